Source: an optimization exercise on an open RTL-to-GDS flow (aim: small area). Production flows keep margins and buffers that such runs may drop.
At most, simulation tests tie the RTL to the original design; equivalence was not proved.
Order is by start time. A run may have started before the one above it ended, and the first run may already hold edits.
Some runs may be left out. An edit can pass the tests and still lose a function that they never use.
For run 11, only the layout was checked, not whether the RTL still works.
Power is estimated from default activity; no workload was simulated.

--- flow/config.mk ---
export PLATFORM = sky130hd
export DESIGN_NAME = wb_regfile
export DESIGN_NICKNAME = wb_regfile
export VERILOG_FILES = /design/flow/design.v
export SDC_FILE = /design/flow/constraint.sdc
export NUM_CORES = 4
export LEC_CHECK = 0
export CAP_MARGIN = 20
export CORE_MARGIN = 2
export CORE_UTILIZATION = 30
export SLEW_MARGIN = 20
--- flow/constraint.sdc ---
create_clock -name core_clock -period 8.0 [get_ports {clk}]
set_input_delay 1.6000 -clock core_clock [delete_from_list [all_inputs] [get_ports {clk}]]
set_output_delay 1.6000 -clock core_clock [all_outputs]
set_load 0.01 [all_outputs]
--- flow/design.v ---
module wb_regfile (
   input  logic        clk,
   input  logic        reset,
   input  logic [31:0] Read_data_in,
   input  logic [31:0] result_in,
   input  logic [31:0] link_in,
   input  logic [4:0]  RtorRd_in,
   input  logic [1:0]  MemtoReg_in,
   input  logic        RegWr_in,
   input  logic        MemRead_in,
   input  logic [4:0]  rs_addr,
   input  logic [4:0]  rt_addr,
   output logic [31:0] rs_data,
   output logic [31:0] rt_data,
   output logic [31:0] wb_data_o,
   output logic [4:0]  wb_addr_o,
   output logic        wb_en_o,
   output logic [31:0] wb_cnt,
   output logic [31:0] load_cnt
);
   logic [31:0] wb_cnt_r;
   logic [31:0] load_cnt_r;
   logic        cnt_en_s;
   logic        cnt_ld_s;
   wb_regfile_core u_core (
      .clk          (clk),
      .reset        (reset),
      .Read_data_in (Read_data_in),
      .result_in    (result_in),
      .link_in      (link_in),
      .RtorRd_in    (RtorRd_in),
      .MemtoReg_in  (MemtoReg_in),
      .RegWr_in     (RegWr_in),
      .rs_addr      (rs_addr),
      .rt_addr      (rt_addr),
      .rs_data      (rs_data),
      .rt_data      (rt_data),
      .wb_data_o    (wb_data_o),
      .wb_addr_o    (wb_addr_o),
      .wb_en_o      (wb_en_o)
   );
   assign cnt_en_s = reset && RegWr_in && (RtorRd_in != 5'd0);
   assign cnt_ld_s = cnt_en_s && MemRead_in && (MemtoReg_in == 2'b01);
   always_ff @(posedge clk or negedge reset) begin
      if (!reset) begin
         wb_cnt_r   <= 32'd0;
         load_cnt_r <= 32'd0;
      end else begin
         if (cnt_en_s) begin
            wb_cnt_r <= wb_cnt_r + 32'd1;
         end
         if (cnt_ld_s) begin
            load_cnt_r <= load_cnt_r + 32'd1;
         end
      end
   end
   assign wb_cnt   = wb_cnt_r;
   assign load_cnt = load_cnt_r;
endmodule

package pipeline_pkg;
   localparam int XLEN   = 32;
   localparam int REG_AW = 5;
   typedef enum logic [1:0] {
      MTR_ALU  = 2'b00,
      MTR_MEM  = 2'b01,
      MTR_LINK = 2'b10,
      MTR_RSVD = 2'b11
   } mtr_sel_e;
   function automatic logic is_load_wb(input logic mem_read, input logic [1:0] mtr);
      is_load_wb = mem_read && (mtr == MTR_MEM);
   endfunction
endpackage
module wb_mux
#(
   parameter int XLEN = pipeline_pkg::XLEN
) (
   input  logic [1:0]      MemtoReg_in,
   input  logic [XLEN-1:0] Read_data_in,
   input  logic [XLEN-1:0] result_in,
   input  logic [XLEN-1:0] link_in,
   output logic [XLEN-1:0] wb_data
);
   logic [XLEN-1:0] sel_data_s;
   always_comb begin
      sel_data_s = result_in;
      case (MemtoReg_in)
         pipeline_pkg::MTR_ALU:  sel_data_s = result_in;
         pipeline_pkg::MTR_MEM:  sel_data_s = Read_data_in;
         pipeline_pkg::MTR_LINK: sel_data_s = link_in;
         pipeline_pkg::MTR_RSVD: sel_data_s = result_in;
         default:  sel_data_s = result_in;
      endcase
   end
   assign wb_data = sel_data_s;
endmodule
module wb_regfile_core
#(
   parameter int XLEN = pipeline_pkg::XLEN,
   parameter int NREG = 32
) (
   input  logic              clk,
   input  logic              reset,
   input  logic [XLEN-1:0]   Read_data_in,
   input  logic [XLEN-1:0]   result_in,
   input  logic [XLEN-1:0]   link_in,
   input  logic [pipeline_pkg::REG_AW-1:0] RtorRd_in,
   input  logic [1:0]        MemtoReg_in,
   input  logic              RegWr_in,
   input  logic [pipeline_pkg::REG_AW-1:0] rs_addr,
   input  logic [pipeline_pkg::REG_AW-1:0] rt_addr,
   output logic [XLEN-1:0]   rs_data,
   output logic [XLEN-1:0]   rt_data,
   output logic [XLEN-1:0]   wb_data_o,
   output logic [pipeline_pkg::REG_AW-1:0] wb_addr_o,
   output logic              wb_en_o
);
   localparam logic [pipeline_pkg::REG_AW-1:0] ZERO_ADDR = {pipeline_pkg::REG_AW{1'b0}};
   logic [XLEN-1:0] regs_r [NREG];
   logic [XLEN-1:0] wb_data_s;
   logic            wb_en_s;
   logic [XLEN-1:0] rs_data_s;
   logic [XLEN-1:0] rt_data_s;
   wb_mux #(
      .XLEN (XLEN)
   ) u_wb_mux (
      .MemtoReg_in  (MemtoReg_in),
      .Read_data_in (Read_data_in),
      .result_in    (result_in),
      .link_in      (link_in),
      .wb_data      (wb_data_s)
   );
   always_comb begin
      wb_en_s = 1'b0;
      if (reset && RegWr_in && (RtorRd_in != ZERO_ADDR)) begin
         wb_en_s = 1'b1;
      end else begin
         wb_en_s = 1'b0;
      end
   end
   always_ff @(posedge clk or negedge reset) begin
      if (!reset) begin
         for (int i = 0; i < NREG; i++) begin
            regs_r[i] <= {XLEN{1'b0}};
         end
      end else if (wb_en_s) begin
         regs_r[RtorRd_in] <= wb_data_s;
      end
   end
   always_comb begin
      rs_data_s = {XLEN{1'b0}};
      if (rs_addr == ZERO_ADDR) begin
         rs_data_s = {XLEN{1'b0}};
      end else begin
         rs_data_s = regs_r[rs_addr];
      end
   end
   always_comb begin
      rt_data_s = {XLEN{1'b0}};
      if (rt_addr == ZERO_ADDR) begin
         rt_data_s = {XLEN{1'b0}};
      end else begin
         rt_data_s = regs_r[rt_addr];
      end
   end
   assign rs_data   = rs_data_s;
   assign rt_data   = rt_data_s;
   assign wb_data_o = wb_data_s;
   assign wb_addr_o = RtorRd_in;
   assign wb_en_o   = wb_en_s;
endmodule
--- flow/run.sh ---
#!/bin/bash
# synth_recipe.tcl (not shown) runs the flow's synth.tcl, then flattens the netlist and writes it again
# the make line also repeats each setting of config.mk as NAME=value (left out here)
make -C /OpenROAD-flow-scripts/flow DESIGN_CONFIG=/design/flow/config.mk WORK_HOME=/design/flow/orfs CLKGATE_MAP_FILE= SYNTH_SCRIPT=/design/flow/synth_recipe.tcl finish
==> run notes, run 1 <==
* Post-route antenna net violation count at 0
* Top cell type's share of synthesized area at 0.522
* Num rows at 150
* Initial drt markers at 9816
* CP max FO at 15
* Post CTS Setup Buffer Count at 0
* Synthesis-to-layout area growth at 21.3%
* Setup crit end kind: primary output
* Worst-path clk slew at 0.06 ns
* Initial cell density of the core at 0.302
* Kind of critical path: input port to primary output
* Hold path depth at 1
* Skew final at 0.0104 ns
* Nets at ~5900
* Hold Slack at 0.474 ns
* Crit path top cell by count: clkdlybuf4s50_1
* Worst vdd ir at ~0.19 mV
* Worst slew pin tran at 1.26 ns
* R2R setup slack at 5.74 ns
* Root Driver: clkbuf_16
* Cell Count, Final, Fillers Out at 8106
* Skew-Pair Late Insertion Delay at 0.78 ns
* CTS resizes at 0
* YS warnings at 4
* Number of buffers and inverters on the critical path at 3
* Post-synthesis instance total at 5661
* Die W at 415 um
* Post-CTS Hold Buffers at 0
* Pre-Repair DR Iteration Count at 14
* Vias in the first global route at 49100
* Count of input and output buffers at 282
* Area after DPL at 57100 sq um
* Fmax achieved at 129 MHz
* Final slew viol count at 0
* Via count at 52200
* Syn nets at approximately 5800
* Post-layout min period at 7.73 ns
* Inst Count DP at 7867
* Synthesized flop and latch total at about 1100
* Die height at 415 um
* Fill cell count at 17000
* Most common cell in the synthesized netlist: nand2_1
* Critical Path, Cell by Cell: clkdlybuf4s50_1, or3b_1, nor2_4, buf_4, a22o_1, nor4_1, a21oi_1, clkdlybuf4s50_1
* Initial antenna violation count at 14
* Share of flip-flops with an asynchronous set or reset at 1.00
* Status: finished clean
* RR Startpoint: wb_cnt_r[2]
* Data required, critical path at 6.40 ns
* Power Density at about 230 nW/um^2
* Worst Hold Path EP: load_cnt_r[31]
* Design area at 61400 sq um
* Mapped Area at 50600 sq um
* Core area at 167000 sq um
* GRT Util Overall at 0.319
* Top post-synthesis cells by count: 1195 x nand2_1, 1056 x dfrtp_1, 801 x a22oi_1
* Htree depth at 3
* Hold_sp: load_cnt_r[31]
* Lkg Pwr at 26.0 nW
* Pin count of the biggest net entering global routing at 168
* Clock buffer depth at 3
* Share of layout cells above drive strength 1 at 0.108
* Setup_tns at 0 ns
* CP startpoint: rs_addr[3]
* Num CTS Buffers at approximately 120
* Synth unique cells at 64
* Dpl hpwl at 172000 um
* DRT Wirelength at 283000 um
* Levels on crit path at 8
* Hold Crit Class: flop to flop
* CP arrival at ~6.1 ns
* TritonCTS clock tree: built
* Synth top area cells: dfrtp_1 52%, a22oi_1 12%, nand2_1 8.9%
* Clock sinks at 1056
* Capturing point of the worst reg2reg path: wb_cnt_r[19]
* R2R cell count at 6
* Cell taking the most area after synthesis: dfrtp_1
* DRC viols at 0
* Total Die Area at between 150000 and 200000 sq um
* Crit-path max cell delay at roughly 0.93 ns
* I/O pin cnt at 283
* Final count of hold timing violations at 0
* Final period utilization at 0.967
* Unrepaired setup endpoints after global routing: false
* Sequential area share after synthesis at 0.522
* Max transition margin at 0.157
* GPL Wtd Cong at 1.01
* Wirelength per Cell at around 35 um
* MaxCap Viol Count at 0
* Delay-heaviest family, CP: buffers and inverters
* Number of flops mapped to enable cells by yosys at 0
* Main synth FF type: dfrtp_1
* Vias per cell at about 6.4
* Final setup violating endpoints at 0
* First-pass GRT wire length at ~390000 um
* Avg Cell Area, Syn at 8.94 sq um
* Startpoint types: input port
* Grt ovf at 0
* CP max-delay cell: or3b_1
* Total Power at around 14 mW
## registers in the layout (all words and copies together), names as in the netlist
| register | count |
|---|---|
| load_cnt_r | 32 |
| u_core.regs_r | 992 |
| wb_cnt_r | 32 |
## layer usage
layer  global-route usage  share of wire
met5                    0        0.00059
met3                0.107           0.13
met2                0.454           0.41
met1                0.406           0.37
met4                0.217          0.085
## how the worst max path moves through the flow
stage / endpoint / slack (ns)
after floorplan: rt_data[8] / 3.02
after global placement: rs_data[30] / 0.58
after detailed placement: rs_data[30] / 0.57
after CTS: rs_data[30] / 0.55
after global routing: rs_data[27] / 0.36
final: rs_data[19] / 0.27
## metrics by stage
step,utilization,setup slack [ns]
2_1_floorplan,-,3.02
3_3_place_gp,0.341,0.578
3_5_place_dp,0.341,0.566
4_1_cts,0.366,0.554
5_1_grt,0.366,0.362
6_report,0.367,0.265
## cells in the final DEF (no fill, tap or decap), types with 20 or more instances in the layout
| master | count |
|---|---|
| nand3_1 | 76 |
| nand2_4 | 29 |
| clkbuf_1 | 20 |
| o21ai_1 | 276 |
| a22oi_1 | 801 |
| nand4_1 | 124 |
| a221oi_1 | 25 |
| a21oi_1 | 146 |
| buf_4 | 238 |
| a21oi_2 | 33 |
| inv_1 | 44 |
| clkbuf_8 | 26 |
| nand2_1 | 1162 |
| clkinv_2 | 22 |
| a31oi_1 | 31 |
| buf_12 | 25 |
| nor4_1 | 22 |
| nor2_1 | 110 |
| and3_1 | 32 |
| a222oi_1 | 34 |
| nor2_4 | 43 |
| clkdlybuf4s50_1 | 274 |
| dfrtp_1 | 1056 |
| o21ai_0 | 735 |
| xnor2_1 | 45 |
| a22o_1 | 31 |
| clkbuf_16 | 118 |
| nor3_1 | 63 |
## report_power, final
| group | total (mW) | internal [mW] | switching (mW) |
|---|---|---|---|
| sequential | 6.64 | 5.94 | 0.703 |
| combinational | 1.74 | 0.605 | 1.13 |
| clock | 5.93 | 3.45 | 2.48 |
| total | 14.3 | 10.0 | 4.32 |
## layout make-up
class,count,area [sq um],share of cell area
sequential,1056,26400,0.431
antenna,13,32.5,0.000530
inverter,44,165,0.00269
clock inverter,60,802,0.0131
tap,2204,2760,0.0449
timing repair buffer,545,5110,0.0832
multi-input combinational,4020,22700,0.370
clock buffer,164,3390,0.0552
## kinds of logic after synthesis
| logic type | count (synthesis) | synth area share |
|---|---|---|
| and+or+nand+nor | 1764 | 0.150 |
| muxes | 23 | 0.00485 |
| adders and majority gates | 5 | 0.00124 |
| AOI/OAI and AO/OA | 2166 | 0.266 |
| buffers and inverters | 585 | 0.0447 |
| xor gates and xnor gates | 62 | 0.0107 |
| DFF | 1056 | 0.522 |
==> run 2, diff against run 1 <==
--- a/flow/design.v
+++ b/flow/design.v
@@ -96,2 +96,53 @@
 endmodule
+module rf_aoi222 (
+   input  logic a1, a2, b1, b2, c1, c2,
+   output logic y
+);
+   assign y = ~((a1 & a2) | (b1 & b2) | (c1 & c2));
+endmodule
+module rf_nand2 (
+   input  logic a, b,
+   output logic y
+);
+   assign y = ~(a & b);
+endmodule
+module rf_nand3 (
+   input  logic a, b, c,
+   output logic y
+);
+   assign y = ~(a & b & c);
+endmodule
+module rf_nand4 (
+   input  logic a, b, c, d,
+   output logic y
+);
+   assign y = ~(a & b & c & d);
+endmodule
+module rf_or3 (
+   input  logic a, b, c,
+   output logic y
+);
+   assign y = a | b | c;
+endmodule
+module rf_rdbit (
+   input  logic [31:1] sel,
+   input  logic [31:1] d,
+   output logic        y
+);
+   logic [10:0] p_n;
+   logic [2:0]  q;
+   for (genvar g = 0; g < 10; g++) begin : g_aoi
+      rf_aoi222 u_aoi (
+         .a1 (sel[3*g+1]), .a2 (d[3*g+1]),
+         .b1 (sel[3*g+2]), .b2 (d[3*g+2]),
+         .c1 (sel[3*g+3]), .c2 (d[3*g+3]),
+         .y  (p_n[g])
+      );
+   end
+   rf_nand2 u_n31 (.a (sel[31]), .b (d[31]), .y (p_n[10]));
+   rf_nand4 u_q0 (.a (p_n[0]), .b (p_n[1]), .c (p_n[2]),  .d (p_n[3]), .y (q[0]));
+   rf_nand4 u_q1 (.a (p_n[4]), .b (p_n[5]), .c (p_n[6]),  .d (p_n[7]), .y (q[1]));
+   rf_nand3 u_q2 (.a (p_n[8]), .b (p_n[9]), .c (p_n[10]),              .y (q[2]));
+   rf_or3   u_y  (.a (q[0]),   .b (q[1]),   .c (q[2]),                 .y (y));
+endmodule
 module wb_regfile_core
@@ -118,7 +169,10 @@
    localparam logic [pipeline_pkg::REG_AW-1:0] ZERO_ADDR = {pipeline_pkg::REG_AW{1'b0}};
-   logic [XLEN-1:0] regs_r [NREG];
+   logic [XLEN-1:0] regs_r [1:31];
+   logic [31:1]     valid_r;
    logic [XLEN-1:0] wb_data_s;
    logic            wb_en_s;
-   logic [XLEN-1:0] rs_data_s;
-   logic [XLEN-1:0] rt_data_s;
+   logic [31:1]     wr_sel_s;
+   logic [31:1]     rs_sel_s;
+   logic [31:1]     rt_sel_s;
+   logic [31:1]     bit_s [XLEN];
    wb_mux #(
@@ -132,8 +186,8 @@
    );
+   assign wb_en_s = reset && RegWr_in && (RtorRd_in != ZERO_ADDR);
    always_comb begin
-      wb_en_s = 1'b0;
-      if (reset && RegWr_in && (RtorRd_in != ZERO_ADDR)) begin
-         wb_en_s = 1'b1;
-      end else begin
-         wb_en_s = 1'b0;
+      for (int i = 1; i < 32; i++) begin
+         wr_sel_s[i] = RegWr_in && (RtorRd_in == 5'(i));
+         rs_sel_s[i] = valid_r[i] && (rs_addr == 5'(i));
+         rt_sel_s[i] = valid_r[i] && (rt_addr == 5'(i));
       end
@@ -142,27 +196,21 @@
       if (!reset) begin
-         for (int i = 0; i < NREG; i++) begin
-            regs_r[i] <= {XLEN{1'b0}};
+         valid_r <= '0;
+      end else begin
+         valid_r <= valid_r | wr_sel_s;
+      end
+   end
+   always_ff @(posedge clk) begin
+      for (int i = 1; i < 32; i++) begin
+         if (wr_sel_s[i]) begin
+            regs_r[i] <= wb_data_s;
          end
-      end else if (wb_en_s) begin
-         regs_r[RtorRd_in] <= wb_data_s;
-      end
-   end
-   always_comb begin
-      rs_data_s = {XLEN{1'b0}};
-      if (rs_addr == ZERO_ADDR) begin
-         rs_data_s = {XLEN{1'b0}};
-      end else begin
-         rs_data_s = regs_r[rs_addr];
-      end
-   end
-   always_comb begin
-      rt_data_s = {XLEN{1'b0}};
-      if (rt_addr == ZERO_ADDR) begin
-         rt_data_s = {XLEN{1'b0}};
-      end else begin
-         rt_data_s = regs_r[rt_addr];
-      end
-   end
-   assign rs_data   = rs_data_s;
-   assign rt_data   = rt_data_s;
+      end
+   end
+   for (genvar b = 0; b < XLEN; b++) begin : g_bit
+      for (genvar i = 1; i < 32; i++) begin : g_col
+         assign bit_s[b][i] = regs_r[i][b];
+      end
+      rf_rdbit u_rs (.sel (rs_sel_s), .d (bit_s[b]), .y (rs_data[b]));
+      rf_rdbit u_rt (.sel (rt_sel_s), .d (bit_s[b]), .y (rt_data[b]));
+   end
    assign wb_data_o = wb_data_s;
--- a/flow/config.mk
+++ b/flow/config.mk
@@ -11 +11,2 @@
 export SLEW_MARGIN = 20
+export SYNTH_HIERARCHICAL = 1
==> run 2 against run 1 <==
Compared with the run above:
- die area decreased by 14%
- first-iteration DRC count fell by 20%
- critical endpoint is now rt_data[22]
- worst setup slack gained 0.67 ns
- critical path type unchanged
- total power fell by 11%
- flip-flop and latch count increased by 31
==> run notes, run 2 <==
* MaxCap Viol Count at 0 (unchanged)
* Avg Cell Area, Syn at 17.1 sq um (+91%)
* Skew final at 0.0108 ns (+0.000445 ns)
* Met1 Use GR at 0.291 (-0.115)
* Root Driver: clkbuf_16
* Die height at 385 um (-7.2%)
* Syn nets at 2664 (-54%)
* Post-route antenna net violation count at 0 (unchanged)
* Total Die Area at 148000 sq um (-14%)
* Synthesized flop and latch total at 1087 (+2.9%)
* Core area at 144000 sq um (-14%)
* Via count at 32600 (-37%)
* Final slew viol count at 0 (unchanged)
* Top cell type's share of synthesized area at 0.685 (+0.163)
* Htree depth at 3 (unchanged)
* GRT Util Overall at 0.214 (-0.105)
* Vias in the first global route at 31100 (-37%)
* Fill cell count at 13400 (-21%)
* Main synth FF type: edfxtp_1
* Wirelength per Cell at 32.9 um (-5.6%)
* Most frequent cells in the layout: 992 x edfxtp_1, 640 x a222oi_1, 281 x clkdlybuf4s50_1
* M3 GR Usage at 0.0612 (-0.0462)
* Die W at 385 um (-7.2%)
* Synthesis-to-layout area growth at 22.3%
* Vias per cell at 6.52 (+1.2%)
* Max transition margin at 0.191 (+0.0346)
* Number of buffers and inverters on the critical path at 3 (unchanged)
* Worst-path clk slew at 0.06 ns (about the same)
* Kind of critical path: input port to primary output
* Clock sinks at 1087 (+2.9%)
* Final period utilization at 0.883 (-0.0839)
* Share of layout cells above drive strength 1 at 0.124 (+0.0162)
* DRC viols at 0 (unchanged)
* Status: finished clean
* Top reg by flops: u_core.regs_r
* Power Density at 239 nW/um^2 (+2.7%)
* Post-synthesis instance total at 2543 (-55%)
* Post CTS Setup Buffer Count at 0 (unchanged)
* Synth unique cells at 46 (-28%)
* Post-CTS Hold Buffers at 0 (unchanged)
* Crit path top cell by count: clkdlybuf4s50_1
* Worst slew pin tran at 1.21 ns (-0.0518 ns)
* Critical Path, Cell by Cell: clkdlybuf4s50_1, nor3b_1, and3_1, buf_4, a222oi_1, nand4_1, or3_1, clkdlybuf4s50_1
* GPL Wtd Cong at 0.903 (-11%)
* Num rows at 139 (-7.3%)
* Final count of hold timing violations at 0 (unchanged)
* Sequential area share after synthesis at 0.740 (+0.217)
* Startpoint types: input port
* Total Power at 12.7 mW (-11%)
* Share of flip-flops with an asynchronous set or reset at 0.0874 (-0.913)
* Crit-path max cell delay at 0.84 ns (-0.09 ns)
* Synth top area cells: edfxtp_1 69%, a222oi_1 15%, dfrtp_1 5.5%
* Initial antenna violation count at 13 (-1)
* Setup_tns at 0 ns (unchanged)
* Number of flops mapped to enable cells by yosys at 992 (+992)
* CTS resizes at 0 (unchanged)
* Hold Slack at 0.473 ns (-0.00126 ns)
* Mapped Area at 43500 sq um (-14%)
* Dpl hpwl at 99700 um (-42%)
* CP max FO at 14 (-1)
* TritonCTS clock tree: built
* Max reg flops at 992 (unchanged)
* Fmax achieved at 142 MHz (+9.5%)
* Lkg Pwr at 16.4 nW (-37%)
* First-pass GRT wire length at 229000 um (-42%)
* Num CTS Buffers at 103 (-12%)
* Largest regs: u_core.regs_r (992), load_cnt_r (32), wb_cnt_r (32)
* Post-layout min period at 7.06 ns (-0.671 ns)
* Grt met2 use at 0.312 (-0.143)
* Clock buffer depth at 3 (unchanged)
* Pin count of the biggest net entering global routing at 65 (-61%)
* Final core area utilization at 0.370 (+0.00363)
* Setup crit end kind: primary output
* Initial cell density of the core at 0.303 (+0.000522)
* Most common cell in the synthesized netlist: edfxtp_1
* Nets at 3133 (-47%)
* Initial drt markers at 7855 (-20%)
* DRT Wirelength at 165000 um (-42%)
* Pre-Repair DR Iteration Count at 14 (unchanged)
* Unrepaired setup endpoints after global routing: false
* Final setup violating endpoints at 0 (unchanged)
* Top post-synthesis cells by count: 992 x edfxtp_1, 640 x a222oi_1, 154 x nand4_1
* CP arrival at 5.46 ns (-0.67 ns)
* Data required, critical path at 6.40 ns (about the same)
* Count of input and output buffers at 282 (unchanged)
* YS warnings at 13 (+9)
* Grt ovf at 0 (unchanged)
* Hold Crit Class: flop to flop
* Delay-heaviest family, CP: simple AND/OR/NAND/NOR gates
* CP max-delay cell: and3_1
* I/O pin cnt at 283 (unchanged)
* Cell taking the most area after synthesis: edfxtp_1
* Worst vdd ir at 0.160 mV (-14%)
* Commonest non-fill, non-tap cell in the layout: edfxtp_1
* Skew-Pair Late Insertion Delay at 0.70 ns (-0.08 ns)
* Busiest metal layer after global routing: met2
[run 2: changes by cell type in the layout (fill, tap and decap cells not counted), sizes merged, moves of 40 or more]
cell	delta
a21oi	-179
a222oi	+606
a22oi	-769
and3	+40
buf	-151
dfrtp	-961
edfxtp	+992
inv	-45
nand2	-1077
nor2	-110
nor3	-71
o21ai	-979
or3	+61
[run 2: worst paths after layout]
kind / startpoint / depth (start not counted) / to / slack [ns]
hold reg to reg: wb_cnt_r[31] / 1 / wb_cnt_r[31] / 0.47
min in group asynchronous: reset / 1 / wb_cnt_r[31] / 0.90
setup / recovery: rt_addr[1] / 8 / rt_data[22] / 0.94
hold / removal: wb_cnt_r[31] / 1 / wb_cnt_r[31] / 0.47
max in group asynchronous: reset / 2 / load_cnt_r[26] / 5.96
setup reg to reg: load_cnt_r[0] / 6 / load_cnt_r[18] / 5.90
[run 2: cell type report]
type | count | area [sq um] | share of cell area
antenna | 5 | 12.5 | 0.000235
sequential | 1087 | 32200 | 0.605
timing repair buffer | 400 | 3710 | 0.0697
multi-input combinational | 1416 | 11500 | 0.217
clock buffer | 134 | 2790 | 0.0524
inverter | 4 | 15.0 | 0.000282
tap | 1903 | 2380 | 0.0448
clock inverter | 60 | 592 | 0.0111
[run 2: where the power goes]
group / internal, mW / switching, mW
Sequential: 6.42 / 0.104
Clock: 2.79 / 2.18
Combinational: 0.458 / 0.787
Total: 9.66 / 3.07
[run 2: logic make-up after synthesis]
logic type,after synthesis,synth area share
adder cells (fa/ha/maj),4,0.00115
multiplexers,1,0.000259
buffers and inverters,40,0.00518
AND/OR/NAND/NOR,611,0.0784
AO/OA/AOI/OAI,738,0.163
XOR/XNOR,62,0.0125
flip-flops,1087,0.740
[run 2: per-stage QoR]
| step | area, sq um | setup slack, ns | std cells |
|---|---|---|---|
| final | 53200 | 0.936 | 5009 |
| after global routing | 53200 | 0.958 | 5006 |
| after CTS | 53200 | 1.15 | 5004 |
| after detailed placement | 49800 | 1.16 | 4810 |
| after global placement | 49800 | 1.14 | 4810 |
| after floorplan | 43500 | 1.68 | 2543 |
[run 2: Yosys stat by module, one instance, submodules excluded, excerpt]
module	cells inside	flip-flops and latches
wb_regfile_core	1215	1023
rf_or3	1	0
rf_nand3	1	0
rf_nand4	1	0
rf_nand2	1	0
wb_regfile	255	64
rf_aoi222	1	0
[run 2: metal layers]
metal | vias to the layer above | routed length (um)
met2 | 2952 | 70900
met1 | 16300 | 59900
met5 | - | 27
met4 | 4 | 9100
li1 | 13000 | -
met3 | 398 | 24900
==> run 3, diff against run 2 <==
==> flow/flow/run.sh (new file) <==
#!/bin/bash
# Layout flow: the standard ORFS flow (standard.sh), with two changes in
# how the layout is built:
#  - port buffers are the smallest buffer (buf_1) instead of the default pick;
#  - CTS does not insert dummy loads.
# Each tool's full output goes to a log file in this folder.
set -e
cp standard.sh standard_sh_copy.log
export BUFFER_PORTS_ARGS="-buffer_cell sky130_fd_sc_hd__buf_1"
export CTS_ARGS="-sink_clustering_enable -repair_clock_nets -dont_use_dummy_load"
bash standard.sh > standard_flow.log 2>&1
==> flow/standard.sh (new file) <==
#!/bin/bash
# synth_recipe.tcl (not shown) runs the flow's synth.tcl, then flattens the netlist and writes it again
# the make line also repeats each setting of config.mk as NAME=value (left out here)
make -C /OpenROAD-flow-scripts/flow DESIGN_CONFIG=/design/flow/config.mk WORK_HOME=/design/flow/orfs CLKGATE_MAP_FILE= SYNTH_SCRIPT=/design/flow/synth_recipe.tcl "${@:-finish}"
removed: flow/run.sh
==> run 3 against run 2 <==
Compared with the run above:
- highest routed layer unchanged
- critical endpoint is now rs_data[21]
- register-to-register slack got worse by 0.12 ns
- sequential share of layout area increased by 3.3 points
- cell area is 5.2% lower
- first-iteration DRC count is 3.9% lower
- flip-flop and latch count stayed put
- synthesized cell count did not move
- combinational power shrank 13%
- routed wire length grew 1.6%
- global-route usage is 0.23 points higher
==> run notes, run 3 <==
* Final period utilization at 0.803 (-0.0797)
* Int Pwr at 8.97 mW (-7.2%)
* Pin count of the biggest net entering global routing at 65 (unchanged)
* Vias in the first global route at 31100 (+0.071%)
* Initial cell density of the core at 0.303 (unchanged)
* Sequential area share after synthesis at 0.740 (unchanged)
* Top cell type's share of synthesized area at 0.685 (unchanged)
* Main synth FF type: edfxtp_1
* Synth top area cells: edfxtp_1 69%, a222oi_1 15%, dfrtp_1 5.5%
* Fill cell count at 13800 (+2.5%)
* P_sw at 2.85 mW (-7.2%)
* Htree depth at 3 (unchanged)
* Initial antenna violation count at 11 (-2)
* Post-synthesis instance total at 2543 (unchanged)
* Post-route antenna net violation count at 0 (unchanged)
* Worst slew pin tran at 1.27 ns (+0.0551 ns)
* Unrepaired setup endpoints after global routing: false
* Startpoint types: input port
* Final slew viol count at 0 (unchanged)
* Busiest metal layer after global routing: met2
* Clock power share at 0.357 (-0.033)
* Num CTS Buffers at 104 (+0.97%)
* GRT Util Overall at 0.216 (+0.00231)
* Syn nets at 2664 (unchanged)
* I/O pin cnt at 283 (unchanged)
* Final setup violating endpoints at 0 (unchanged)
* Data required, critical path at 6.40 ns (about the same)
* Root Driver: clkbuf_16
* Mapped Area at 43500 sq um (unchanged)
* Clock sinks at 1087 (unchanged)
* GPL Wtd Cong at 0.881 (-2.4%)
* Power Density at 234 nW/um^2 (-2.2%)
* CTS resizes at 0 (unchanged)
* Grt ovf at 0 (unchanged)
* Final count of hold timing violations at 0 (unchanged)
* Vias per cell at 6.69 (+2.6%)
* Post CTS Setup Buffer Count at 0 (unchanged)
* Max reg flops at 992 (unchanged)
* Share of flip-flops with an asynchronous set or reset at 0.0874 (unchanged)
* Fmax achieved at 156 MHz (+9.9%)
* Total Power at 11.8 mW (-7.2%)
* Top post-synthesis cells by count: 992 x edfxtp_1, 640 x a222oi_1, 154 x nand4_1
* Commonest non-fill, non-tap cell in the layout: edfxtp_1
* Switching Fraction at 0.241 (about the same)
* Kind of critical path: input port to primary output
* CP startpoint: rs_addr[1]
* First-pass GRT wire length at 230000 um (+0.44%)
* Count of input and output buffers at 282 (unchanged)
* Number of flops mapped to enable cells by yosys at 992 (unchanged)
* Status: finished clean
* Critical Path, Cell by Cell: buf_1, nor3b_1, and3_2, a222oi_1, nand4_1, or3_1, buf_1
* Crit-path max cell delay at 1.12 ns (+0.28 ns)
* Worst-path clk slew at 0.05 ns (about the same)
* Hold_sp: wb_cnt_r[31]
* Cell taking the most area after synthesis: edfxtp_1
* YS warnings at 13 (unchanged)
* Clock buffer depth at 3 (unchanged)
* Total Die Area at 148000 sq um (unchanged)
* Synthesis-to-layout area growth at 16.0%
* Avg Cell Area, Syn at 17.1 sq um (unchanged)
* CP max-delay cell: and3_2
* Core area at 144000 sq um (unchanged)
* Synth unique cells at 46 (unchanged)
* Most common cell in the synthesized netlist: edfxtp_1
* Met1 Use GR at 0.280 (-0.0115)
* Dpl hpwl at 97800 um (-1.9%)
* DRT Wirelength at 167000 um (+1.6%)
* Share of layout cells above drive strength 1 at 0.107 (-0.0166)
* Part of the power in registers at 0.551 (+0.039)
* CP max FO at 32 (+18)
* DRC viols at 0 (unchanged)
* Most frequent cells in the layout: 992 x edfxtp_1, 640 x a222oi_1, 281 x buf_1
* Lkg Pwr at 15.2 nW (-7.6%)
* Num rows at 139 (unchanged)
* Largest regs: u_core.regs_r (992), load_cnt_r (32), wb_cnt_r (32)
* TritonCTS clock tree: built
* Hold Crit Class: flop to flop
* MaxCap Viol Count at 0 (unchanged)
* Die W at 385 um (unchanged)
* Synthesized flop and latch total at 1087 (unchanged)
* Crit path top cell by count: buf_1
* Skew final at 0.0433 ns (+0.0325 ns)
* Initial drt markers at 7550 (-3.9%)
* Max transition margin at 0.155 (-0.0367)
* Die height at 385 um (unchanged)
* RR Startpoint: load_cnt_r[5]
* Setup crit end kind: primary output
* M3 GR Usage at 0.0719 (+0.0107)
* Post-layout min period at 6.43 ns (-0.638 ns)
* Top reg by flops: u_core.regs_r
* Skew-Pair Late Insertion Delay at 0.68 ns (-0.02 ns)
* Worst vdd ir at 0.159 mV (-0.77%)
* Via count at 32700 (+0.14%)
* Part of the power in combinational logic at 0.091 (-0.007)
* Grt met2 use at 0.319 (+0.00686)
* CP arrival at 4.83 ns (-0.63 ns)
* Pre-Repair DR Iteration Count at 14 (unchanged)
* Nets at 3106 (-0.86%)
* Setup_tns at 0 ns (unchanged)
* Wirelength per Cell at 34.3 um (+4.1%)
* Post-CTS Hold Buffers at 0 (unchanged)
run 3: cell counts after synthesis:
No cell type changed its count.
run 3: per-module statistics from Yosys, one instance, submodules excluded, a selection:
module | cell area (sq um) | cells
rf_nand2 | 3.75 | 1
wb_regfile | 2910 | 255
rf_or3 | 6.26 | 1
rf_aoi222 | 10.0 | 1
rf_nand3 | 5.00 | 1
rf_nand4 | 6.26 | 1
wb_regfile_core | 31800 | 1215
run 3: worst max-delay path: cells and delay by family:
| kind | cells | cell delay (ns) |
|---|---|---|
| AOI/OAI and AO/OA | 1 | 0.31 |
| and+or+nand+nor | 4 | 2.28 |
| buffers and inverters | 2 | 0.59 |
run 3: cell families after synthesis:
family,Yosys count,synth area share
AOI/OAI and AO/OA,738,0.163
xor gates and xnor gates,62,0.0125
adders and majority gates,4,0.00115
buffers and inverters,40,0.00518
DFF,1087,0.740
muxes,1,0.000259
and+or+nand+nor,611,0.0784
run 3: worst paths after layout:
check / slack (ns) / end / depth (start not counted)
max: 1.57 / rs_data[21] / 7
min: 0.47 / wb_cnt_r[31] / 1
max reg2reg: 5.78 / load_cnt_r[31] / 5
min reg2reg: 0.47 / wb_cnt_r[31] / 1
max in group asynchronous: 5.85 / wb_cnt_r[22] / 2
min in group asynchronous: 1.02 / wb_cnt_r[1] / 1
run 3: area by class of cell:
cell class	count	area, sq um	share of cell area
Sequential cell	1087	32200	0.638
Antenna cell	4	10.0	0.000198
Inverter	4	15.0	0.000298
Timing Repair Buffer	372	1740	0.0345
Multi-Input combinational cell	1416	11500	0.229
Clock buffer	104	2600	0.0516
Tap cell	1903	2380	0.0472
run 3: routing by layer:
layer / vias up / part of all wire
li1: 12800 / -
met1: 16300 / 0.35
met2: 3073 / 0.43
met3: 479 / 0.16
met4: 10 / 0.061
met5: - / 0.00042
run 3: power by group through the flow:
stage	clock [mW]	sequential [mW]	combinational, mW
after floorplan	0	6.62	0.464
after global placement	0	6.62	1.05
after detailed placement	0	6.62	1.06
after CTS	4.26	6.51	1.06
after global routing	4.48	6.52	1.13
final	4.22	6.51	1.08
run 3: stage by stage:
step            util  worst slack, ns  std cells  hold slack [ns]  cell area, sq um
5_1_grt        0.351             1.60       4888            0.502             50400
3_3_place_gp   0.333             1.99       4782            0.454             47800
6_report       0.351             1.57       4890            0.470             50400
3_5_place_dp   0.333             1.93       4782            0.460             47800
2_1_floorplan      -             1.68       2543            0.448             43500
4_1_cts        0.351             1.93       4886            0.477             50400
==> run 4, diff against run 3 <==
--- a/flow/design.v
+++ b/flow/design.v
@@ -73,2 +73,8 @@
 endpackage
+module rf_inv (
+   input  logic a,
+   output logic y
+);
+   assign y = ~a;
+endmodule
 module wb_mux
@@ -83,14 +89,19 @@
 );
-   logic [XLEN-1:0] sel_data_s;
-   always_comb begin
-      sel_data_s = result_in;
-      case (MemtoReg_in)
-         pipeline_pkg::MTR_ALU:  sel_data_s = result_in;
-         pipeline_pkg::MTR_MEM:  sel_data_s = Read_data_in;
-         pipeline_pkg::MTR_LINK: sel_data_s = link_in;
-         pipeline_pkg::MTR_RSVD: sel_data_s = result_in;
-         default:  sel_data_s = result_in;
-      endcase
-   end
-   assign wb_data = sel_data_s;
+   logic sel_mem_s;
+   logic sel_link_s;
+   logic sel_alu_s;
+   assign sel_mem_s  = (MemtoReg_in == pipeline_pkg::MTR_MEM);
+   assign sel_link_s = (MemtoReg_in == pipeline_pkg::MTR_LINK);
+   assign sel_alu_s  = (MemtoReg_in == pipeline_pkg::MTR_ALU) ||
+                       (MemtoReg_in == pipeline_pkg::MTR_RSVD);
+   for (genvar b = 0; b < XLEN; b++) begin : g_bit
+      logic sel_n;
+      rf_aoi222 u_aoi (
+         .a1 (sel_mem_s),  .a2 (Read_data_in[b]),
+         .b1 (sel_link_s), .b2 (link_in[b]),
+         .c1 (sel_alu_s),  .c2 (result_in[b]),
+         .y  (sel_n)
+      );
+      rf_inv u_inv (.a (sel_n), .y (wb_data[b]));
+   end
 endmodule
==> flow/flow/run.sh (replaced) <==
#!/bin/bash
# Layout flow: the standard ORFS flow (standard.sh), with these changes in
# how the layout is built:
#  - port buffers are the smallest buffer (buf_1) instead of the default pick;
#  - CTS uses clkbuf_8 with sink clusters of up to 20 and inserts no dummy loads.
# Each tool's full output goes to a log file in this folder.
set -e
export BUFFER_PORTS_ARGS="-buffer_cell sky130_fd_sc_hd__buf_1"
export CTS_ARGS="-sink_clustering_enable -repair_clock_nets -dont_use_dummy_load -buf_list {sky130_fd_sc_hd__clkbuf_8} -sink_clustering_size 20 -sink_clustering_max_diameter 50"
bash standard.sh > standard_flow.log 2>&1
--- a/flow/config.mk
+++ b/flow/config.mk
@@ -9,3 +9,3 @@
 export CORE_MARGIN = 2
-export CORE_UTILIZATION = 30
+export CORE_UTILIZATION = 65
 export SLEW_MARGIN = 20
==> run 4 against run 3 <==
Compared with the run above:
- still clean
- non-clock buffer count is 30 higher
- critical path depth grew 1
- die area shrank 53%
- total power is 14% lower
- cell area down 4.9%
- sequential power about the same
- highest routed layer unchanged
==> run notes, run 4 <==
* Lkg Pwr at 15.3 nW (+0.55%)
* Htree depth at 3 (unchanged)
* CP startpoint: rt_addr[4]
* TritonCTS clock tree: built
* Reg area at 32200 sq um (unchanged)
* Post-synthesis instance total at 2525 (-0.71%)
* YS warnings at 12 (-1)
* Final period utilization at 0.769 (-0.0343)
* Post CTS Setup Buffer Count at 0 (unchanged)
* Crit-path max cell delay at 0.92 ns (-0.20 ns)
* Synthesis-to-layout area growth at 10.3%
* CP arrival at 4.55 ns (-0.28 ns)
* Max transition margin at 0.213 (+0.0586)
* Pin count of the biggest net entering global routing at 52 (-20%)
* Cell taking the most area after synthesis: edfxtp_1
* Synth unique cells at 45 (-2.2%)
* Mapped Area at 43500 sq um (about the same)
* First-pass GRT wire length at 219000 um (-4.6%)
* Post-route antenna net violation count at 0 (unchanged)
* Die W at 263 um (-32%)
* Kind of critical path: input port to primary output
* Num CTS Buffers at 90 (-13%)
* GRT Util Overall at 0.440 (+0.224)
* DRC viols at 0 (unchanged)
* Share of flip-flops with an asynchronous set or reset at 0.0874 (unchanged)
* Footprint of the multi-input gates at 11200 sq um (-2.5%)
* Commonest non-fill, non-tap cell in the layout: edfxtp_1
* Hold_sp: load_cnt_r[31]
* R2R setup slack at 5.98 ns (+0.20 ns)
* Initial cell density of the core at 0.659 (+0.356)
* Clock sinks at 1087 (unchanged)
* CP max-delay cell: and3_1
* Main synth FF type: edfxtp_1
* Initial drt markers at 9904 (+31%)
* Hold Slack at 0.482 ns (+0.0120 ns)
* Synth top area cells: edfxtp_1 68%, a222oi_1 15%, dfrtp_1 5.5%
* Share of layout cells above drive strength 1 at 0.0883 (-0.0190)
* Cell Count, Final, Fillers Out at 3863 (-21%)
* Setup_tns at 0 ns (unchanged)
* Setup crit end kind: primary output
* Data required, critical path at 6.40 ns (about the same)
* Post-layout min period at 6.15 ns (-0.275 ns)
* Status: finished clean
* Num rows at 94 (-32%)
* Avg Cell Area, Syn at 17.2 sq um (+0.72%)
* Worst slew pin tran at 1.18 ns (-0.0892 ns)
* Power Density at 212 nW/um^2 (-9.4%)
* Vias in the first global route at 32400 (+4.3%)
* Crit path top cell by count: buf_1
* Vias per cell at 8.68 (+30%)
* Synthesized flop and latch total at 1087 (unchanged)
* Root Driver: clkbuf_8
* Inst Count DP at 3761 (-21%)
* Worst-path clk slew at 0.08 ns (+0.03 ns)
* RR Startpoint: wb_cnt_r[5]
* Largest regs: u_core.regs_r (992), load_cnt_r (32), wb_cnt_r (32)
* Startpoint types: input port
* Grt ovf at 0 (unchanged)
* Fmax achieved at 163 MHz (+4.5%)
* Hold path depth at 1 (unchanged)
* Final count of hold timing violations at 0 (unchanged)
* CP max FO at 18 (-44%)
* MaxCap Viol Count at 0 (unchanged)
* Most frequent cells in the layout: 992 x edfxtp_1, 672 x a222oi_1, 281 x buf_1
* Die height at 263 um (-32%)
* GPL Wtd Cong at 0.964 (+9.4%)
* Total Die Area at 69000 sq um (-53%)
* Via count at 33500 (+2.6%)
* Count of input and output buffers at 282 (unchanged)
* Top cell type's share of synthesized area at 0.685 (about the same)
* Max reg flops at 992 (unchanged)
* Nets at 3112 (+0.19%)
* Dpl hpwl at 90200 um (-7.8%)
* Most common cell in the synthesized netlist: edfxtp_1
* Unrepaired setup endpoints after global routing: false
* Skew final at 0.0630 ns (+0.0197 ns)
* I/O pin cnt at 283 (unchanged)
* Clock buffer depth at 3 (unchanged)
* Worst vdd ir at 0.167 mV (+5.1%)
* Number of flops mapped to enable cells by yosys at 992 (unchanged)
* Wirelength per Cell at 40.0 um (+17%)
* Top post-synthesis cells by count: 992 x edfxtp_1, 672 x a222oi_1, 142 x nand4_1
* Final slew viol count at 0 (unchanged)
* Post-CTS Hold Buffers at 0 (unchanged)
* Syn nets at 2646 (-0.68%)
* Worst Hold Path EP: load_cnt_r[31]
* DRT Wirelength at 155000 um (-7.7%)
* Initial antenna violation count at 11 (unchanged)
* Top reg by flops: u_core.regs_r
* Pre-Repair DR Iteration Count at 13 (-1)
* Skew-Pair Late Insertion Delay at 0.76 ns (+0.08 ns)
* Core area at 66000 sq um (-54%)
* Sequential area share after synthesis at 0.740 (about the same)
* CTS resizes at 0 (unchanged)
* Final setup violating endpoints at 0 (unchanged)
* R2R cell count at 4 (-1)
* Capturing point of the worst reg2reg path: wb_cnt_r[27]
* Hold Crit Class: flop to flop
* Critical Path, Cell by Cell: buf_1, nor3b_1, and3_1, buf_4, a222oi_1, nand4_1, or3_1, buf_1
* Fill cell count at 4155 (-70%)
[run 4: cell types whose count changed after synthesis, moves of 29 or more]
cell,previous run,this run
o21ai_1,30,0
inv_1,4,44
nand2_1,118,89
a222oi_1,640,672
a22oi_1,32,0
[run 4: kinds of logic after synthesis]
family	after synthesis	share of synthesized area
AOI/OAI and AO/OA	710	0.162
xor gates and xnor gates	62	0.0125
adders and majority gates	4	0.00115
buffers and inverters	72	0.00760
DFF	1087	0.740
muxes	1	0.000345
and+or+nand+nor	589	0.0764
[run 4: worst max path at each step]
stage | endpoint | cells past startpoint | slack [ns]
4_1_cts | rt_data[6] | 8 | 2.06
2_1_floorplan | rs_data[0] | 6 | 1.68
3_5_place_dp | rt_data[6] | 8 | 2.08
6_report | rt_data[6] | 8 | 1.85
3_3_place_gp | rt_data[6] | 7 | 1.95
5_1_grt | rs_data[31] | 8 | 1.88
[run 4: routing by layer]
layer  track usage  routed length [um]  up-vias
li1              -                   -    12800
met1         0.559               48000    16200
met2         0.668               68900     3755
met3         0.128               25500      726
met4         0.284               12100        8
met5             0                  96        -
[run 4: stage by stage]
stage | utilization | total power, mW | instance area (sq um) | setup slack, ns
finish | 0.727 | 10.2 | 48000 | 1.85
global route | 0.727 | 10.4 | 47900 | 1.88
CTS | 0.726 | 10.1 | 47900 | 2.06
detailed placement | 0.707 | 7.55 | 46700 | 2.08
global placement | 0.706 | 7.52 | 46600 | 1.95
floorplan | - | 7.06 | 43500 | 1.68
[run 4: cell type report]
class / count / share of cell area
antenna: 10 / 0.000522
clock buffer: 90 / 0.0258
inverter: 44 / 0.00344
multi-input combinational: 1366 / 0.234
sequential: 1087 / 0.671
tap: 864 / 0.0225
timing repair buffer: 402 / 0.0427
[run 4: report_power, final]
group          switching [mW]  internal (mW)
Combinational           0.707          0.264
Clock                    1.70           1.00
Sequential             0.0896           6.42
Total                    2.49           7.69
[run 4: modules after synthesis, one instance, submodules excluded, excerpt]
module | flops+latches | copies in the design | cell area, sq um
rf_aoi222 | 0 | 672 | 10.0
rf_inv | 0 | 32 | 3.75
rf_nand2 | 0 | 64 | 3.75
rf_nand3 | 0 | 64 | 5.00
rf_nand4 | 0 | 128 | 6.26
wb_regfile | 64 | 1 | 3080
wb_regfile_core | 1023 | 1 | 31800
[run 4: worst max-delay path, delay by kind of cell]
| kind | cells | cell delay (ns) |
|---|---|---|
| and+or+nand+nor | 4 | 1.93 |
| buffers and inverters | 3 | 0.87 |
| AOI/OAI and AO/OA | 1 | 0.14 |
==> run 5, diff against run 4 <==
--- a/flow/flow/run.sh
+++ b/flow/flow/run.sh
@@ -4,2 +4,3 @@
 #  - port buffers are the smallest buffer (buf_1) instead of the default pick;
+#  - timing repair after global routing downsizes cells with slack to spare;
 #  - CTS uses clkbuf_8 with sink clusters of up to 20 and inserts no dummy loads.
@@ -9,2 +10,3 @@
 export CTS_ARGS="-sink_clustering_enable -repair_clock_nets -dont_use_dummy_load -buf_list {sky130_fd_sc_hd__clkbuf_8} -sink_clustering_size 20 -sink_clustering_max_diameter 50"
+export RECOVER_POWER=100
 bash standard.sh > standard_flow.log 2>&1
--- a/flow/config.mk
+++ b/flow/config.mk
@@ -9,3 +9,3 @@
 export CORE_MARGIN = 2
-export CORE_UTILIZATION = 65
+export CORE_UTILIZATION = 50
 export SLEW_MARGIN = 20
==> run 5 against run 4 <==
Compared with the run above:
- now fails the layout checks on capacitance limit, slew limit
- first-iteration DRC count is 17% lower
- final cell count rose by 8.0%
- register-to-register slack got worse by 0.32 ns
- worst setup slack worse by 1.1 ns
- flip-flop and latch count unchanged
- critical path type unchanged
- largest power group unchanged
==> run notes, run 5 <==
* Status: finished with violations
* SO Viols: capacitance limit, slew limit
* Max transition margin at -1.30 (-1.51)
* Avg Cell Area, Syn at 17.2 sq um (unchanged)
* Capturing point of the worst reg2reg path: wb_cnt_r[30]
* CTS resizes at 0 (unchanged)
* GPL Wtd Cong at 0.976 (+1.3%)
* Sequential area share after synthesis at 0.740 (unchanged)
* R2R cell count at 4 (unchanged)
* Top cell type's share of synthesized area at 0.685 (unchanged)
* Setup_tns at 0 ns (unchanged)
* Synth top area cells: edfxtp_1 68%, a222oi_1 15%, dfrtp_1 5.5%
* Synth unique cells at 45 (unchanged)
* CP max FO at 20 (+2)
* YS warnings at 12 (unchanged)
* Vias in the first global route at 32000 (-1.2%)
* Largest regs: u_core.regs_r (992), load_cnt_r (32), wb_cnt_r (32)
* Top post-synthesis cells by count: 992 x edfxtp_1, 672 x a222oi_1, 142 x nand4_1
* Lkg Pwr at 15.2 nW (-0.68%)
* MaxCap Viol Count at 40 (+40)
* Root Driver: clkbuf_8
* CP arrival at 5.61 ns (+1.06 ns)
* Pin count of the biggest net entering global routing at 65 (+25%)
* R2R setup slack at 5.66 ns (-0.32 ns)
* Pre-Repair DR Iteration Count at 11 (-2)
* Wirelength per Cell at 37.4 um (-6.6%)
* Final period utilization at 0.901 (+0.132)
* Vias per cell at 7.78 (-10%)
* Grt ovf at 0 (unchanged)
* Num CTS Buffers at 110 (+22%)
* I/O pin cnt at 283 (unchanged)
* Initial antenna violation count at 1 (-10)
* Worst vdd ir at 0.142 mV (-15%)
* Mapped Area at 43500 sq um (unchanged)
* Most common cell in the synthesized netlist: edfxtp_1
* Cell Count, Final, Fillers Out at 4173 (+8.0%)
* GRT Util Overall at 0.339 (-0.100)
* Reg area at 32200 sq um (unchanged)
* Final count of hold timing violations at 0 (unchanged)
* Hold path depth at 1 (unchanged)
* Share of flip-flops with an asynchronous set or reset at 0.0874 (unchanged)
* Worst slew pin tran at 3.45 ns (+2.27 ns)
* Post-CTS Hold Buffers at 0 (unchanged)
* Cell taking the most area after synthesis: edfxtp_1
* Skew-Pair Late Insertion Delay at 0.77 ns (about the same)
* Skew final at 0.0281 ns (-0.0349 ns)
* Post-route antenna net violation count at 0 (unchanged)
* Fmax achieved at 139 MHz (-15%)
* Post-synthesis instance total at 2525 (unchanged)
* Count of input and output buffers at 282 (unchanged)
* Kind of critical path: input port to primary output
* Max reg flops at 992 (unchanged)
* Num rows at 108 (+15%)
* Post-layout min period at 7.21 ns (+1.05 ns)
* Hold_sp: load_cnt_r[31]
* Final core area utilization at 0.558 (-0.169)
* Share of layout cells above drive strength 1 at 0.0710 (-0.0173)
* Inst Count DP at 4058 (+7.9%)
* Unrepaired setup endpoints after global routing: false
* Final setup violating endpoints at 0 (unchanged)
* Die W at 299 um (+14%)
* TritonCTS clock tree: built
* Setup crit end kind: primary output
* Main synth FF type: edfxtp_1
* Core area at 86500 sq um (+31%)
* Power Density at 217 nW/um^2 (+2.1%)
* Top reg by flops: u_core.regs_r
* Htree depth at 3 (unchanged)
* Startpoint types: input port
* Syn nets at 2646 (unchanged)
* Most frequent cells in the layout: 992 x edfxtp_1, 672 x a222oi_1, 272 x buf_1
* Worst Hold Path EP: load_cnt_r[31]
* Data required, critical path at 6.40 ns (about the same)
* Initial drt markers at 8259 (-17%)
* Die height at 299 um (+14%)
* Clock buffer depth at 3 (unchanged)
* Initial cell density of the core at 0.503 (-0.156)
* Worst-path clk slew at 0.10 ns (+0.02 ns)
* Via count at 32500 (-3.2%)
* Post CTS Setup Buffer Count at 0 (unchanged)
* Commonest non-fill, non-tap cell in the layout: edfxtp_1
* RR Startpoint: wb_cnt_r[5]
* Final slew viol count at 1330 (+1330)
* Total Power at 10.5 mW (+2.7%)
* Number of flops mapped to enable cells by yosys at 992 (unchanged)
* Dpl hpwl at 88600 um (-1.7%)
* Nets at 3136 (+0.77%)
* Synthesis-to-layout area growth at 11.0%
* Synthesized flop and latch total at 1087 (unchanged)
* Footprint of the multi-input gates at 11200 sq um (-0.41%)
* DRT Wirelength at 156000 um (+0.89%)
* DRC viols at 0 (unchanged)
* Fill cell count at 6934 (+67%)
* First-pass GRT wire length at 218000 um (-0.35%)
* Total Die Area at 89400 sq um (+30%)
* Hold Crit Class: flop to flop
* Clock sinks at 1087 (unchanged)
-- run 5: cell count changes in the layout (fill, tap and decap cells not counted), sizes merged --
| cell | delta |
|---|---|
| buf | -67 |
| diode | -5 |
| clkbuf | +91 |
| inv | +3 |
| clkinv | -3 |
-- run 5: area by class of cell --
type                    count  area share
clock buffers             110      0.0314
repair buffers            406      0.0367
well taps                1155      0.0299
flip-flops and latches   1087       0.666
multi-input cells        1366       0.232
diodes                      5    0.000259
inverters                  44     0.00342
-- run 5: worst max-delay path by stage --
stage	to	startpoint
2_1_floorplan	rs_data[0]	rs_addr[4]
3_3_place_gp	rs_data[5]	rs_addr[0]
3_5_place_dp	rs_data[27]	rs_addr[1]
4_1_cts	rs_data[27]	rs_addr[1]
5_1_grt	rt_data[25]	rt_addr[4]
6_report	rt_data[2]	rt_addr[4]
-- run 5: where the power goes --
part           switching (mW)  internal, mW  leakage, nW  total [mW]
combinational           0.698         0.248         4.60       0.946
clock                    1.77          1.21        0.791        2.99
sequential             0.0893          6.43         9.78        6.52
total                    2.56          7.89         15.2        10.5
-- run 5: cells by family (layout without fill, tap and decap cells) --
| logic type | after synthesis | in the layout | synth area share |
|---|---|---|---|
| flops | 1087 | 1087 | 0.740 |
| compound gates | 710 | 710 | 0.162 |
| simple gates | 589 | 589 | 0.0764 |
| buf+inv | 72 | 560 | 0.00760 |
| xor+xnor | 62 | 62 | 0.0125 |
| fa+ha+maj | 4 | 4 | 0.00115 |
| mux | 1 | 1 | 0.000345 |
| other cells | 0 | 5 | 0 |
-- run 5: metal layers --
metal / track usage / wire (um) / part of all wire / vias up
met5: 0 / 0 / 0 / -
met4: 0.175 / 9270 / 0.059 / 0
met3: 0.0822 / 22200 / 0.14 / 461
met2: 0.517 / 69500 / 0.45 / 2931
met1: 0.456 / 55100 / 0.35 / 16200
li1: - / - / - / 12900
-- run 5: stage by stage --
step / hold slack (ns) / area (sq um) / setup slack, ns
floorplan: 0.448 / 43500 / 1.68
global placement: 0.458 / 47000 / 1.87
detailed placement: 0.459 / 47000 / 1.80
CTS: 0.479 / 48500 / 1.79
global route: 0.501 / 48300 / 0.844
finish: 0.481 / 48300 / 0.794
-- run 5: worst max-delay path: stages --
cell and delay, ns:
clkbuf_1 0.26, nor3b_1 0.52, and3_1 0.96, clkbuf_1 1.29, a222oi_1 0.20, nand4_1 0.27, or3_1 0.30, buf_1 0.20
-- run 5: modules after synthesis, one instance, submodules excluded, a selection --
module           cell area, sq um  cells inside  flops+latches
rf_or3                       6.26             1              0
wb_regfile                   3080           282             64
rf_aoi222                    10.0             1              0
rf_nand4                     6.26             1              0
wb_regfile_core             31800          1215           1023
rf_nand2                     3.75             1              0
rf_nand3                     5.00             1              0
rf_inv                       3.75             1              0
==> run 6, diff against run 5 <==
==> flow/flow/run.sh (replaced) <==
#!/bin/bash
# Layout flow: the standard ORFS flow (standard.sh), with these changes in
# how the layout is built:
#  - port buffers are the smallest buffer (buf_1) instead of the default pick;
#  - CTS uses clkbuf_8 with sink clusters of up to 15 and inserts no dummy loads.
# Each tool's full output goes to a log file in this folder.
set -e
export BUFFER_PORTS_ARGS="-buffer_cell sky130_fd_sc_hd__buf_1"
export CTS_ARGS="-sink_clustering_enable -repair_clock_nets -dont_use_dummy_load -buf_list {sky130_fd_sc_hd__clkbuf_8} -sink_clustering_size 15 -sink_clustering_max_diameter 60"
bash standard.sh > standard_flow.log 2>&1
--- a/flow/config.mk
+++ b/flow/config.mk
@@ -9,3 +9,3 @@
 export CORE_MARGIN = 2
-export CORE_UTILIZATION = 50
+export CORE_UTILIZATION = 65
 export SLEW_MARGIN = 20
==> run 6 against run 5 <==
Compared with the run above:
- the run now finishes clean
- count of clock-buffer cells in the layout decreased by 27
- critical path type unchanged
- fmax increased by 16%
- routed wire length decreased by 0.65%
- clock power decreased by 13%
- synthesized area unchanged
==> run notes, run 6 <==
* Num CTS Buffers at 83 (-25%)
* Data required, critical path at 6.40 ns (about the same)
* Largest regs: u_core.regs_r (992), load_cnt_r (32), wb_cnt_r (32)
* P_sw at 2.48 mW (-3.3%)
* Inst Count DP at 3761 (-7.3%)
* Initial drt markers at 9434 (+14%)
* Cell Count, Final, Fillers Out at 3854 (-7.6%)
* Initial antenna violation count at 8 (+7)
* Total Die Area at 69000 sq um (-23%)
* Via count at 33400 (+2.7%)
* Part of the power in registers at 0.645 (+0.021)
* Wirelength per Cell at 40.2 um (+7.6%)
* Dpl hpwl at 90200 um (+1.8%)
* Clock power share at 0.259 (-0.027)
* Top cell type's share of synthesized area at 0.685 (unchanged)
* Post CTS Setup Buffer Count at 0 (unchanged)
* Total Power at 10.1 mW (-3.4%)
* Clock buffer depth at 3 (unchanged)
* Final period utilization at 0.774 (-0.127)
* Share of layout cells above drive strength 1 at 0.0865 (+0.0154)
* Synth unique cells at 45 (unchanged)
* Avg Cell Area, Syn at 17.2 sq um (unchanged)
* Post-layout min period at 6.19 ns (-1.01 ns)
* Nets at 3107 (-0.92%)
* Syn nets at 2646 (unchanged)
* Worst slew pin tran at 1.20 ns (-2.26 ns)
* Worst vdd ir at 0.175 mV (+23%)
* Critical Path, Cell by Cell: buf_1, nor3b_1, and3_1, buf_4, a222oi_1, nand4_1, or3_1, buf_1
* Num rows at 94 (-13%)
* Max transition margin at 0.198 (+1.50)
* Power Density at 211 nW/um^2 (-2.7%)
* Skew final at 0.0225 ns (-0.00562 ns)
* Clock sinks at 1087 (unchanged)
* Main synth FF type: edfxtp_1
* Design area at 47900 sq um (-0.73%)
* Synth top area cells: edfxtp_1 68%, a222oi_1 15%, dfrtp_1 5.5%
* Hold Slack at 0.482 ns (+0.00179 ns)
* Number of flops mapped to enable cells by yosys at 992 (unchanged)
* DRC viols at 0 (unchanged)
* DRT Wirelength at 155000 um (-0.65%)
* Setup_tns at 0 ns (unchanged)
* Status: finished clean
* Post-route antenna net violation count at 0 (unchanged)
* Synthesis-to-layout area growth at 10.2%
* Count of input and output buffers at 282 (unchanged)
* Hold Crit Class: flop to flop
* Post-synthesis instance total at 2525 (unchanged)
* Part of the power in combinational logic at 0.097 (+0.007)
* Pin count of the biggest net entering global routing at 52 (-20%)
* Kind of critical path: input port to primary output
* Post-CTS Hold Buffers at 0 (unchanged)
* Unrepaired setup endpoints after global routing: false
* CP arrival at 4.59 ns (-1.02 ns)
* Mapped Area at 43500 sq um (unchanged)
* I/O pin cnt at 283 (unchanged)
* Pre-Repair DR Iteration Count at 14 (+3)
* Lkg Pwr at 15.3 nW (+0.53%)
* Area after DPL at 46700 sq um (-0.74%)
* Most frequent cells in the layout: 992 x edfxtp_1, 672 x a222oi_1, 281 x buf_1
* Skew-Pair Late Insertion Delay at 0.70 ns (-0.07 ns)
* Startpoint types: input port
* Die height at 263 um (-12%)
* Crit path top cell by count: buf_1
* Share of flip-flops with an asynchronous set or reset at 0.0874 (unchanged)
* Root Driver: clkbuf_8
* Delay-heaviest family, CP: simple AND/OR/NAND/NOR gates
* Setup crit end kind: primary output
* Top reg by flops: u_core.regs_r
* Number of buffers and inverters on the critical path at 3 (unchanged)
* Int Pwr at 7.62 mW (-3.5%)
* Fmax achieved at 162 MHz (+16%)
* Crit-path max cell delay at 0.97 ns (-0.32 ns)
* Htree depth at 3 (unchanged)
* YS warnings at 12 (unchanged)
* Final setup violating endpoints at 0 (unchanged)
* TritonCTS clock tree: built
* Core area at 66000 sq um (-24%)
* Switching Fraction at 0.245 (+0.000426)
* Vias in the first global route at 32400 (+1.3%)
* Final count of hold timing violations at 0 (unchanged)
* GPL Wtd Cong at 0.964 (-1.2%)
* Die W at 263 um (-12%)
* First-pass GRT wire length at 219000 um (+0.19%)
* MaxCap Viol Count at 0 (-100%)
* Commonest non-fill, non-tap cell in the layout: edfxtp_1
* Initial cell density of the core at 0.659 (+0.156)
* Synthesized flop and latch total at 1087 (unchanged)
* CP max-delay cell: and3_1
* Grt ovf at 0 (unchanged)
* Top post-synthesis cells by count: 992 x edfxtp_1, 672 x a222oi_1, 142 x nand4_1
* GRT Util Overall at 0.439 (+0.100)
* Final slew viol count at 0 (-100%)
* Sequential area share after synthesis at 0.740 (unchanged)
* Vias per cell at 8.66 (+11%)
* Cell taking the most area after synthesis: edfxtp_1
* Max reg flops at 992 (unchanged)
* Worst-path clk slew at 0.09 ns (about the same)
* CTS resizes at 0 (unchanged)
* Most common cell in the synthesized netlist: edfxtp_1
* CP max FO at 18 (-10%)
-- run 6: changes by cell type in the layout (fill, tap and decap cells not counted), moves of 5 or more --
cell	change
inv_1	-5
clkbuf_1	-71
buf_1	+9
buf_16	+5
buf_4	+53
clkbuf_8	-27
-- run 6: power groups by stage --
stage | Clock (mW) | Sequential (mW) | Combinational, mW
2_1_floorplan | 0 | 6.61 | 0.445
3_3_place_gp | 0 | 6.62 | 0.897
3_5_place_dp | 0 | 6.63 | 0.922
4_1_cts | 2.59 | 6.50 | 0.924
5_1_grt | 2.79 | 6.52 | 1.00
6_report | 2.61 | 6.51 | 0.978
-- run 6: modules after synthesis, one instance, submodules excluded, a selection --
module           times used  cell area [sq um]
wb_regfile_core           1              31800
wb_regfile                1               3080
rf_aoi222               672               10.0
rf_nand4                128               6.26
rf_or3                   64               6.26
rf_nand3                 64               5.00
rf_inv                   32               3.75
rf_nand2                 64               3.75
-- run 6: area by class of cell --
cell class,instances,area [sq um]
Antenna cell,6,15.0
Clock buffer,83,1140
Fill cell,4176,18100
Inverter,44,165
Multi-Input combinational cell,1366,11200
Sequential cell,1087,32200
Tap cell,864,1080
Timing Repair Buffer,404,2110
-- run 6: path summary, 6_finish.rpt --
kind	cells after the start	slack, ns	startpoint	to
setup / recovery	8	1.81	rt_addr[4]	rt_data[6]
hold / removal	1	0.48	load_cnt_r[31]	load_cnt_r[31]
setup reg to reg	4	5.94	wb_cnt_r[5]	wb_cnt_r[24]
hold reg to reg	1	0.48	load_cnt_r[31]	load_cnt_r[31]
max in group asynchronous	2	5.83	reset	u_core.valid_r[8]
min in group asynchronous	1	0.96	reset	wb_cnt_r[8]
-- run 6: per-stage QoR --
step	setup WS [ns]	util
after floorplan	1.68	-
after global routing	1.88	0.726
after global placement	1.95	0.706
after detailed placement	2.08	0.707
after CTS	2.06	0.725
final	1.81	0.726
-- run 6: kinds of logic (layout without fill, tap and decap cells) --
kind of cell | Yosys count | after routing | share of synthesized area
AO/OA/AOI/OAI | 710 | 710 | 0.162
XOR/XNOR | 62 | 62 | 0.0125
adder cells (fa/ha/maj) | 4 | 4 | 0.00115
buffers and inverters | 72 | 531 | 0.00760
flip-flops | 1087 | 1087 | 0.740
multiplexers | 1 | 1 | 0.000345
other | 0 | 6 | 0
AND/OR/NAND/NOR | 589 | 589 | 0.0764
-- run 6: per-layer routing --
| layer | track usage | wire, um | part of all wire | vias up |
|---|---|---|---|---|
| met2 | 0.666 | 69000 | 0.45 | 3680 |
| met1 | 0.559 | 48400 | 0.31 | 16200 |
| met3 | 0.127 | 25500 | 0.16 | 702 |
| met5 | 0 | 50 | 0.00032 | - |
| li1 | - | - | - | 12800 |
| met4 | 0.289 | 12100 | 0.078 | 8 |
-- run 6: worst reg2reg max path, cell delays in order, from the launching register on --
cell and delay (ns):
dfrtp_1 0.47, and4_1 0.30, o2111ai_2 0.50, nor4_1 0.53
xor2_1 0.17
==> run 7, diff against run 6 <==
--- a/flow/config.mk
+++ b/flow/config.mk
@@ -9,3 +9,3 @@
 export CORE_MARGIN = 2
-export CORE_UTILIZATION = 65
+export CORE_UTILIZATION = 60
 export SLEW_MARGIN = 20
==> run 7 against run 6 <==
Compared with the run above:
- fmax is 0.98% lower
- first-iteration DRC count is 6.6% lower
- sequential power hardly changed
- flip-flop and latch count stayed put
- total power is 0.15% lower
- clock skew is 0.012 ns higher
- synthesized area stayed put
- cell area is 0.20% lower
==> run notes, run 7 <==
* Hold Crit Class: flop to flop
* Final period utilization at 0.782 (+0.00763)
* Initial antenna violation count at 1 (-7)
* Power Density at 211 nW/um^2 (about the same)
* Initial drt markers at 8808 (-6.6%)
* Nets at 3091 (-0.51%)
* Critical Path, Cell by Cell: buf_1, nor3b_1, and3_1, buf_4, a222oi_1, nand4_1, or3_1, buf_1
* Vias in the first global route at 31800 (-2.0%)
* Final setup violating endpoints at 0 (unchanged)
* Htree depth at 3 (unchanged)
* Most frequent cells in the layout: 992 x edfxtp_1, 672 x a222oi_1, 281 x buf_1
* Pre-CTS setup slack at 1.94 ns (-0.141 ns)
* Kind of critical path: input port to primary output
* Max transition margin at 0.197 (-0.000907)
* Vias per cell at 8.32 (-3.9%)
* Setup_tns at 0 ns (unchanged)
* Worst vdd ir at 0.150 mV (-14%)
* Skew-Pair Late Insertion Delay at 0.70 ns (about the same)
* Top post-synthesis cells by count: 992 x edfxtp_1, 672 x a222oi_1, 142 x nand4_1
* Count of input and output buffers at 282 (unchanged)
* Design area at 47800 sq um (-0.20%)
* Synthesis-to-layout area growth at 9.98%
* Initial cell density of the core at 0.607 (-0.0518)
* Main synth FF type: edfxtp_1
* CTS resizes at 0 (unchanged)
* Synth unique cells at 45 (unchanged)
* Synthesized flop and latch total at 1087 (unchanged)
* Post-layout min period at 6.25 ns (+0.0610 ns)
* Lkg Pwr at 15.1 nW (-0.70%)
* Synth top area cells: edfxtp_1 68%, a222oi_1 15%, dfrtp_1 5.5%
* Syn nets at 2646 (unchanged)
* Root Driver: clkbuf_8
* Status: finished clean
* Crit-path max cell delay at 0.73 ns (-0.24 ns)
* Die height at 273 um (+4.0%)
* YS warnings at 12 (unchanged)
* Hold Slack at 0.483 ns (+0.000441 ns)
* Via count at 32600 (-2.3%)
* Data required, critical path at 6.40 ns (about the same)
* Max reg flops at 992 (unchanged)
* Largest regs: u_core.regs_r (992), load_cnt_r (32), wb_cnt_r (32)
* Core area at 71600 sq um (+8.5%)
* Final slew viol count at 0 (unchanged)
* Die W at 273 um (+4.0%)
* Total Power at 10.1 mW (-0.15%)
* Post CTS Setup Buffer Count at 0 (unchanged)
* Capturing point of the worst reg2reg path: wb_cnt_r[30]
* R2R setup slack at 5.96 ns (+0.02 ns)
* DRT Wirelength at 151000 um (-2.5%)
* Mapped Area at 43500 sq um (unchanged)
* TritonCTS clock tree: built
* Skew final at 0.0348 ns (+0.0123 ns)
* Unrepaired setup endpoints after global routing: false
* CP endpoint: rs_data[14]
* Grt ovf at 0 (unchanged)
* Fmax achieved at 160 MHz (-0.98%)
* Top reg by flops: u_core.regs_r
* Commonest non-fill, non-tap cell in the layout: edfxtp_1
* CP max-delay cell: and3_1
* Clock sinks at 1087 (unchanged)
* Share of flip-flops with an asynchronous set or reset at 0.0874 (unchanged)
* Top cell type's share of synthesized area at 0.685 (unchanged)
* Num CTS Buffers at 83 (unchanged)
* Startpoint types: input port
* R2R cell count at 4 (unchanged)
* First-pass GRT wire length at 213000 um (-2.6%)
* Final count of hold timing violations at 0 (unchanged)
* Share of layout cells above drive strength 1 at 0.0866 (+0.000129)
* Post-synthesis instance total at 2525 (unchanged)
* Fill cell count at 5048 (+21%)
* Final Worst Setup Slack at 1.75 ns (-0.0610 ns)
* CP arrival at 4.65 ns (+0.06 ns)
* Post-CTS Hold Buffers at 0 (unchanged)
* Num rows at 98 (+4.3%)
* Area after DPL at 46600 sq um (about the same)
* Clock buffer depth at 3 (unchanged)
* CP max FO at 21 (+3)
* Most common cell in the synthesized netlist: edfxtp_1
* Crit path top cell by count: buf_1
* Wirelength per Cell at 38.6 um (-4.1%)
* DRC viols at 0 (unchanged)
* RR Startpoint: wb_cnt_r[5]
* Dpl hpwl at 86900 um (-3.6%)
* Pin count of the biggest net entering global routing at 59 (+13%)
* Sequential area share after synthesis at 0.740 (unchanged)
* MaxCap Viol Count at 0 (unchanged)
* GRT Util Overall at 0.396 (-0.0435)
* Pre-Repair DR Iteration Count at 13 (-1)
* Worst-path clk slew at 0.08 ns (about the same)
* CP startpoint: rs_addr[1]
* Post-route antenna net violation count at 0 (unchanged)
* I/O pin cnt at 283 (unchanged)
* Avg Cell Area, Syn at 17.2 sq um (unchanged)
* Worst slew pin tran at 1.20 ns (+0.00875 ns)
* Cell taking the most area after synthesis: edfxtp_1
* Total Die Area at 74600 sq um (+8.2%)
* GPL Wtd Cong at 0.949 (-1.6%)
* Setup crit end kind: primary output
* Number of flops mapped to enable cells by yosys at 992 (unchanged)
-- run 7: logic make-up after synthesis --
group,synth area share
muxes,0.000345
buffers and inverters,0.00760
and+or+nand+nor,0.0764
AOI/OAI and AO/OA,0.162
adders and majority gates,0.00115
xor gates and xnor gates,0.0125
DFF,0.740
-- run 7: worst max-delay path: cells and delay by family --
| kind | cells | cell delay, ns |
|---|---|---|
| and+or+nand+nor | 4 | 1.75 |
| buffers and inverters | 3 | 1.08 |
| AOI/OAI and AO/OA | 1 | 0.18 |
-- run 7: modules after synthesis (local to each module, per instance), excerpt --
| module | copies in the design | area (sq um) | cells |
|---|---|---|---|
| rf_aoi222 | 672 | 10.0 | 1 |
| rf_inv | 32 | 3.75 | 1 |
| rf_nand2 | 64 | 3.75 | 1 |
| rf_nand3 | 64 | 5.00 | 1 |
| rf_nand4 | 128 | 6.26 | 1 |
| rf_or3 | 64 | 6.26 | 1 |
| wb_regfile | 1 | 3080 | 282 |
| wb_regfile_core | 1 | 31800 | 1215 |
-- run 7: worst min path at each step --
| stage | startpoint | endpoint | slack [ns] | depth (start not counted) |
|---|---|---|---|---|
| after global placement | load_cnt_r[31] | load_cnt_r[31] | 0.46 | 1 |
| after floorplan | u_core.valid_r[1] | u_core.valid_r[1] | 0.45 | 1 |
| final | wb_cnt_r[31] | wb_cnt_r[31] | 0.48 | 1 |
| after global routing | wb_cnt_r[31] | wb_cnt_r[31] | 0.50 | 1 |
| after detailed placement | load_cnt_r[31] | load_cnt_r[31] | 0.46 | 1 |
| after CTS | wb_cnt_r[31] | wb_cnt_r[31] | 0.49 | 1 |
-- run 7: per-stage QoR --
stage | instances | util
floorplan | 2525 | -
global placement | 3832 | 0.651
detailed placement | 3833 | 0.651
CTS | 3916 | 0.667
global route | 3919 | 0.668
finish | 3920 | 0.668
-- run 7: where the power goes --
group	switching, mW	internal (mW)
clock network	1.69	0.931
registers	0.0883	6.42
logic	0.691	0.263
-- run 7: cell type report --
cell class	count	area [sq um]	share of cell area
flip-flops and latches	1087	32200	0.673
multi-input cells	1366	11300	0.236
repair buffers	388	1890	0.0396
well taps	950	1190	0.0249
clock buffers	83	1140	0.0239
inverters	44	165	0.00345
diodes	2	5.00	0.000105
-- run 7: per-layer routing --
metal | share of wire | GRT usage | vias to the layer above | routed length [um]
met5 | 0 | 0 | - | 0
met4 | 0.064 | 0.230 | 0 | 9620
met3 | 0.16 | 0.102 | 490 | 23600
met2 | 0.45 | 0.593 | 3249 | 67800
met1 | 0.33 | 0.530 | 16100 | 50200
li1 | - | - | 12800 | -
==> run 8, diff against run 7 <==
--- a/flow/config.mk
+++ b/flow/config.mk
@@ -7,6 +7,7 @@
 export LEC_CHECK = 0
-export CAP_MARGIN = 20
+export CAP_MARGIN = 10
 export CORE_MARGIN = 2
 export CORE_UTILIZATION = 60
-export SLEW_MARGIN = 20
+export GPL_TIMING_DRIVEN = 0
+export SLEW_MARGIN = 10
 export SYNTH_HIERARCHICAL = 1
==> run 8 against run 7 <==
Compared with the run above:
- utilization up 2.5 points
- sequential share of layout area shrank 2.4 points
- routed wire length is 0.43% higher
- largest cell class unchanged
==> run notes, run 8 <==
* Sequential area share after synthesis at 0.740 (unchanged)
* Max transition margin at 0.143 (-0.0545)
* Design area at 49600 sq um (+3.8%)
* First-pass GRT wire length at 214000 um (+0.55%)
* Top reg by flops: u_core.regs_r
* Share of layout cells above drive strength 1 at 0.106 (+0.0189)
* Most frequent cells in the layout: 992 x edfxtp_1, 672 x a222oi_1, 282 x buf_1
* Via count at 32800 (+0.75%)
* Lkg Pwr at 15.7 nW (+3.4%)
* Skew-Pair Late Insertion Delay at 0.69 ns (about the same)
* Main synth FF type: edfxtp_1
* Synthesis-to-layout area growth at 14.1%
* Unrepaired setup endpoints after global routing: false
* Startpoint types: input port
* Delay-heaviest family, CP: simple AND/OR/NAND/NOR gates
* Pin count of the biggest net entering global routing at 38 (-36%)
* Core area at 71600 sq um (unchanged)
* Grt ovf at 0 (unchanged)
* Setup_tns at 0 ns (unchanged)
* Simple-gate share of the synthesized area at 0.0764 (unchanged)
* Dpl hpwl at 98900 um (+14%)
* I/O pin cnt at 283 (unchanged)
* Power Density at 204 nW/um^2 (-3.3%)
* Number of buffers and inverters on the critical path at 4 (+1)
* Wirelength per Cell at 38.4 um (-0.51%)
* Hold path depth at 1 (unchanged)
* Grt met2 use at 0.600 (+0.00766)
* Initial cell density of the core at 0.607 (unchanged)
* CP arrival at 4.65 ns (about the same)
* Final setup violating endpoints at 0 (unchanged)
* Busiest metal layer after global routing: met2
* Data required, critical path at 6.40 ns (about the same)
* DRC viols at 0 (unchanged)
* Initial antenna violation count at 2 (+1)
* Count of input and output buffers at 282 (unchanged)
* Most common cell in the synthesized netlist: edfxtp_1
* Post CTS Setup Buffer Count at 0 (unchanged)
* Xor/xnor share of the synthesized area at 0.0125 (unchanged)
* Levels on crit path at 9 (+1)
* Post-layout min period at 6.25 ns (-0.00560 ns)
* Area after DPL at 48500 sq um (+3.9%)
* Top cell type's share of synthesized area at 0.685 (unchanged)
* YS warnings at 12 (unchanged)
* Root Driver: clkbuf_8
* Die W at 273 um (unchanged)
* Synthesized flop and latch total at 1087 (unchanged)
* Setup crit end kind: primary output
* Cell taking the most area after synthesis: edfxtp_1
* Largest family of logic cells by synthesized area: compound AO/OA/AOI/OAI gates
* Share of flip-flops with an asynchronous set or reset at 0.0874 (unchanged)
* GRT Util Overall at 0.399 (+0.00322)
* TritonCTS clock tree: built
* Worst slew pin tran at 1.29 ns (+0.0818 ns)
* Skew final at 0.0219 ns (-0.0128 ns)
* MaxCap Viol Count at 0 (unchanged)
* Post-synthesis compound-gate area fraction at 0.162 (unchanged)
* Mapped Area at 43500 sq um (unchanged)
* Crit-path max cell delay at 0.60 ns (-0.13 ns)
* DRT Wirelength at 152000 um (+0.43%)
* Synth unique cells at 45 (unchanged)
* Vias in the first global route at 32300 (+1.4%)
* Total Power at 10.1 mW (+0.30%)
* Top post-synthesis cells by count: 992 x edfxtp_1, 672 x a222oi_1, 142 x nand4_1
* Die height at 273 um (unchanged)
* Fmax achieved at 160 MHz (about the same)
* Clock sinks at 1087 (unchanged)
* Final slew viol count at 0 (unchanged)
* CTS resizes at 0 (unchanged)
* Nets at 3127 (+1.2%)
* Total Die Area at 74600 sq um (unchanged)
* Number of flops mapped to enable cells by yosys at 992 (unchanged)
* Initial drt markers at 8542 (-3.0%)
* Synth top area cells: edfxtp_1 68%, a222oi_1 15%, dfrtp_1 5.5%
* Kind of critical path: input port to primary output
* Num rows at 98 (unchanged)
* M3 GR Usage at 0.0933 (-0.00895)
* Hold Slack at 0.481 ns (-0.00167 ns)
* Largest regs: u_core.regs_r (992), load_cnt_r (32), wb_cnt_r (32)
* Num CTS Buffers at 84 (+1.2%)
* Post-route antenna net violation count at 0 (unchanged)
* Critical Path, Cell by Cell: buf_1, clkbuf_1, nor3b_1, and3_2, buf_16, a222oi_1, nand4_1, or3_1, buf_1
* Adder-cell share of the synthesized area at 0.00115 (unchanged)
* Commonest non-fill, non-tap cell in the layout: edfxtp_1
* Max reg flops at 992 (unchanged)
* Status: finished clean
* Pre-Repair DR Iteration Count at 10 (-3)
* Vias per cell at 8.30 (-0.19%)
* Final period utilization at 0.781 (about the same)
* Worst vdd ir at 0.184 mV (+23%)
* Crit path top cell by count: buf_1
* GPL Wtd Cong at 0.924 (-2.6%)
* Worst-path clk slew at 0.09 ns (about the same)
* Met1 Use GR at 0.539 (+0.00871)
* CP max-delay cell: or3_1
* Multiplexer share of the synthesized area at 0.000345 (unchanged)
* CP max FO at 19 (-9.5%)
* Clock buffer depth at 3 (unchanged)
* Hold Crit Class: flop to flop
* Final core area utilization at 0.693 (+0.0251)
* R2R cell count at 5 (+1)
* Syn nets at 2646 (unchanged)
* Avg Cell Area, Syn at 17.2 sq um (unchanged)
* Post-CTS Hold Buffers at 0 (unchanged)
* Post-synthesis instance total at 2525 (unchanged)
* Final count of hold timing violations at 0 (unchanged)
* Htree depth at 3 (unchanged)
[run 8: cell counts after synthesis]
No cell type changed its count.
[run 8: final timing paths]
| path | startpoint | end | slack, ns |
|---|---|---|---|
| setup / recovery | rs_addr[1] | rs_data[11] | 1.75 |
| hold / removal | load_cnt_r[31] | load_cnt_r[31] | 0.48 |
| setup reg to reg | wb_cnt_r[0] | wb_cnt_r[30] | 6.05 |
| hold reg to reg | load_cnt_r[31] | load_cnt_r[31] | 0.48 |
| max in group asynchronous | reset | u_core.valid_r[23] | 6.09 |
| min in group asynchronous | reset | wb_cnt_r[0] | 0.99 |
[run 8: cells by family after synthesis]
kind of cell	after synthesis
multiplexers	1
flip-flops	1087
AND/OR/NAND/NOR	589
AO/OA/AOI/OAI	710
adder cells (fa/ha/maj)	4
XOR/XNOR	62
buffers and inverters	72
[run 8: metal layers]
| metal | vias to the layer above | share of wire |
|---|---|---|
| met5 | - | 0.000046 |
| met4 | 2 | 0.066 |
| met3 | 517 | 0.15 |
| met2 | 3226 | 0.45 |
| met1 | 16200 | 0.33 |
| li1 | 12900 | - |
[run 8: area by class of cell]
type	count	area (sq um)
diodes	3	7.51
plain buffers	28	165
clock buffers	84	1160
fillers	4789	22000
inverters	44	165
multi-input cells	1366	11300
flip-flops and latches	1087	32200
well taps	950	1190
repair buffers	395	3460
[run 8: per-stage QoR]
stage	worst slack, ns	std cells
after global placement	-3.19	3757
after detailed placement	1.89	3870
after floorplan	1.68	2525
after CTS	1.88	3954
final	1.75	3957
after global routing	1.77	3955
[run 8: report_power, final]
group / switching, mW / internal (mW)
Sequential: 0.0885 / 6.42
Clock: 1.69 / 0.942
Combinational: 0.689 / 0.275
Total: 2.47 / 7.64
[run 8: modules after synthesis (local to each module, per instance), a selection]
| module | area, sq um | flops+latches | cells inside |
|---|---|---|---|
| wb_regfile_core | 31800 | 1023 | 1215 |
| rf_inv | 3.75 | 0 | 1 |
| rf_aoi222 | 10.0 | 0 | 1 |
| rf_nand4 | 6.26 | 0 | 1 |
| wb_regfile | 3080 | 64 | 282 |
| rf_nand2 | 3.75 | 0 | 1 |
| rf_or3 | 6.26 | 0 | 1 |
| rf_nand3 | 5.00 | 0 | 1 |
==> run 9, diff against run 8 <==
--- a/flow/config.mk
+++ b/flow/config.mk
@@ -10,3 +10,3 @@
 export CORE_UTILIZATION = 60
-export GPL_TIMING_DRIVEN = 0
+export PLACE_DENSITY = 0.75
 export SLEW_MARGIN = 10
==> run 9 against run 8 <==
Compared with the run above:
- synthesized cell count unchanged
- flip-flop and latch count unchanged
- combinational power down 1%
- fmax down 5.0%
==> run notes, run 9 <==
* Top Metal Used: met5
* P_sw at 2.45 mW (-0.92%)
* Top reg by flops: u_core.regs_r
* Final slew viol count at 0 (unchanged)
* Kind of critical path: input port to primary output
* Htree depth at 3 (unchanged)
* Int Pwr at 7.62 mW (-0.30%)
* Final setup violating endpoints at 0 (unchanged)
* Synthesis-to-layout area growth at 10.1%
* Commonest non-fill, non-tap cell in the layout: edfxtp_1
* CP arrival at 4.97 ns (+0.32 ns)
* Synth unique cells at 45 (unchanged)
* Cell Count, Final, Fillers Out at 3935 (-0.56%)
* I/O pin cnt at 283 (unchanged)
* Final period utilization at 0.822 (+0.0408)
* MaxCap Viol Count at 0 (unchanged)
* Met1 WL at 46300 um (-8.7%)
* GRT Util Overall at 0.383 (-0.0157)
* Post-layout min period at 6.57 ns (+0.326 ns)
* Post-route antenna net violation count at 0 (unchanged)
* CTS resizes at 0 (unchanged)
* CP max FO at 17 (-2)
* Reg area at 32200 sq um (unchanged)
* Power Density at 210 nW/um^2 (+3.2%)
* Final core area utilization at 0.669 (-0.0244)
* Most frequent cells in the layout: 992 x edfxtp_1, 672 x a222oi_1, 281 x buf_1
* Die W at 273 um (unchanged)
* Post CTS Setup Buffer Count at 0 (unchanged)
* Mapped Area at 43500 sq um (unchanged)
* Top post-synthesis cells by count: 992 x edfxtp_1, 672 x a222oi_1, 142 x nand4_1
* Clock power share at 0.259 (-0.002)
* Die height at 273 um (unchanged)
* First-pass GRT wire length at 208000 um (-3.0%)
* Core area at 71600 sq um (unchanged)
* Top cell type's share of synthesized area at 0.685 (unchanged)
* GPL Wtd Cong at 0.974 (+5.4%)
* CP max-delay cell: and3_1
* Grt ovf at 0 (unchanged)
* Num rows at 98 (unchanged)
* Footprint of the multi-input gates at 11200 sq um (-0.60%)
* Hold Crit Class: flop to flop
* Most common cell in the synthesized netlist: edfxtp_1
* Pre-Repair DR Iteration Count at 14 (+4)
* Number of flops mapped to enable cells by yosys at 992 (unchanged)
* Main synth FF type: edfxtp_1
* Root Driver: clkbuf_8
* Fmax achieved at 152 MHz (-5.0%)
* Vias per cell at 8.35 (+0.60%)
* Clock sinks at 1087 (unchanged)
* Initial drt markers at 10100 (+19%)
* DRC viols at 0 (unchanged)
* Detail Route met3 WL at 26000 um (+12%)
* Final Worst Setup Slack at 1.43 ns (-0.326 ns)
* Fill cell count at 4905 (+2.4%)
* R2R setup slack at 5.88 ns (-0.17 ns)
* Skew final at 0.0295 ns (+0.00755 ns)
* Avg Cell Area, Syn at 17.2 sq um (unchanged)
* Inst Count DP at 3847 (-0.59%)
* Worst vdd ir at 0.146 mV (-21%)
* Critical Path, Cell by Cell: buf_1, nor3b_1, and3_1, buf_4, a222oi_1, nand4_1, or3_1, buf_1
* Syn nets at 2646 (unchanged)
* Initial antenna violation count at 3 (+1)
* Pin count of the biggest net entering global routing at 52 (+37%)
* TritonCTS clock tree: built
* Wirelength per Cell at 37.5 um (-2.3%)
* Worst slew pin tran at 1.40 ns (+0.112 ns)
* Pre-CTS setup slack at 1.80 ns (-0.0855 ns)
* Switching Fraction at 0.243 (-0.00115)
* Initial cell density of the core at 0.607 (unchanged)
* Via count at 32900 (+0.043%)
* Num CTS Buffers at 84 (unchanged)
* Share of layout cells above drive strength 1 at 0.0845 (-0.0210)
* Cell taking the most area after synthesis: edfxtp_1
* Sequential area share after synthesis at 0.740 (unchanged)
* Count of input and output buffers at 282 (unchanged)
* Lkg Pwr at 15.2 nW (-2.8%)
* Post-CTS Hold Buffers at 0 (unchanged)
* Final count of hold timing violations at 0 (unchanged)
* Part of the power in combinational logic at 0.095 (about the same)
* Skew-Pair Late Insertion Delay at 0.74 ns (+0.05 ns)
* Total Power at 10.1 mW (-0.45%)
* Post-synthesis instance total at 2525 (unchanged)
* Status: finished clean
* Synth top area cells: edfxtp_1 68%, a222oi_1 15%, dfrtp_1 5.5%
* Synthesized flop and latch total at 1087 (unchanged)
* Crit-path max cell delay at 1.09 ns (+0.49 ns)
* Unrepaired setup endpoints after global routing: false
* Data required, critical path at 6.40 ns (about the same)
* Total Die Area at 74600 sq um (unchanged)
* YS warnings at 12 (unchanged)
* Vias in the first global route at 31600 (-2.0%)
* Crit path top cell by count: buf_1
* Setup_tns at 0 ns (unchanged)
* Max transition margin at 0.0680 (-0.0747)
* DRT Wirelength at 147000 um (-2.9%)
* Max reg flops at 992 (unchanged)
* Dpl hpwl at 85600 um (-13%)
* DR WL met2 at 65200 um (-4.0%)
* Startpoint types: input port
* Worst-path clk slew at 0.09 ns (about the same)
* Nets at 3104 (-0.74%)
* Setup crit end kind: primary output
* Clock buffer depth at 3 (unchanged)
* Largest regs: u_core.regs_r (992), load_cnt_r (32), wb_cnt_r (32)
* Share of flip-flops with an asynchronous set or reset at 0.0874 (unchanged)
* Part of the power in registers at 0.647 (+0.003)
-- run 9: logic make-up (layout without fill, tap and decap cells) --
group,count (synthesis),in the layout,share of synthesized area
AO/OA/AOI/OAI,710,710,0.162
XOR/XNOR,62,62,0.0125
adder cells (fa/ha/maj),4,4,0.00115
buffers and inverters,72,528,0.00760
flip-flops,1087,1087,0.740
multiplexers,1,1,0.000345
other,0,4,0
AND/OR/NAND/NOR,589,589,0.0764
-- run 9: critical path: cells and delay by family --
family / cells / cell delay (ns)
AND/OR/NAND/NOR: 4 / 2.22
AO/OA/AOI/OAI: 1 / 0.17
buffers and inverters: 3 / 0.95
-- run 9: final cells by class --
cell class                      instances  share of cell area
Antenna cell                            4            0.000209
Clock buffer                           84              0.0241
Inverter                               44             0.00345
Multi-Input combinational cell       1366               0.235
Sequential cell                      1087               0.672
Tap cell                              950              0.0248
Timing Repair Buffer                  400              0.0407
-- run 9: path summary, 6_finish.rpt --
check,start,to,cells after the start
worst min-delay path,wb_cnt_r[31],wb_cnt_r[31],1
min in group asynchronous,reset,wb_cnt_r[19],1
max in group asynchronous,reset,u_core.valid_r[31],2
worst max register to register,wb_cnt_r[5],wb_cnt_r[30],4
worst min register to register,wb_cnt_r[31],wb_cnt_r[31],1
worst max-delay path,rs_addr[0],rs_data[14],8
-- run 9: power by group through the flow --
| stage | sequential, mW | combinational [mW] | clock [mW] |
|---|---|---|---|
| floorplan | 6.61 | 0.445 | 0 |
| global placement | 6.62 | 0.879 | 0 |
| detailed placement | 6.63 | 0.905 | 0 |
| CTS | 6.50 | 0.907 | 2.60 |
| global route | 6.52 | 0.976 | 2.80 |
| finish | 6.51 | 0.951 | 2.60 |
-- run 9: Yosys stat by module, one instance, submodules excluded, a selection --
module	cells inside	times used
rf_aoi222	1	672
rf_inv	1	32
rf_nand2	1	64
rf_nand3	1	64
rf_nand4	1	128
rf_or3	1	64
wb_regfile	282	1
wb_regfile_core	1215	1
-- run 9: routing by layer --
layer / up-vias / GRT usage
met5: - / 0
met4: 2 / 0.210
met3: 614 / 0.113
met2: 3716 / 0.571
met1: 15700 / 0.512
li1: 12800 / -
-- run 9: stage by stage --
step	hold slack (ns)	cell area, sq um
CTS	0.470	47900
finish	0.472	47900
detailed placement	0.457	46700
floorplan	0.448	43500
global route	0.500	47900
global placement	0.454	46700
==> run 10, diff against run 9 <==
==> flow/flow/run.sh (replaced) <==
#!/bin/bash
# Layout flow: the standard ORFS flow (standard.sh), with these changes in
# how the layout is built:
#  - port buffers are the smallest buffer (buf_1) instead of the default pick;
#  - CTS uses clkbuf_8 with sink clusters of up to 17 and inserts no dummy loads.
# Each tool's full output goes to a log file in this folder.
set -e
export BUFFER_PORTS_ARGS="-buffer_cell sky130_fd_sc_hd__buf_1"
export CTS_ARGS="-sink_clustering_enable -repair_clock_nets -dont_use_dummy_load -buf_list {sky130_fd_sc_hd__clkbuf_8} -sink_clustering_size 17 -sink_clustering_max_diameter 60"
bash standard.sh > standard_flow.log 2>&1
--- a/flow/config.mk
+++ b/flow/config.mk
@@ -10,3 +10,2 @@
 export CORE_UTILIZATION = 60
-export PLACE_DENSITY = 0.75
 export SLEW_MARGIN = 10
==> run 10 against run 9 <==
Compared with the run above:
- critical path type unchanged
- largest cell class unchanged
- via count decreased by 0.70%
- synthesized cell count unchanged
- critical endpoint unchanged
- register-to-register slack improved by 0.10 ns
- non-clock buffer count decreased by 15
==> run notes, run 10 <==
* Top post-synthesis cells by count: 992 x edfxtp_1, 672 x a222oi_1, 142 x nand4_1
* Vias per cell at 8.33 (-0.25%)
* Final setup violating endpoints at 0 (unchanged)
* Synth top area cells: edfxtp_1 68%, a222oi_1 15%, dfrtp_1 5.5%
* Grt ovf at 0 (unchanged)
* Dpl hpwl at 86800 um (+1.5%)
* Setup crit end kind: primary output
* Top reg by flops: u_core.regs_r
* Die W at 273 um (unchanged)
* I/O pin cnt at 283 (unchanged)
* Mapped Area at 43500 sq um (unchanged)
* Power Density at 210 nW/um^2 (-0.24%)
* Num CTS Buffers at 77 (-8.3%)
* Pre-Repair DR Iteration Count at 13 (-1)
* Number of flops mapped to enable cells by yosys at 992 (unchanged)
* Final slew viol count at 0 (unchanged)
* Clock sinks at 1087 (unchanged)
* Die height at 273 um (unchanged)
* Post-synthesis compound-gate area fraction at 0.162 (unchanged)
* Cell taking the most area after synthesis: edfxtp_1
* CP arrival at 4.67 ns (-0.30 ns)
* Fill cell count at 5023 (+2.4%)
* Top cell type's share of synthesized area at 0.685 (unchanged)
* Clock buffer depth at 3 (unchanged)
* Startpoint types: input port
* Most frequent cells in the layout: 992 x edfxtp_1, 672 x a222oi_1, 281 x buf_1
* Count of input and output buffers at 282 (unchanged)
* DRC viols at 0 (unchanged)
* Setup_tns at 0 ns (unchanged)
* Largest family of logic cells by synthesized area: compound AO/OA/AOI/OAI gates
* Post CTS Setup Buffer Count at 0 (unchanged)
* GPL Wtd Cong at 0.949 (-2.6%)
* CTS resizes at 0 (unchanged)
* GRT Util Overall at 0.396 (+0.0123)
* Post-layout min period at 6.27 ns (-0.307 ns)
* Footprint of the multi-input gates at 11300 sq um (+0.16%)
* Reg area at 32200 sq um (unchanged)
* Unrepaired setup endpoints after global routing: false
* Most common cell in the synthesized netlist: edfxtp_1
* Share of layout cells above drive strength 1 at 0.0831 (-0.00140)
* Core area at 71600 sq um (unchanged)
* First-pass GRT wire length at 213000 um (+2.5%)
* Lkg Pwr at 15.1 nW (-0.91%)
* Data required, critical path at 6.40 ns (about the same)
* Final period utilization at 0.783 (-0.0383)
* Area after DPL at 46600 sq um (-0.19%)
* Max transition margin at 0.166 (+0.0978)
* Post-synthesis instance total at 2525 (unchanged)
* Avg Cell Area, Syn at 17.2 sq um (unchanged)
* YS warnings at 12 (unchanged)
* Fmax achieved at 160 MHz (+4.9%)
* Post-CTS Hold Buffers at 0 (unchanged)
* CP max FO at 21 (+4)
* Syn nets at 2646 (unchanged)
* Largest regs: u_core.regs_r (992), load_cnt_r (32), wb_cnt_r (32)
* Initial antenna violation count at 3 (unchanged)
* Simple-gate share of the synthesized area at 0.0764 (unchanged)
* Hold Crit Class: flop to flop
* Worst-path clk slew at 0.10 ns (about the same)
* Via count at 32600 (-0.70%)
* Commonest non-fill, non-tap cell in the layout: edfxtp_1
* MaxCap Viol Count at 0 (unchanged)
* Root Driver: clkbuf_8
* Design area at 47700 sq um (-0.38%)
* Xor/xnor share of the synthesized area at 0.0125 (unchanged)
* Synthesis-to-layout area growth at 9.68%
* Worst slew pin tran at 1.25 ns (-0.147 ns)
* Status: finished clean
* Total Die Area at 74600 sq um (unchanged)
* Vias in the first global route at 31600 (-0.098%)
* Synthesized flop and latch total at 1087 (unchanged)
* Post-route antenna net violation count at 0 (unchanged)
* DRT Wirelength at 151000 um (+2.7%)
* Sequential area share after synthesis at 0.740 (unchanged)
* Skew-Pair Late Insertion Delay at 0.71 ns (-0.03 ns)
* Nets at 3082 (-0.71%)
* Pin count of the biggest net entering global routing at 59 (+13%)
* Kind of critical path: input port to primary output
* Worst vdd ir at 0.162 mV (+12%)
* Final count of hold timing violations at 0 (unchanged)
* Max reg flops at 992 (unchanged)
* Share of flip-flops with an asynchronous set or reset at 0.0874 (unchanged)
* Wirelength per Cell at 38.7 um (+3.2%)
* Adder-cell share of the synthesized area at 0.00115 (unchanged)
* Multiplexer share of the synthesized area at 0.000345 (unchanged)
* Skew final at 0.0404 ns (+0.0109 ns)
* Num rows at 98 (unchanged)
* Htree depth at 3 (unchanged)
* Synth unique cells at 45 (unchanged)
* Initial cell density of the core at 0.607 (unchanged)
* Main synth FF type: edfxtp_1
* TritonCTS clock tree: built
* Initial drt markers at 8658 (-15%)
==> run 10: cell counts after synthesis <==
No cell type changed its count.
==> run 10: area by class of cell <==
cell class	instances	area share
clock buffers	77	0.0222
inverters	44	0.00346
flip-flops and latches	1087	0.674
diodes	8	0.000420
well taps	950	0.0249
repair buffers	385	0.0385
multi-input cells	1366	0.236
==> run 10: metrics by stage <==
step	power [mW]	cells	utilization	hold slack [ns]	worst slack, ns
finish	10.0	3917	0.666	0.480	1.73
global route	10.2	3911	0.666	0.506	1.77
CTS	9.96	3909	0.666	0.481	1.93
detailed placement	7.54	3832	0.651	0.465	1.92
global placement	7.51	3832	0.651	0.455	1.99
floorplan	7.06	2525	-	0.448	1.68
==> run 10: kinds of logic after synthesis <==
logic type | Yosys count
compound gates | 710
buf+inv | 72
simple gates | 589
xor+xnor | 62
mux | 1
fa+ha+maj | 4
flops | 1087
==> run 10: critical path: stages <==
cell and delay (ns):
buf_1 0.40, nor3b_1 0.49, and3_1 0.76, buf_4 0.48, a222oi_1 0.18, nand4_1 0.28, or3_1 0.25, buf_1 0.18
==> run 10: power by group <==
part           internal [mW]  leakage (nW)  switching, mW
Sequential              6.42          9.78         0.0877
Clock                  0.867         0.554           1.68
Combinational          0.257          4.75          0.691
Total                   7.54          15.1           2.46
==> run 10: Yosys stat by module (local to each module, per instance), a selection <==
module           copies in the design  flip-flops and latches  cells
rf_aoi222                         672                       0      1
rf_inv                             32                       0      1
rf_nand2                           64                       0      1
rf_nand3                           64                       0      1
rf_nand4                          128                       0      1
rf_or3                             64                       0      1
wb_regfile                          1                      64    282
wb_regfile_core                     1                    1023   1215
==> run 10: worst paths after layout <==
| path | from | endpoint | slack (ns) | depth (start not counted) |
|---|---|---|---|---|
| worst min-delay path | wb_cnt_r[31] | wb_cnt_r[31] | 0.48 | 1 |
| min in group asynchronous | reset | load_cnt_r[30] | 0.93 | 1 |
| worst max register to register | wb_cnt_r[5] | wb_cnt_r[30] | 5.98 | 4 |
| worst max-delay path | rs_addr[1] | rs_data[14] | 1.73 | 8 |
| worst min register to register | wb_cnt_r[31] | wb_cnt_r[31] | 0.48 | 1 |
| max in group asynchronous | reset | wb_cnt_r[1] | 5.94 | 2 |
==> run 10: metal layers <==
metal	vias up	global-route usage	wire length (um)
met4	2	0.226	10400
met1	16100	0.531	50700
met5	-	0.00385	7
met3	545	0.0998	22900
li1	12800	-	-
met2	3235	0.595	67400
==> run 11, diff against run 10 <==
--- a/flow/design.v
+++ b/flow/design.v
@@ -131,2 +131,14 @@
 endmodule
+module rf_and3 (
+   input  logic a, b, c,
+   output logic y
+);
+   assign y = a & b & c;
+endmodule
+module rf_nor2 (
+   input  logic a, b,
+   output logic y
+);
+   assign y = ~(a | b);
+endmodule
 module rf_or3 (
@@ -184,5 +196,12 @@
    logic            wb_en_s;
-   logic [31:1]     wr_sel_s;
-   logic [31:1]     rs_sel_s;
-   logic [31:1]     rt_sel_s;
+   logic [3:0]      wr_lo_n;
+   logic [7:0]      wr_hi_n;
+   logic [3:0]      rs_lo;
+   logic [7:0]      rs_hi;
+   logic [3:0]      rt_lo;
+   logic [7:0]      rt_hi;
+   logic [31:1]     wr_set_s;
+   logic [31:1]     wr_sel_s [2];
+   logic [31:1]     rs_sel_s [2];
+   logic [31:1]     rt_sel_s [2];
    logic [31:1]     bit_s [XLEN];
@@ -199,6 +218,21 @@
    always_comb begin
+      for (int k = 0; k < 4; k++) begin
+         wr_lo_n[k] = !(RegWr_in && (RtorRd_in[1:0] == 2'(k)));
+         rs_lo[k]   = (rs_addr[1:0] == 2'(k));
+         rt_lo[k]   = (rt_addr[1:0] == 2'(k));
+      end
+      for (int j = 0; j < 8; j++) begin
+         wr_hi_n[j] = !(RtorRd_in[4:2] == 3'(j));
+         rs_hi[j]   = (rs_addr[4:2] == 3'(j));
+         rt_hi[j]   = (rt_addr[4:2] == 3'(j));
+      end
       for (int i = 1; i < 32; i++) begin
-         wr_sel_s[i] = RegWr_in && (RtorRd_in == 5'(i));
-         rs_sel_s[i] = valid_r[i] && (rs_addr == 5'(i));
-         rt_sel_s[i] = valid_r[i] && (rt_addr == 5'(i));
+         wr_set_s[i] = !wr_lo_n[i % 4] && !wr_hi_n[i / 4];
+      end
+   end
+   for (genvar h = 0; h < 2; h++) begin : g_half
+      for (genvar i = 1; i < 32; i++) begin : g_reg
+         rf_nor2 u_wr (.a (wr_lo_n[i % 4]), .b (wr_hi_n[i / 4]), .y (wr_sel_s[h][i]));
+         rf_and3 u_rs (.a (valid_r[i]), .b (rs_lo[i % 4]), .c (rs_hi[i / 4]), .y (rs_sel_s[h][i]));
+         rf_and3 u_rt (.a (valid_r[i]), .b (rt_lo[i % 4]), .c (rt_hi[i / 4]), .y (rt_sel_s[h][i]));
       end
@@ -209,3 +243,3 @@
       end else begin
-         valid_r <= valid_r | wr_sel_s;
+         valid_r <= valid_r | wr_set_s;
       end
@@ -214,4 +248,7 @@
       for (int i = 1; i < 32; i++) begin
-         if (wr_sel_s[i]) begin
-            regs_r[i] <= wb_data_s;
+         if (wr_sel_s[0][i]) begin
+            regs_r[i][XLEN/2-1:0] <= wb_data_s[XLEN/2-1:0];
+         end
+         if (wr_sel_s[1][i]) begin
+            regs_r[i][XLEN-1:XLEN/2] <= wb_data_s[XLEN-1:XLEN/2];
          end
@@ -223,4 +260,4 @@
       end
-      rf_rdbit u_rs (.sel (rs_sel_s), .d (bit_s[b]), .y (rs_data[b]));
-      rf_rdbit u_rt (.sel (rt_sel_s), .d (bit_s[b]), .y (rt_data[b]));
+      rf_rdbit u_rs (.sel (rs_sel_s[b / (XLEN/2)]), .d (bit_s[b]), .y (rs_data[b]));
+      rf_rdbit u_rt (.sel (rt_sel_s[b / (XLEN/2)]), .d (bit_s[b]), .y (rt_data[b]));
    end
==> run 11 against run 10 <==
Compared with the run above:
- still clean on timing, DRC and antenna
- count of clock-buffer cells in the layout rose by 3
- synthesized cell count rose by 1.9%
- sequential share of layout area grew 0.074 points
- cell area fell by 0.11%
- non-clock buffer count fell by 14
- worst setup slack worse by 0.21 ns
- hold slack worse by 0.0038 ns
- global-route usage hardly changed
- combinational power decreased by 2%
- die area is 0.37% higher
- flip-flop and latch count unchanged
- largest cell class unchanged
==> run notes, run 11 <==
* Startpoint types: input port
* Post-route antenna net violation count at 0 (unchanged)
* DRT Wirelength at 152000 um (+0.19%)
* Sequential area share after synthesis at 0.737 (-0.00280)
* Critical Path, Cell by Cell: buf_1, nor2b_1, and3_1, a222oi_1, nand4_1, or3_1, buf_1
* Max transition margin at 0.0907 (-0.0751)
* Htree depth at 3 (unchanged)
* Setup_tns at 0 ns (unchanged)
* Initial cell density of the core at 0.609 (+0.00126)
* Hold Slack at 0.476 ns (-0.00375 ns)
* CTS resizes at 0 (unchanged)
* I/O pin cnt at 283 (unchanged)
* CP arrival at 4.88 ns (+0.21 ns)
* Synthesis-to-layout area growth at 9.15%
* Synth unique cells at 36 (-20%)
* YS warnings at 15 (+3)
* Skew final at 0.0406 ns (+0.000235 ns)
* CP max-delay cell: nor2b_1
* Kind of critical path: input port to primary output
* Via count at 33200 (+1.7%)
* Nets at 3139 (+1.8%)
* Top cell type's share of synthesized area at 0.682 (-0.00259)
* Crit path top cell by count: buf_1
* Multiplexer share of the synthesized area at 0.000516 (+0.000171)
* Delay-heaviest family, CP: simple AND/OR/NAND/NOR gates
* Inst Count DP at 3885 (+1.4%)
* Total Power at 10.0 mW (+0.42%)
* Post-CTS Hold Buffers at 0 (unchanged)
* Mapped Area at 43700 sq um (+0.38%)
* Fill cell count at 5066 (+0.86%)
* Skew-Pair Late Insertion Delay at 0.74 ns (+0.03 ns)
* Die height at 274 um (+0.19%)
* Xor/xnor share of the synthesized area at 0.0126 (+0.000125)
* Share of flip-flops with an asynchronous set or reset at 0.0874 (unchanged)
* Final count of hold timing violations at 0 (unchanged)
* Syn nets at 2694 (+1.8%)
* GPL Wtd Cong at 0.910 (-4.1%)
* Most common cell in the synthesized netlist: edfxtp_1
* Core area at 71700 sq um (+0.17%)
* CP max FO at 16 (-24%)
* Worst vdd ir at 0.166 mV (+2.3%)
* Status: finished clean
* Cell taking the most area after synthesis: edfxtp_1
* Number of buffers and inverters on the critical path at 2 (-1)
* Initial antenna violation count at 8 (+5)
* Initial drt markers at 8487 (-2.0%)
* First-pass GRT wire length at 212000 um (-0.17%)
* Total Die Area at 74900 sq um (+0.37%)
* Hold Crit Class: flop to flop
* Final setup violating endpoints at 0 (unchanged)
* Simple-gate share of the synthesized area at 0.0838 (+0.00742)
* Root Driver: clkbuf_8
* Share of layout cells above drive strength 1 at 0.0613 (-0.0218)
* Post CTS Setup Buffer Count at 0 (unchanged)
* Clock buffer depth at 3 (unchanged)
* Worst slew pin tran at 1.36 ns (+0.108 ns)
* Data required, critical path at 6.40 ns (about the same)
* Number of flops mapped to enable cells by yosys at 992 (unchanged)
* Post-layout min period at 6.48 ns (+0.212 ns)
* MaxCap Viol Count at 0 (unchanged)
* Adder-cell share of the synthesized area at 0.00115 (-0.00000435)
* Power Density at 211 nW/um^2 (+0.53%)
* Final slew viol count at 0 (unchanged)
* Top post-synthesis cells by count: 992 x edfxtp_1, 672 x a222oi_1, 148 x nand4_1
* Crit-path max cell delay at 1.06 ns (+0.30 ns)
* Final period utilization at 0.810 (+0.0266)
* Max reg flops at 992 (unchanged)
* Final Worst Setup Slack at 1.52 ns (-0.212 ns)
* Main synth FF type: edfxtp_1
* Pre-CTS setup slack at 1.65 ns (-0.271 ns)
* Clock sinks at 1087 (unchanged)
* Unrepaired setup endpoints after global routing: false
* Lkg Pwr at 15.2 nW (+0.98%)
* Num CTS Buffers at 80 (+3.9%)
* Synthesized flop and latch total at 1087 (unchanged)
* Fmax achieved at 154 MHz (-3.3%)
* Synth top area cells: edfxtp_1 68%, a222oi_1 15%, dfrtp_1 5.4%
* Num rows at 98 (unchanged)
* Setup crit end kind: primary output
* GRT Util Overall at 0.395 (-0.000413)
* Post-synthesis instance total at 2573 (+1.9%)
* Largest family of logic cells by synthesized area: compound AO/OA/AOI/OAI gates
* Avg Cell Area, Syn at 17.0 sq um (-1.5%)
* DRC viols at 0 (unchanged)
* Vias in the first global route at 31400 (-0.69%)
* Commonest non-fill, non-tap cell in the layout: edfxtp_1
* Grt ovf at 0 (unchanged)
* Die W at 274 um (+0.19%)
* TritonCTS clock tree: built
* Post-synthesis compound-gate area fraction at 0.160 (-0.00271)
* Worst-path clk slew at 0.06 ns (-0.04 ns)
* Vias per cell at 8.35 (+0.25%)
* Count of input and output buffers at 282 (unchanged)
* Top reg by flops: u_core.regs_r
* Most frequent cells in the layout: 992 x edfxtp_1, 672 x a222oi_1, 281 x buf_1
* Pre-Repair DR Iteration Count at 14 (+1)
* Cell Count, Final, Fillers Out at 3973 (+1.4%)
* Dpl hpwl at 91100 um (+4.9%)
* Pin count of the biggest net entering global routing at 75 (+27%)
* Wirelength per Cell at 38.2 um (-1.2%)
* Largest regs: u_core.regs_r (992), load_cnt_r (32), wb_cnt_r (32)
## run 11: cell families after synthesis
| logic type | after synthesis |
|---|---|
| and+or+nand+nor | 657 |
| DFF | 1087 |
| muxes | 2 |
| AOI/OAI and AO/OA | 704 |
| buffers and inverters | 57 |
| adders and majority gates | 4 |
| xor gates and xnor gates | 62 |
## run 11: layout make-up
cell class,instances,area [sq um],share of cell area
clock buffer,80,1100,0.0231
inverter,49,184,0.00386
antenna,7,17.5,0.000368
sequential,1087,32200,0.675
multi-input combinational,1429,11300,0.236
timing repair buffer,371,1730,0.0364
tap,950,1190,0.0249
## run 11: layer usage
layer	track usage	up-vias	wire, um
met2	0.585	3394	67000
met4	0.226	8	9920
met1	0.542	16300	51000
li1	-	13000	-
met3	0.0943	530	23700
met5	0	-	50
## run 11: path summary, 6_finish.rpt
path,slack (ns),from,end,cells after the start
max,1.52,rs_addr[1],rs_data[4],7
min,0.48,wb_cnt_r[31],wb_cnt_r[31],1
max reg2reg,5.45,wb_cnt_r[5],wb_cnt_r[21],5
min reg2reg,0.48,wb_cnt_r[31],wb_cnt_r[31],1
max in group asynchronous,5.86,reset,wb_cnt_r[28],2
min in group asynchronous,0.80,reset,u_core.valid_r[20],1
## run 11: per-module statistics from Yosys, one instance, submodules excluded, excerpt
module / cell area (sq um) / copies in the design / flip-flops and latches
wb_regfile_core: 31200 / 1 / 1023
rf_nand4: 6.26 / 128 / 0
rf_nand2: 3.75 / 64 / 0
rf_nor2: 3.75 / 62 / 0
rf_and3: 6.26 / 124 / 0
rf_aoi222: 10.0 / 672 / 0
wb_regfile: 2850 / 1 / 64
rf_or3: 6.26 / 64 / 0
rf_inv: 3.75 / 32 / 0
rf_nand3: 5.00 / 64 / 0
## run 11: stage by stage
stage / cell area, sq um / util
6_report: 47600 / 0.664
5_1_grt: 47600 / 0.664
4_1_cts: 47600 / 0.664
3_5_place_dp: 46500 / 0.648
3_3_place_gp: 46500 / 0.648
2_1_floorplan: 43700 / -
## run 11: power breakdown
group / total [mW] / internal, mW / leakage [nW] / switching, mW
Combinational: 0.933 / 0.256 / 4.86 / 0.678
Sequential: 6.53 / 6.42 / 9.79 / 0.113
Clock: 2.58 / 0.899 / 0.575 / 1.68
==> run 12, diff against run 11 <==
--- a/flow/design.v
+++ b/flow/design.v
@@ -137,3 +137,3 @@
 endmodule
-module rf_nor2 (
+module rf_and2 (
    input  logic a, b,
@@ -141,3 +141,3 @@
 );
-   assign y = ~(a | b);
+   assign y = a & b;
 endmodule
@@ -196,4 +196,4 @@
    logic            wb_en_s;
-   logic [3:0]      wr_lo_n;
-   logic [7:0]      wr_hi_n;
+   logic [3:0]      wr_lo;
+   logic [7:0]      wr_hi;
    logic [3:0]      rs_lo;
@@ -219,3 +219,3 @@
       for (int k = 0; k < 4; k++) begin
-         wr_lo_n[k] = !(RegWr_in && (RtorRd_in[1:0] == 2'(k)));
+         wr_lo[k]   = RegWr_in && (RtorRd_in[1:0] == 2'(k));
          rs_lo[k]   = (rs_addr[1:0] == 2'(k));
@@ -224,3 +224,3 @@
       for (int j = 0; j < 8; j++) begin
-         wr_hi_n[j] = !(RtorRd_in[4:2] == 3'(j));
+         wr_hi[j]   = (RtorRd_in[4:2] == 3'(j));
          rs_hi[j]   = (rs_addr[4:2] == 3'(j));
@@ -229,3 +229,3 @@
       for (int i = 1; i < 32; i++) begin
-         wr_set_s[i] = !wr_lo_n[i % 4] && !wr_hi_n[i / 4];
+         wr_set_s[i] = wr_lo[i % 4] && wr_hi[i / 4];
       end
@@ -234,3 +234,3 @@
       for (genvar i = 1; i < 32; i++) begin : g_reg
-         rf_nor2 u_wr (.a (wr_lo_n[i % 4]), .b (wr_hi_n[i / 4]), .y (wr_sel_s[h][i]));
+         rf_and2 u_wr (.a (wr_lo[i % 4]), .b (wr_hi[i / 4]), .y (wr_sel_s[h][i]));
          rf_and3 u_rs (.a (valid_r[i]), .b (rs_lo[i % 4]), .c (rs_hi[i / 4]), .y (rs_sel_s[h][i]));
==> run 12 against run 11 <==
Compared with the run above:
- the layout now fails its checks (capacitance limit, slew limit)
- clock power about the same
- largest power group unchanged
- clock skew down 0.0021 ns
- die area up 0.32%
- synthesized cell count about the same
- largest cell class unchanged
- hold slack better by 0.0041 ns
- critical path type unchanged
- fmax down 2.5%
- routed wire length up 1.9%
- worst setup slack worse by 0.16 ns
- synthesized area up 0.32%
- non-clock buffer count down 53
- first-iteration DRC count down 7.3%
- via count about the same
==> run notes, run 12 <==
* Part of the power in registers at 0.651 (about the same)
* Clock sinks at 1087 (unchanged)
* Crit path top cell by count: buf_1
* Share of flip-flops with an asynchronous set or reset at 0.0874 (unchanged)
* Setup_tns at 0 ns (unchanged)
* Num CTS Buffers at 79 (-1.3%)
* Delay-heaviest family, CP: simple AND/OR/NAND/NOR gates
* Final setup violating endpoints at 0 (unchanged)
* Initial cell density of the core at 0.603 (-0.00523)
* Startpoint types: input port
* RR Startpoint: wb_cnt_r[5]
* Post-route antenna net violation count at 0 (unchanged)
* Via count at 33100 (-0.090%)
* Status: finished with violations
* CP max FO at 16 (unchanged)
* Post-layout min period at 6.64 ns (+0.163 ns)
* Power Density at 212 nW/um^2 (+0.55%)
* Final Worst Setup Slack at 1.36 ns (-0.163 ns)
* Clock buffer depth at 3 (unchanged)
* Post CTS Setup Buffer Count at 0 (unchanged)
* Switching Fraction at 0.248 (+0.00148)
* Worst slew pin tran at 1.51 ns (+0.152 ns)
* Synthesized flop and latch total at 1087 (unchanged)
* Max transition margin at -0.00957 (-0.100)
* First-pass GRT wire length at 213000 um (+0.48%)
* Core area at 72600 sq um (+1.2%)
* Largest regs: u_core.regs_r (992), load_cnt_r (32), wb_cnt_r (32)
* Count of input and output buffers at 282 (unchanged)
* GRT Util Overall at 0.400 (+0.00439)
* Num rows at 99 (+1.0%)
* MaxCap Viol Count at 1 (+1)
* Fmax achieved at 151 MHz (-2.5%)
* Cell taking the most area after synthesis: edfxtp_1
* Synthesis-to-layout area growth at 8.22%
* R2R cell count at 5 (unchanged)
* Levels on crit path at 7 (unchanged)
* Part of the power in combinational logic at 0.095 (+0.002)
* Top cell type's share of synthesized area at 0.680 (-0.00220)
* Final slew viol count at 17 (+17)
* Unrepaired setup endpoints after global routing: false
* Wirelength per Cell at 39.3 um (+2.9%)
* Hold Crit Class: flop to flop
* Syn nets at 2696 (+0.074%)
* Top post-synthesis cells by count: 992 x edfxtp_1, 672 x a222oi_1, 148 x nand4_1
* Hold_sp: wb_cnt_r[31]
* Hold path depth at 1 (unchanged)
* Vias in the first global route at 31000 (-1.1%)
* Worst-path clk slew at 0.09 ns (+0.03 ns)
* Htree depth at 3 (unchanged)
* Share of layout cells above drive strength 1 at 0.0442 (-0.0171)
* CTS resizes at 0 (unchanged)
* Worst vdd ir at 0.182 mV (+9.3%)
* Top reg by flops: u_core.regs_r
* Cell Count, Final, Fillers Out at 3934 (-0.98%)
* Vias per cell at 8.42 (+0.90%)
* P_sw at 2.49 mW (+0.63%)
* Int Pwr at 7.56 mW (-0.17%)
* Post-synthesis instance total at 2575 (+0.078%)
* Most common cell in the synthesized netlist: edfxtp_1
* Dpl hpwl at 94600 um (+3.9%)
* I/O pin cnt at 283 (unchanged)
* Mapped Area at 43800 sq um (+0.32%)
* Main synth FF type: edfxtp_1
* CP startpoint: rt_addr[0]
* Kind of critical path: input port to primary output
* Commonest non-fill, non-tap cell in the layout: edfxtp_1
* Root Driver: clkbuf_8
* Total Die Area at 75200 sq um (+0.32%)
* Initial antenna violation count at 9 (+1)
* SO Viols: capacitance limit, slew limit
* Pre-Repair DR Iteration Count at 14 (unchanged)
* Inst Count DP at 3843 (-1.1%)
* Avg Cell Area, Syn at 17.0 sq um (+0.25%)
* Skew-Pair Late Insertion Delay at 0.72 ns (-0.02 ns)
* Setup crit end kind: primary output
* Die W at 274 um (+0.16%)
* CP arrival at 5.04 ns (+0.16 ns)
* Critical Path, Cell by Cell: buf_1, nor2b_1, and3_1, a222oi_1, nand4_1, or3_1, buf_1
* DRC viols at 0 (unchanged)
* DRT Wirelength at 155000 um (+1.9%)
* Post-CTS Hold Buffers at 0 (unchanged)
* Max reg flops at 992 (unchanged)
* R2R setup slack at 5.39 ns (-0.06 ns)
* Hold Slack at 0.480 ns (+0.00415 ns)
* Final period utilization at 0.830 (+0.0204)
* Data required, critical path at 6.40 ns (about the same)
* Lkg Pwr at 15.1 nW (-0.87%)
* Number of flops mapped to enable cells by yosys at 992 (unchanged)
* Most frequent cells in the layout: 992 x edfxtp_1, 672 x a222oi_1, 281 x buf_1
* Grt ovf at 0 (unchanged)
* Die height at 274 um (+0.16%)
* Skew final at 0.0385 ns (-0.00211 ns)
* Pre-CTS setup slack at 1.69 ns (+0.0348 ns)
* YS warnings at 15 (unchanged)
* Nets at 3087 (-1.7%)
* Synth unique cells at 36 (unchanged)
* CP max-delay cell: nor2b_1
* Initial drt markers at 7869 (-7.3%)
* Fill cell count at 5220 (+3.0%)
* Final count of hold timing violations at 0 (unchanged)
* GPL Wtd Cong at 0.961 (+5.7%)
* Number of buffers and inverters on the critical path at 2 (unchanged)
* TritonCTS clock tree: built
* Sequential area share after synthesis at 0.734 (-0.00238)
* Pin count of the biggest net entering global routing at 54 (-28%)
* Clock power share at 0.255 (-0.002)
* Crit-path max cell delay at 1.18 ns (+0.12 ns)
* Synth top area cells: edfxtp_1 68%, a222oi_1 15%, dfrtp_1 5.4%
## run 12: cell types whose count changed after synthesis, sizes merged
cell / delta
nand3b: +2
and2: +62
nor3b: -1
o311a: -1
nor2: -61
and3b: -2
nand3: +1
nand2: +1
and3: -1
or3b: +1
a21oi: +1
## run 12: power by group through the flow
stage	Combinational, mW	Sequential, mW	Clock (mW)
after detailed placement	0.914	6.66	0
after CTS	0.917	6.53	2.58
after global routing	0.978	6.55	2.78
after global placement	0.890	6.65	0
final	0.950	6.54	2.56
after floorplan	0.442	6.62	0
## run 12: kinds of logic after synthesis
kind of cell	count (synthesis)	synth area share
simple gates	659	0.0869
fa+ha+maj	4	0.00114
xor+xnor	62	0.0126
buf+inv	57	0.00537
mux	2	0.000514
compound gates	704	0.159
flops	1087	0.734
## run 12: routing by layer
metal / up-vias / share of wire / GRT usage
li1: 12900 / - / -
met1: 16400 / 0.34 / 0.537
met2: 3339 / 0.45 / 0.601
met3: 539 / 0.15 / 0.0951
met4: 4 / 0.068 / 0.235
met5: - / 0.00052 / 0.00642
## run 12: final cells by class
class	count	area [sq um]	area share
Sequential cell	1087	32200	0.679
Multi-Input combinational cell	1431	11400	0.240
Timing Repair Buffer	318	1330	0.0281
Tap cell	959	1200	0.0253
Clock buffer	79	1090	0.0229
Inverter	49	184	0.00388
Antenna cell	11	27.5	0.000581
## run 12: worst paths after layout
kind / to
max in group asynchronous: wb_cnt_r[22]
min reg2reg: wb_cnt_r[31]
max reg2reg: wb_cnt_r[18]
min: wb_cnt_r[31]
max: rt_data[16]
min in group asynchronous: wb_cnt_r[11]
## run 12: Yosys stat by module (local to each module, per instance), a selection
module | flops+latches | copies in the design
wb_regfile | 64 | 1
rf_inv | 0 | 32
rf_nand4 | 0 | 128
wb_regfile_core | 1023 | 1
rf_or3 | 0 | 64
rf_and2 | 0 | 62
rf_aoi222 | 0 | 672
rf_nand3 | 0 | 64
## run 12: worst reg2reg max path: cells and delay by family, from the launching register on
| family | cells | cell delay [ns] |
|---|---|---|
| and+or+nand+nor | 4 | 1.79 |
| DFF | 1 | 0.48 |
| xor gates and xnor gates | 1 | 0.18 |
## run 12: through the flow
step	cell area, sq um	power (mW)	utilization
2_1_floorplan	43800	7.07	-
3_3_place_gp	46300	7.54	0.637
3_5_place_dp	46300	7.57	0.637
4_1_cts	47400	10.0	0.652
5_1_grt	47400	10.3	0.653
6_report	47400	10.0	0.653
==> run 13, diff against run 12 <==
--- a/flow/config.mk
+++ b/flow/config.mk
@@ -7,6 +7,6 @@
 export LEC_CHECK = 0
-export CAP_MARGIN = 10
+export CAP_MARGIN = 20
 export CORE_MARGIN = 2
 export CORE_UTILIZATION = 60
-export SLEW_MARGIN = 10
+export SLEW_MARGIN = 20
 export SYNTH_HIERARCHICAL = 1
==> run 13 against run 12 <==
Compared with the run above:
- first-iteration DRC count up 0.78%
- synthesized cell count unchanged
- cell area up 0.23%
- combinational power up 0.9%
- sequential power about the same
- flip-flop and latch count unchanged
- now clean on timing, DRC and antenna
- worst setup slack better by 0.19 ns
- routed wire length about the same
- die area unchanged
- final cell count up 0.23%
- register-to-register slack better by 0.39 ns
==> run notes, run 13 <==
* Status: finished clean
* R2R setup slack at 5.78 ns (+0.39 ns)
* Fmax achieved at 155 MHz (+3.0%)
* Top reg by flops: u_core.regs_r
* Top post-synthesis cells by count: 992 x edfxtp_1, 672 x a222oi_1, 148 x nand4_1
* Skew final at 0.0359 ns (-0.00263 ns)
* Clock buffer depth at 3 (unchanged)
* First-pass GRT wire length at 214000 um (+0.18%)
* Initial antenna violation count at 8 (-1)
* Data required, critical path at 6.40 ns (about the same)
* Dpl hpwl at 94700 um (about the same)
* Worst slew pin tran at 1.27 ns (-0.239 ns)
* I/O pin cnt at 283 (unchanged)
* Clock sinks at 1087 (unchanged)
* Wirelength per Cell at 39.2 um (-0.20%)
* Die height at 274 um (unchanged)
* MaxCap Viol Count at 0 (-1)
* Initial drt markers at 7930 (+0.78%)
* Worst Hold Path EP: wb_cnt_r[31]
* Syn nets at 2696 (unchanged)
* Setup_tns at 0 ns (unchanged)
* Commonest non-fill, non-tap cell in the layout: edfxtp_1
* Final slew viol count at 0 (-17)
* Sequential area share after synthesis at 0.734 (unchanged)
* CP max FO at 16 (unchanged)
* DRT Wirelength at 155000 um (about the same)
* Post-layout min period at 6.45 ns (-0.194 ns)
* Post-CTS Hold Buffers at 0 (unchanged)
* Switching Fraction at 0.249 (+0.00179)
* Final setup violating endpoints at 0 (unchanged)
* GRT Util Overall at 0.400 (about the same)
* R2R cell count at 5 (unchanged)
* Int Pwr at 7.57 mW (+0.19%)
* CTS resizes at 0 (unchanged)
* Pin count of the biggest net entering global routing at 54 (unchanged)
* Hold Crit Class: flop to flop
* Startpoint types: input port
* Synthesized flop and latch total at 1087 (unchanged)
* Total Die Area at 75200 sq um (unchanged)
* Max reg flops at 992 (unchanged)
* Initial cell density of the core at 0.603 (unchanged)
* Share of flip-flops with an asynchronous set or reset at 0.0874 (unchanged)
* Grt ovf at 0 (unchanged)
* Most common cell in the synthesized netlist: edfxtp_1
* Main synth FF type: edfxtp_1
* Hold Slack at 0.481 ns (+0.000686 ns)
* Part of the power in registers at 0.648 (-0.003)
* TritonCTS clock tree: built
* Hold path depth at 1 (unchanged)
* DRC viols at 0 (unchanged)
* YS warnings at 15 (unchanged)
* Vias per cell at 8.42 (about the same)
* Final count of hold timing violations at 0 (unchanged)
* Lkg Pwr at 15.1 nW (+0.16%)
* Fill cell count at 5215 (-0.096%)
* Root Driver: clkbuf_8
* Capturing point of the worst reg2reg path: wb_cnt_r[18]
* Share of layout cells above drive strength 1 at 0.0489 (+0.00466)
* Worst vdd ir at 0.166 mV (-8.9%)
* Count of input and output buffers at 282 (unchanged)
* Mapped Area at 43800 sq um (unchanged)
* CP arrival at 4.85 ns (-0.19 ns)
* Die W at 274 um (unchanged)
* Final Worst Setup Slack at 1.55 ns (+0.194 ns)
* P_sw at 2.52 mW (+1.1%)
* Num CTS Buffers at 80 (+1.3%)
* Most frequent cells in the layout: 992 x edfxtp_1, 672 x a222oi_1, 281 x buf_1
* RR Startpoint: wb_cnt_r[9]
* Power Density at 212 nW/um^2 (+0.19%)
* Num rows at 99 (unchanged)
* Worst-path clk slew at 0.09 ns (about the same)
* Unrepaired setup endpoints after global routing: false
* Nets at 3091 (+0.13%)
* Core area at 72600 sq um (unchanged)
* Total Power at 10.1 mW (+0.42%)
* Kind of critical path: input port to primary output
* Clock power share at 0.257 (+0.002)
* Top cell type's share of synthesized area at 0.680 (unchanged)
* Pre-Repair DR Iteration Count at 14 (unchanged)
* GPL Wtd Cong at 0.961 (unchanged)
* Synthesis-to-layout area growth at 8.47%
* Part of the power in combinational logic at 0.095 (about the same)
* Max transition margin at 0.152 (+0.161)
* Setup crit end kind: primary output
* Synth unique cells at 36 (unchanged)
* Htree depth at 3 (unchanged)
* Post CTS Setup Buffer Count at 0 (unchanged)
* Hold_sp: wb_cnt_r[31]
* Skew-Pair Late Insertion Delay at 0.70 ns (-0.02 ns)
* Vias in the first global route at 31100 (+0.24%)
* Final period utilization at 0.806 (-0.0243)
* Synth top area cells: edfxtp_1 68%, a222oi_1 15%, dfrtp_1 5.4%
* Number of flops mapped to enable cells by yosys at 992 (unchanged)
* Largest regs: u_core.regs_r (992), load_cnt_r (32), wb_cnt_r (32)
* Pre-CTS setup slack at 1.72 ns (+0.0343 ns)
* Post-route antenna net violation count at 0 (unchanged)
* Avg Cell Area, Syn at 17.0 sq um (unchanged)
* Post-synthesis instance total at 2575 (unchanged)
* Via count at 33200 (+0.23%)
* Cell taking the most area after synthesis: edfxtp_1
[run 13: kinds of logic after synthesis]
logic type | after synthesis | share of synthesized area
AOI/OAI and AO/OA | 704 | 0.159
adders and majority gates | 4 | 0.00114
xor gates and xnor gates | 62 | 0.0126
buffers and inverters | 57 | 0.00537
and+or+nand+nor | 659 | 0.0869
muxes | 2 | 0.000514
DFF | 1087 | 0.734
[run 13: routing by layer]
metal	vias up	wire [um]	GRT usage
met5	-	28	0
met4	4	11200	0.244
met3	562	23600	0.101
met2	3359	67900	0.593
met1	16400	51800	0.538
li1	12900	-	-
[run 13: power by group through the flow]
stage | Combinational, mW | Clock (mW) | Sequential (mW)
finish | 0.959 | 2.59 | 6.54
global route | 0.985 | 2.80 | 6.55
CTS | 0.916 | 2.60 | 6.53
floorplan | 0.442 | 0 | 6.62
detailed placement | 0.915 | 0 | 6.66
global placement | 0.890 | 0 | 6.65
[run 13: final cells by class]
| type | instances | area [sq um] | share of cell area |
|---|---|---|---|
| antenna | 16 | 40.0 | 0.000843 |
| clock buffer | 80 | 1100 | 0.0232 |
| inverter | 49 | 184 | 0.00387 |
| multi-input combinational | 1431 | 11400 | 0.240 |
| sequential | 1087 | 32200 | 0.677 |
| tap | 959 | 1200 | 0.0253 |
| timing repair buffer | 321 | 1390 | 0.0293 |
[run 13: worst max path at each step]
stage          startpoint           to  slack (ns)  depth (start not counted)
2_1_floorplan  rs_addr[0]   rs_data[0]        3.40                          5
5_1_grt        rs_addr[3]   rs_data[4]        1.54                          7
3_5_place_dp   rt_addr[0]  rt_data[28]        1.72                          7
3_3_place_gp   rt_addr[1]   rt_data[4]        1.73                          7
6_report       rs_addr[3]  rs_data[28]        1.55                          7
4_1_cts        rt_addr[0]  rt_data[28]        1.72                          7
[run 13: critical path, cell delays in order]
cell and delay [ns]:
buf_1 0.23, nor3b_1 0.93, and3_1 0.96, a222oi_1 0.34, nand4_1 0.31, or3_1 0.29, buf_1 0.18
[run 13: per-stage QoR]
step	util	cells	instance area [sq um]
after floorplan	-	2575	43800
after global placement	0.637	3843	46300
after detailed placement	0.638	3843	46300
after CTS	0.653	3923	47400
after global routing	0.654	3930	47500
final	0.654	3943	47500
[run 13: modules after synthesis, one instance, submodules excluded, a selection]
module           flip-flops and latches  cell area (sq um)
rf_and3                               0               6.26
wb_regfile                           64               2850
rf_nand4                              0               6.26
rf_nand2                              0               3.75
rf_nand3                              0               5.00
rf_and2                               0               6.26
rf_aoi222                             0               10.0
wb_regfile_core                    1023              31100
rf_inv                                0               3.75
==> run 14, diff against run 13 <==
--- a/flow/config.mk
+++ b/flow/config.mk
@@ -7,6 +7,6 @@
 export LEC_CHECK = 0
-export CAP_MARGIN = 20
+export CAP_MARGIN = 15
 export CORE_MARGIN = 2
 export CORE_UTILIZATION = 60
-export SLEW_MARGIN = 20
+export SLEW_MARGIN = 15
 export SYNTH_HIERARCHICAL = 1
==> run 14 against run 13 <==
Compared with the run above:
- utilization down 0.12 points
- combinational power down 0.6%
- synthesized cell count unchanged
- final cell count down 0.30%
- first-iteration DRC count up 4.0%
- still clean on timing, DRC and antenna
==> run notes, run 14 <==
* Top reg by flops: u_core.regs_r
* Pre-CTS setup slack at 1.70 ns (-0.0203 ns)
* TritonCTS clock tree: built
* Share of flip-flops with an asynchronous set or reset at 0.0874 (unchanged)
* Power Density at 212 nW/um^2 (-0.11%)
* Top post-synthesis cells by count: 992 x edfxtp_1, 672 x a222oi_1, 148 x nand4_1
* Clock sinks at 1087 (unchanged)
* Clock buffer depth at 3 (unchanged)
* Sequential area share after synthesis at 0.734 (unchanged)
* MaxCap Viol Count at 0 (unchanged)
* Worst slew pin tran at 1.32 ns (+0.0518 ns)
* Hold Crit Class: flop to flop
* Dpl hpwl at 94600 um (about the same)
* DRT Wirelength at 155000 um (about the same)
* Avg Cell Area, Syn at 17.0 sq um (unchanged)
* GPL Wtd Cong at 0.961 (unchanged)
* CP max-delay cell: and3_1
* Core area at 72600 sq um (unchanged)
* Synth top area cells: edfxtp_1 68%, a222oi_1 15%, dfrtp_1 5.4%
* Cell Count, Final, Fillers Out at 3931 (-0.30%)
* Final period utilization at 0.811 (+0.00531)
* Skew-Pair Late Insertion Delay at 0.73 ns (+0.03 ns)
* Status: finished clean
* Nets at 3088 (-0.097%)
* YS warnings at 15 (unchanged)
* Switching Fraction at 0.248 (-0.00104)
* Area after DPL at 46300 sq um (about the same)
* CP max FO at 16 (unchanged)
* Vias in the first global route at 31100 (-0.026%)
* Fmax achieved at 154 MHz (-0.65%)
* Wirelength per Cell at 39.4 um (+0.38%)
* Number of flops mapped to enable cells by yosys at 992 (unchanged)
* Share of layout cells above drive strength 1 at 0.0455 (-0.00332)
* Clock power share at 0.255 (-0.002)
* Fill cell count at 5272 (+1.1%)
* Critical Path, Cell by Cell: buf_1, nor3b_1, and3_1, a222oi_1, nand4_1, or3_1, buf_1
* Post-route antenna net violation count at 0 (unchanged)
* Inst Count DP at 3843 (unchanged)
* Post-CTS Hold Buffers at 0 (unchanged)
* GRT Util Overall at 0.401 (+0.00100)
* Kind of critical path: input port to primary output
* Main synth FF type: edfxtp_1
* Final setup violating endpoints at 0 (unchanged)
* Root Driver: clkbuf_8
* Post-layout min period at 6.49 ns (+0.0425 ns)
* Part of the power in combinational logic at 0.095 (about the same)
* I/O pin cnt at 283 (unchanged)
* Setup crit end kind: primary output
* Post CTS Setup Buffer Count at 0 (unchanged)
* Htree depth at 3 (unchanged)
* Worst-path clk slew at 0.09 ns (about the same)
* Synthesized flop and latch total at 1087 (unchanged)
* Pre-Repair DR Iteration Count at 14 (unchanged)
* Most common cell in the synthesized netlist: edfxtp_1
* Setup_tns at 0 ns (unchanged)
* CP arrival at 4.89 ns (+0.04 ns)
* Initial cell density of the core at 0.603 (unchanged)
* Max transition margin at 0.117 (-0.0345)
* Initial antenna violation count at 8 (unchanged)
* Initial drt markers at 8247 (+4.0%)
* Total Power at 10.1 mW (-0.29%)
* Total Die Area at 75200 sq um (unchanged)
* Part of the power in registers at 0.650 (+0.002)
* Lkg Pwr at 15.1 nW (about the same)
* Final Worst Setup Slack at 1.51 ns (-0.0425 ns)
* Syn nets at 2696 (unchanged)
* Max reg flops at 992 (unchanged)
* Num rows at 99 (unchanged)
* Num CTS Buffers at 79 (-1.3%)
* DRC viols at 0 (unchanged)
* Vias per cell at 8.43 (about the same)
* Worst vdd ir at 0.161 mV (-2.5%)
* Most frequent cells in the layout: 992 x edfxtp_1, 672 x a222oi_1, 281 x buf_1
* Pin count of the biggest net entering global routing at 54 (unchanged)
* Die W at 274 um (unchanged)
* Data required, critical path at 6.40 ns (about the same)
* Post-synthesis instance total at 2575 (unchanged)
* First-pass GRT wire length at 214000 um (+0.22%)
* Final core area utilization at 0.653 (-0.00117)
* Via count at 33100 (-0.26%)
* Grt ovf at 0 (unchanged)
* Final slew viol count at 0 (unchanged)
* Int Pwr at 7.56 mW (-0.15%)
* P_sw at 2.50 mW (-0.71%)
* Startpoint types: input port
* Die height at 274 um (unchanged)
* Synthesis-to-layout area growth at 8.28%
* Count of input and output buffers at 282 (unchanged)
* Top cell type's share of synthesized area at 0.680 (unchanged)
* Crit path top cell by count: buf_1
* Synth unique cells at 36 (unchanged)
* Hold Slack at 0.477 ns (-0.00391 ns)
* Cell taking the most area after synthesis: edfxtp_1
* Largest regs: u_core.regs_r (992), load_cnt_r (32), wb_cnt_r (32)
* Design area at 47400 sq um (-0.18%)
* Mapped Area at 43800 sq um (unchanged)
* Commonest non-fill, non-tap cell in the layout: edfxtp_1
* Crit-path max cell delay at 0.97 ns (about the same)
* Skew final at 0.0527 ns (+0.0168 ns)
* CTS resizes at 0 (unchanged)
* Final count of hold timing violations at 0 (unchanged)
* Unrepaired setup endpoints after global routing: false
## run 14: final cells by class
type,instances,area [sq um],area share
diodes,7,17.5,0.000369
clock buffers,79,1090,0.0229
inverters,49,184,0.00388
multi-input cells,1431,11400,0.241
flip-flops and latches,1087,32200,0.678
well taps,959,1200,0.0253
repair buffers,319,1360,0.0287
## run 14: Yosys stat by module, one instance, submodules excluded, a selection
module	cells	area [sq um]	flip-flops and latches
rf_nand3	1	5.00	0
wb_regfile	252	2850	64
rf_aoi222	1	10.0	0
rf_inv	1	3.75	0
wb_regfile_core	1109	31100	1023
rf_nand2	1	3.75	0
rf_and2	1	6.26	0
rf_and3	1	6.26	0
## run 14: worst paths after layout
check / from / endpoint / slack, ns / depth (start not counted)
max: rs_addr[2] / rs_data[4] / 1.51 / 7
min: wb_cnt_r[31] / wb_cnt_r[31] / 0.48 / 1
max reg2reg: load_cnt_r[7] / load_cnt_r[15] / 5.63 / 5
min reg2reg: wb_cnt_r[31] / wb_cnt_r[31] / 0.48 / 1
max in group asynchronous: reset / wb_cnt_r[22] / 5.89 / 2
min in group asynchronous: reset / wb_cnt_r[11] / 0.89 / 1
## run 14: critical path: cells and delay by family
family	cells	cell delay, ns
AO/OA/AOI/OAI	1	0.29
buffers and inverters	2	0.44
AND/OR/NAND/NOR	4	2.55
## run 14: power groups by stage
stage                     Clock (mW)  Combinational (mW)  Sequential, mW
after detailed placement           0               0.915            6.66
after CTS                       2.59               0.917            6.53
after floorplan                    0               0.442            6.62
after global routing            2.78               0.984            6.55
after global placement             0               0.890            6.65
final                           2.57               0.953            6.54
## run 14: kinds of logic after synthesis
group                    Yosys count  synth area share
flip-flops                      1087             0.734
AO/OA/AOI/OAI                    704             0.159
AND/OR/NAND/NOR                  659            0.0869
XOR/XNOR                          62            0.0126
buffers and inverters             57           0.00537
adder cells (fa/ha/maj)            4           0.00114
multiplexers                       2          0.000514
## run 14: routing by layer
layer | GRT usage | wire [um] | vias to the layer above
li1 | - | - | 12900
met1 | 0.541 | 51500 | 16300
met2 | 0.600 | 68500 | 3409
met3 | 0.0967 | 23600 | 559
met4 | 0.236 | 11000 | 4
met5 | 0 | 31 | -

## separate check: timing with driven ports
The flow's constraints put no driver on any port. The routed layouts listed below were extracted and timed again, unchanged, in two steps.
Step 1 assumes that a clkbuf_16 drives the clock port and a buf_2 every other input.
Step 2, shift: input delay + t, output delay - t, t = (earliest + latest rising clock arrival at the registers) / 2. This alone moves slack from input paths to output paths.
a / b / c = ideal ports / drivers / drivers and shift; a / b = the first two.
| run | t (ns) | slack for setup (ns) | worst register clock-pin slew, ns | cell pins on the clock port's net |
|---|---|---|---|---|
| run 1 | 0.851 | 0.265 / 0.164 / 0.164 | 0.07 / 0.07 | 1 |
| run 2 | 0.775 | 0.936 / 0.880 / 0.880 | 0.07 / 0.07 | 1 |
| run 3 | 0.738 | 1.574 / 1.454 / 1.454 | 0.07 / 0.07 | 1 |
| run 4 | 0.790 | 1.849 / 1.822 / 1.822 | 0.12 / 0.12 | 1 |
| run 5 | 0.795 | 0.794 / 0.751 / 0.751 | 0.11 / 0.11 | 1 |
| run 6 | 0.770 | 1.809 / 1.782 / 1.782 | 0.10 / 0.10 | 1 |
| run 7 | 0.766 | 1.748 / 1.718 / 1.718 | 0.10 / 0.10 | 1 |
| run 8 | 0.756 | 1.753 / 1.715 / 1.715 | 0.10 / 0.10 | 1 |
| run 9 | 0.778 | 1.427 / 1.398 / 1.398 | 0.10 / 0.10 | 1 |
| run 10 | 0.754 | 1.734 / 1.699 / 1.699 | 0.11 / 0.11 | 1 |
| run 11 | 0.772 | 1.521 / 1.388 / 1.388 | 0.11 / 0.11 | 1 |
| run 12 | 0.766 | 1.358 / 1.214 / 1.214 | 0.11 / 0.11 | 1 |
| run 13 | 0.772 | 1.552 / 1.443 / 1.443 | 0.11 / 0.11 | 1 |
| run 14 | 0.771 | 1.510 / 1.396 / 1.396 | 0.11 / 0.11 | 1 |
For run 12, which loses most, drivers alone change the setup slack by -0.144 ns; drivers and shift together by -0.144 ns.
